Background: an optimization exercise with open tools, aiming at small area and few clock cycles per item. Do not read the settings as production practice. Only simulation tests tie the RTL to the original design; equivalence was not proved. Runs are listed by start time; runs that overlapped did not see each other's results, and the first one shown may already differ from the original design. The series may have gaps, and a smaller design here may also do less where the tests do not look. Power is estimated from default activity; no workload was simulated.

--- flow/constraint.sdc ---
create_clock -name core_clock -period 6.5 [get_ports {clk_i}]
set_input_delay 1.3000 -clock core_clock [delete_from_list [all_inputs] [get_ports {clk_i}]]
set_output_delay 1.3000 -clock core_clock [all_outputs]
set_load 0.01 [all_outputs]
--- flow/design.v ---
package defs;
    typedef logic [31:0] data_t;
    typedef logic [4:0]  reg_addr_t;
    typedef logic [2:0]  funct3_t;
    typedef logic [6:0]  funct7_t;
    typedef enum logic [6:0] {
        LOAD           = 7'b0000011,
        STORE          = 7'b0100011,
        ARITHMETIC_IMM = 7'b0010011,
        ARITHMETIC_REG = 7'b0110011,
        BRANCH         = 7'b1100011,
        JAL            = 7'b1101111,
        JALR           = 7'b1100111,
        AUIPC          = 7'b0010111,
        LUI            = 7'b0110111
    } opcode_t;
    typedef enum logic [2:0] {
        IMM_I_TYPE,
        IMM_S_TYPE,
        IMM_B_TYPE,
        IMM_U_TYPE,
        IMM_J_TYPE,
        IMM_UNKNOWN
    } imm_sel_t;
    typedef enum logic [3:0] {
        ALU_ADD,
        ALU_SUB,
        ALU_SLL,
        ALU_SLT,
        ALU_SLTU,
        ALU_XOR,
        ALU_SRL,
        ALU_SRA,
        ALU_OR,
        ALU_AND,
        ALU_PASSB
    } alu_op_t;
    localparam reg_addr_t REG_UNKNOWN    = '0;
    localparam funct3_t   FUNCT3_UNKNOWN = '0;
    localparam funct7_t   FUNCT7_UNKNOWN = '0;
endpackage
`timescale 1ns/1ps
module imm_gen
(
    input  defs::imm_sel_t    imm_sel_c,
    input  logic [24:0] imm_i,
    output defs::data_t       imm_o
);
    always_comb begin
        case (imm_sel_c)
            defs::IMM_I_TYPE: begin
                imm_o = {{20{imm_i[24]}}, imm_i[24:13]};
            end
            defs::IMM_S_TYPE: begin
                imm_o = {{20{imm_i[24]}}, imm_i[24:18], imm_i[4:0]};
            end
            defs::IMM_B_TYPE: begin
                imm_o = {{20{imm_i[24]}}, imm_i[0], imm_i[23:18], imm_i[4:1], 1'b0};
            end
            defs::IMM_U_TYPE: begin
                imm_o = {imm_i[24:5], 12'b0};
            end
            defs::IMM_J_TYPE: begin
                imm_o = {{12{imm_i[24]}}, imm_i[12:5], imm_i[13], imm_i[23:14], 1'b0};
            end
            default: begin
                imm_o = '0;
            end
        endcase
    end
endmodule
`timescale 1ns/1ps
module id
(
    input  defs::data_t     instruction_i,
    output defs::opcode_t   op_o,
    output defs::reg_addr_t rd_o,
    output defs::reg_addr_t rs1_o,
    output defs::reg_addr_t rs2_o,
    output defs::funct3_t   funct3_o,
    output defs::funct7_t   funct7_o,
    output defs::data_t     imm_o
);
    defs::opcode_t  op;
    defs::imm_sel_t imm_sel;
    logic     has_rd;
    logic     has_rs1;
    logic     has_rs2;
    logic     has_f3;
    logic     has_f7;
    assign op = defs::opcode_t'(instruction_i[6:0]);
    always_comb begin
        imm_sel = defs::IMM_UNKNOWN;
        has_rd  = 1'b0;
        has_rs1 = 1'b0;
        has_rs2 = 1'b0;
        has_f3  = 1'b0;
        has_f7  = 1'b0;
        case (op)
            defs::LOAD, defs::ARITHMETIC_IMM, defs::JALR: begin
                imm_sel = defs::IMM_I_TYPE;
                has_rd  = 1'b1;
                has_rs1 = 1'b1;
                has_f3  = 1'b1;
            end
            defs::STORE: begin
                imm_sel = defs::IMM_S_TYPE;
                has_rs1 = 1'b1;
                has_rs2 = 1'b1;
                has_f3  = 1'b1;
            end
            defs::BRANCH: begin
                imm_sel = defs::IMM_B_TYPE;
                has_rs1 = 1'b1;
                has_rs2 = 1'b1;
                has_f3  = 1'b1;
            end
            defs::ARITHMETIC_REG: begin
                has_rd  = 1'b1;
                has_rs1 = 1'b1;
                has_rs2 = 1'b1;
                has_f3  = 1'b1;
                has_f7  = 1'b1;
            end
            defs::JAL: begin
                imm_sel = defs::IMM_J_TYPE;
                has_rd  = 1'b1;
            end
            defs::AUIPC, defs::LUI: begin
                imm_sel = defs::IMM_U_TYPE;
                has_rd  = 1'b1;
            end
            default: begin
                imm_sel = defs::IMM_UNKNOWN;
            end
        endcase
    end
    assign op_o     = op;
    assign rd_o     = has_rd  ? defs::reg_addr_t'(instruction_i[11:7])  : defs::REG_UNKNOWN;
    assign rs1_o    = has_rs1 ? defs::reg_addr_t'(instruction_i[19:15]) : defs::REG_UNKNOWN;
    assign rs2_o    = has_rs2 ? defs::reg_addr_t'(instruction_i[24:20]) : defs::REG_UNKNOWN;
    assign funct3_o = has_f3  ? defs::funct3_t'(instruction_i[14:12])   : defs::FUNCT3_UNKNOWN;
    assign funct7_o = has_f7  ? defs::funct7_t'(instruction_i[31:25])   : defs::FUNCT7_UNKNOWN;
    imm_gen u_imm_gen (
        .imm_sel_c (imm_sel),
        .imm_i     (instruction_i[31:7]),
        .imm_o     (imm_o)
    );
endmodule
`timescale 1ns/1ps
module reg_file
#(
    parameter int NREGS = 32
) (
    input  logic      clk_i,
    input  logic      rst_i,
    input  defs::reg_addr_t ra1_i,
    input  defs::reg_addr_t ra2_i,
    output defs::data_t     rd1_o,
    output defs::data_t     rd2_o,
    input  logic      we_i,
    input  defs::reg_addr_t wa_i,
    input  defs::data_t     wd_i
);
    localparam int AW = $clog2(NREGS);
    defs::data_t regs [NREGS];
    assign rd1_o = (ra1_i != '0 && int'(ra1_i) < NREGS) ? regs[ra1_i[AW-1:0]] : '0;
    assign rd2_o = (ra2_i != '0 && int'(ra2_i) < NREGS) ? regs[ra2_i[AW-1:0]] : '0;
    always_ff @(posedge clk_i) begin
        if (rst_i) begin
            for (int i = 0; i < NREGS; i++) begin
                regs[i] <= '0;
            end
        end else if (we_i && wa_i != '0 && int'(wa_i) < NREGS) begin
            regs[wa_i[AW-1:0]] <= wd_i;
        end
    end
endmodule
`timescale 1ns/1ps
module alu
(
    input  defs::alu_op_t op_i,
    input  defs::data_t   a_i,
    input  defs::data_t   b_i,
    output defs::data_t   y_o
);
    logic [4:0] shamt;
    assign shamt = b_i[4:0];
    always_comb begin
        case (op_i)
            defs::ALU_ADD:   y_o = a_i + b_i;
            defs::ALU_SUB:   y_o = a_i - b_i;
            defs::ALU_SLL:   y_o = a_i << shamt;
            defs::ALU_SLT:   y_o = {31'b0, $signed(a_i) < $signed(b_i)};
            defs::ALU_SLTU:  y_o = {31'b0, a_i < b_i};
            defs::ALU_XOR:   y_o = a_i ^ b_i;
            defs::ALU_SRL:   y_o = a_i >> shamt;
            defs::ALU_SRA:   y_o = defs::data_t'($signed(a_i) >>> shamt);
            defs::ALU_OR:    y_o = a_i | b_i;
            defs::ALU_AND:   y_o = a_i & b_i;
            defs::ALU_PASSB: y_o = b_i;
            default:   y_o = '0;
        endcase
    end
endmodule
`timescale 1ns/1ps
module issue_stage
(
    input  logic      clk_i,
    input  logic      rst_i,
    input  logic      in_valid_i,
    output logic      in_ready_o,
    input  defs::data_t     pc_i,
    input  defs::opcode_t   op_i,
    input  defs::reg_addr_t rd_i,
    input  defs::reg_addr_t rs1_i,
    input  defs::reg_addr_t rs2_i,
    input  defs::funct3_t   funct3_i,
    input  defs::funct7_t   funct7_i,
    input  defs::data_t     imm_i,
    input  defs::data_t     rd1_i,
    input  defs::data_t     rd2_i,
    input  defs::reg_addr_t fwd_rd_i,
    input  logic      fwd_we_i,
    input  defs::data_t     fwd_data_i,
    input  logic      out_ready_i,
    output logic      s1_valid_o,
    output defs::opcode_t   s1_op_o,
    output defs::reg_addr_t s1_rd_o,
    output logic      s1_we_o,
    output defs::alu_op_t   s1_alu_op_o,
    output defs::data_t     s1_a_o,
    output defs::data_t     s1_b_o,
    output defs::data_t     s1_rs1v_o,
    output defs::data_t     s1_rs2v_o,
    output defs::data_t     s1_imm_o,
    output defs::data_t     s1_pc_o,
    output defs::funct3_t   s1_funct3_o
);
    logic    load_en;
    defs::data_t   rs1v;
    defs::data_t   rs2v;
    defs::data_t   a_d;
    defs::data_t   b_d;
    defs::alu_op_t alu_op_d;
    logic    we_d;
    function automatic defs::alu_op_t arith_op(defs::funct3_t f3, logic alt);
        case (f3)
            3'b000:  arith_op = alt ? defs::ALU_SUB : defs::ALU_ADD;
            3'b001:  arith_op = defs::ALU_SLL;
            3'b010:  arith_op = defs::ALU_SLT;
            3'b011:  arith_op = defs::ALU_SLTU;
            3'b100:  arith_op = defs::ALU_XOR;
            3'b101:  arith_op = alt ? defs::ALU_SRA : defs::ALU_SRL;
            3'b110:  arith_op = defs::ALU_OR;
            default: arith_op = defs::ALU_AND;
        endcase
    endfunction
    assign in_ready_o = !s1_valid_o || out_ready_i;
    assign load_en    = in_valid_i && in_ready_o;
    assign rs1v = (fwd_we_i && fwd_rd_i != '0 && fwd_rd_i == rs1_i) ? fwd_data_i : rd1_i;
    assign rs2v = (fwd_we_i && fwd_rd_i != '0 && fwd_rd_i == rs2_i) ? fwd_data_i : rd2_i;
    always_comb begin
        a_d      = rs1v;
        b_d      = imm_i;
        alu_op_d = defs::ALU_ADD;
        we_d     = rd_i != '0;
        case (op_i)
            defs::ARITHMETIC_REG: begin
                b_d      = rs2v;
                alu_op_d = arith_op(funct3_i, funct7_i[5]);
            end
            defs::ARITHMETIC_IMM: begin
                alu_op_d = arith_op(funct3_i, imm_i[10] && funct3_i == 3'b101);
            end
            defs::JAL, defs::JALR: begin
                a_d = pc_i;
                b_d = 32'd4;
            end
            defs::AUIPC: begin
                a_d = pc_i;
            end
            defs::LUI: begin
                alu_op_d = defs::ALU_PASSB;
            end
            defs::LOAD: begin
                alu_op_d = defs::ALU_ADD;
            end
            defs::STORE, defs::BRANCH: begin
                we_d = 1'b0;
            end
            default: begin
                a_d  = '0;
                b_d  = '0;
                we_d = 1'b0;
            end
        endcase
    end
    always_ff @(posedge clk_i) begin
        if (rst_i) begin
            s1_valid_o <= 1'b0;
        end else if (in_ready_o) begin
            s1_valid_o <= in_valid_i;
        end
    end
    always_ff @(posedge clk_i) begin
        if (load_en) begin
            s1_op_o     <= op_i;
            s1_rd_o     <= rd_i;
            s1_we_o     <= we_d;
            s1_alu_op_o <= alu_op_d;
            s1_a_o      <= a_d;
            s1_b_o      <= b_d;
            s1_rs1v_o   <= rs1v;
            s1_rs2v_o   <= rs2v;
            s1_imm_o    <= imm_i;
            s1_pc_o     <= pc_i;
            s1_funct3_o <= funct3_i;
        end
    end
endmodule
`timescale 1ns/1ps
module execute_stage
(
    input  logic      clk_i,
    input  logic      rst_i,
    input  logic      s1_valid_i,
    output logic      s1_ready_o,
    input  defs::opcode_t   s1_op_i,
    input  defs::reg_addr_t s1_rd_i,
    input  logic      s1_we_i,
    input  defs::alu_op_t   s1_alu_op_i,
    input  defs::data_t     s1_a_i,
    input  defs::data_t     s1_b_i,
    input  defs::data_t     s1_rs1v_i,
    input  defs::data_t     s1_rs2v_i,
    input  defs::data_t     s1_imm_i,
    input  defs::data_t     s1_pc_i,
    input  defs::funct3_t   s1_funct3_i,
    output defs::reg_addr_t fwd_rd_o,
    output logic      fwd_we_o,
    output defs::data_t     fwd_data_o,
    output logic      rf_we_o,
    output defs::reg_addr_t rf_wa_o,
    output defs::data_t     rf_wd_o,
    output logic      retire_valid_o,
    input  logic      retire_ready_i,
    output defs::data_t     retire_pc_o,
    output defs::reg_addr_t retire_rd_o,
    output logic      retire_we_o,
    output defs::data_t     retire_data_o
);
    logic  capture;
    logic  taken;
    defs::data_t alu_y;
    defs::data_t result;
    alu u_alu (
        .op_i (s1_alu_op_i),
        .a_i  (s1_a_i),
        .b_i  (s1_b_i),
        .y_o  (alu_y)
    );
    always_comb begin
        case (s1_funct3_i)
            3'b000:  taken = s1_rs1v_i == s1_rs2v_i;
            3'b001:  taken = s1_rs1v_i != s1_rs2v_i;
            3'b100:  taken = $signed(s1_rs1v_i) < $signed(s1_rs2v_i);
            3'b101:  taken = $signed(s1_rs1v_i) >= $signed(s1_rs2v_i);
            3'b110:  taken = s1_rs1v_i < s1_rs2v_i;
            3'b111:  taken = s1_rs1v_i >= s1_rs2v_i;
            default: taken = 1'b0;
        endcase
    end
    assign result = (s1_op_i == defs::BRANCH) ? {31'b0, taken} : alu_y;
    assign s1_ready_o = !retire_valid_o || retire_ready_i;
    assign capture    = s1_valid_i && s1_ready_o;
    assign fwd_rd_o   = s1_rd_i;
    assign fwd_we_o   = s1_valid_i && s1_we_i;
    assign fwd_data_o = result;
    assign rf_we_o = capture && s1_we_i;
    assign rf_wa_o = s1_rd_i;
    assign rf_wd_o = result;
    always_ff @(posedge clk_i) begin
        if (rst_i) begin
            retire_valid_o <= 1'b0;
        end else if (s1_ready_o) begin
            retire_valid_o <= s1_valid_i;
        end
    end
    always_ff @(posedge clk_i) begin
        if (capture) begin
            retire_pc_o   <= s1_pc_i;
            retire_rd_o   <= s1_rd_i;
            retire_we_o   <= s1_we_i;
            retire_data_o <= result;
        end
    end
endmodule
`timescale 1ns/1ps
module rv32i_exec
#(
    parameter int NREGS = 32
) (
    input  logic      clk_i,
    input  logic      rst_i,
    input  logic      instr_valid_i,
    output logic      instr_ready_o,
    input  defs::data_t     instr_i,
    input  defs::data_t     pc_i,
    output logic      retire_valid_o,
    input  logic      retire_ready_i,
    output defs::data_t     retire_pc_o,
    output defs::reg_addr_t retire_rd_o,
    output logic      retire_we_o,
    output defs::data_t     retire_data_o
);
    defs::opcode_t   dec_op;
    defs::reg_addr_t dec_rd;
    defs::reg_addr_t dec_rs1;
    defs::reg_addr_t dec_rs2;
    defs::funct3_t   dec_funct3;
    defs::funct7_t   dec_funct7;
    defs::data_t     dec_imm;
    defs::data_t     rf_rd1;
    defs::data_t     rf_rd2;
    logic      rf_we;
    defs::reg_addr_t rf_wa;
    defs::data_t     rf_wd;
    defs::reg_addr_t fwd_rd;
    logic      fwd_we;
    defs::data_t     fwd_data;
    logic      s1_valid;
    logic      s1_ready;
    defs::opcode_t   s1_op;
    defs::reg_addr_t s1_rd;
    logic      s1_we;
    defs::alu_op_t   s1_alu_op;
    defs::data_t     s1_a;
    defs::data_t     s1_b;
    defs::data_t     s1_rs1v;
    defs::data_t     s1_rs2v;
    defs::data_t     s1_imm;
    defs::data_t     s1_pc;
    defs::funct3_t   s1_funct3;
    id u_id (
        .instruction_i (instr_i),
        .op_o          (dec_op),
        .rd_o          (dec_rd),
        .rs1_o         (dec_rs1),
        .rs2_o         (dec_rs2),
        .funct3_o      (dec_funct3),
        .funct7_o      (dec_funct7),
        .imm_o         (dec_imm)
    );
    reg_file #(
        .NREGS (NREGS)
    ) u_reg_file (
        .clk_i (clk_i),
        .rst_i (rst_i),
        .ra1_i (dec_rs1),
        .ra2_i (dec_rs2),
        .rd1_o (rf_rd1),
        .rd2_o (rf_rd2),
        .we_i  (rf_we),
        .wa_i  (rf_wa),
        .wd_i  (rf_wd)
    );
    issue_stage u_issue (
        .clk_i       (clk_i),
        .rst_i       (rst_i),
        .in_valid_i  (instr_valid_i),
        .in_ready_o  (instr_ready_o),
        .pc_i        (pc_i),
        .op_i        (dec_op),
        .rd_i        (dec_rd),
        .rs1_i       (dec_rs1),
        .rs2_i       (dec_rs2),
        .funct3_i    (dec_funct3),
        .funct7_i    (dec_funct7),
        .imm_i       (dec_imm),
        .rd1_i       (rf_rd1),
        .rd2_i       (rf_rd2),
        .fwd_rd_i    (fwd_rd),
        .fwd_we_i    (fwd_we),
        .fwd_data_i  (fwd_data),
        .out_ready_i (s1_ready),
        .s1_valid_o  (s1_valid),
        .s1_op_o     (s1_op),
        .s1_rd_o     (s1_rd),
        .s1_we_o     (s1_we),
        .s1_alu_op_o (s1_alu_op),
        .s1_a_o      (s1_a),
        .s1_b_o      (s1_b),
        .s1_rs1v_o   (s1_rs1v),
        .s1_rs2v_o   (s1_rs2v),
        .s1_imm_o    (s1_imm),
        .s1_pc_o     (s1_pc),
        .s1_funct3_o (s1_funct3)
    );
    execute_stage u_execute (
        .clk_i          (clk_i),
        .rst_i          (rst_i),
        .s1_valid_i     (s1_valid),
        .s1_ready_o     (s1_ready),
        .s1_op_i        (s1_op),
        .s1_rd_i        (s1_rd),
        .s1_we_i        (s1_we),
        .s1_alu_op_i    (s1_alu_op),
        .s1_a_i         (s1_a),
        .s1_b_i         (s1_b),
        .s1_rs1v_i      (s1_rs1v),
        .s1_rs2v_i      (s1_rs2v),
        .s1_imm_i       (s1_imm),
        .s1_pc_i        (s1_pc),
        .s1_funct3_i    (s1_funct3),
        .fwd_rd_o       (fwd_rd),
        .fwd_we_o       (fwd_we),
        .fwd_data_o     (fwd_data),
        .rf_we_o        (rf_we),
        .rf_wa_o        (rf_wa),
        .rf_wd_o        (rf_wd),
        .retire_valid_o (retire_valid_o),
        .retire_ready_i (retire_ready_i),
        .retire_pc_o    (retire_pc_o),
        .retire_rd_o    (retire_rd_o),
        .retire_we_o    (retire_we_o),
        .retire_data_o  (retire_data_o)
    );
endmodule
--- flow/run.sh ---
#!/bin/bash
# synth_recipe.tcl (not shown) runs the flow's synth.tcl, then flattens the netlist and writes it again
# the make line also repeats each setting of config.mk as NAME=value (left out here)
make -C /OpenROAD-flow-scripts/flow DESIGN_CONFIG=/design/flow/config.mk WORK_HOME=/design/flow/orfs CLKGATE_MAP_FILE= SYNTH_SCRIPT=/design/flow/synth_recipe.tcl finish
--- flow/config.mk ---
export PLATFORM = sky130hd
export DESIGN_NAME = rv32i_exec
export DESIGN_NICKNAME = rv32i_exec
export VERILOG_FILES = /design/flow/design.v
export SDC_FILE = /design/flow/constraint.sdc
export NUM_CORES = 4
export LEC_CHECK = 0
export CAP_MARGIN = 40
export CORE_MARGIN = 2
export CORE_UTILIZATION = 30
export SLEW_MARGIN = 20
==> metrics.csv, run 1 <==
metric,value,unit
ys_seq_area_share,50.8,%
crit_path_start_kind,flip-flop,
drive_gt1_share,11.7,%
die_area,0.255,mm2
ir_drop,0.244,mV
setup_violations,0,
cpPeakStageDelay,0.76,ns
slowest_stage,edfxtp_1,
max_cap_violations,0,
hold_viol_final,0,
route.detailed.drc,0,
synth_cell_types,92,
critPathTopFamily,compound AO/OA/AOI/OAI gates,
cts.sink_count,1276,
status,"complete, no violations",
cts.path.max_buffers,3,
wire_per_inst,33.4,um
worst_hold_slack,0.414,ns
critPathBufInv,4,
wl,372,mm
numCtsBuffers,144,
period_minus_slack,5.60,ns
via_count,69512,
fmax,0.179,GHz
synth-main-ff-cell,edfxtp_1,
end_kind,flip-flop,
cts_max_level,4,
start_util,30.1,%
grt.overflow.total,0,
synth_cells,7663,
worstHoldPathType,flip-flop to flip-flop,
slew_headroom,24.1,%
grt_pass1_vias,65784,
syn_to_final_growth,15.7,%
syn_area,0.0754,mm2
post_cts_resized,0,
die_y,505,um
leakagePower,31.1,nW
viasPerCell,6.23,
crit_chain,"inv_1, ha_1, o21ai_0, nor4_1, a22oi_1, nor3_1, o21ai_0, buf_4, o31a_1, xnor2_1, a221oi_1, buf_4, nand2b_1, buf_12, nor2_1",
rows,184,
grt_max_degree,112,
layout.nets,7887,
yosysTopAreaCell,edfxtp_1,
avgSynthCellArea,9.84,um2
pin_count,140,
ys_seq_elements,1276,
die_width,505,um
cts.hold.buffers_added,0,
first_pass_iters,7,
power.density,240,mW/mm2
drtIter0Drc,11548,
gr-usage-all-layers,27.9,%
worstPathArrival,6.14,ns
synth_edf_count,1274,
clockRootBuffer,clkbuf_16,
clk_pin_slew,0.08,ns
worst_pin_slew,1.14,ns
port_buffers,139,
path_class,flip-flop to flip-flop,
rsz0062_at_grt,no,
startpoint,u_issue.s1_a_o[6],
fin_setup_tns,0,ns
place_congestion,1.00,
fin_crit_sh,86.1,%
synthTopCellsByArea,"edfxtp_1 (51%), nor2_1 (7.4%), mux2i_1 (5.5%)",
clock_latency,0.85,ns
yosysWarnings,6,
fin_skew,0.0650,ns
worstHoldStart,u_issue.s1_pc_o[28],
drv_slew,0,
core,0.251,mm2
ant_nets,0,
antenna_found_initial,19,
post-dp-hpwl,251,mm
grt_pass1_wl,512,mm
r2r_start,u_issue.s1_a_o[6],
worstPathRequired,7.04,ns
synth_top_area_share,50.7,%
cts_tree,done,
async_flop_share,0,%
post-cts-setup-buffer-count,0,
cp_max_fo,32,
-- layout by cell type (no fill, tap or decap), types with 28 or more instances in the layout --
| master | n |
|---|---|
| or3_1 | 28 |
| a21oi_1 | 415 |
| ha_1 | 136 |
| a21o_1 | 42 |
| o2111ai_1 | 30 |
| o21ai_0 | 351 |
| and3_1 | 50 |
| nand2_1 | 743 |
| nand2_2 | 28 |
| a221o_1 | 47 |
| buf_4 | 323 |
| nor2_1 | 1485 |
| a22oi_1 | 65 |
| nand3_1 | 184 |
| clkbuf_16 | 144 |
| clkbuf_1 | 32 |
| inv_1 | 192 |
| edfxtp_1 | 1274 |
| a31oi_1 | 86 |
| nor3_1 | 99 |
| nand2b_2 | 31 |
| conb_1 | 32 |
| nor2b_1 | 56 |
| mux2_2 | 85 |
| a221oi_1 | 187 |
| nand4_1 | 36 |
| o211ai_1 | 28 |
| clkdlybuf4s50_1 | 133 |
| nand2b_1 | 31 |
| mux4_2 | 77 |
| o22ai_1 | 121 |
| o221ai_1 | 82 |
| mux2i_1 | 418 |
| buf_12 | 58 |
| o32ai_1 | 28 |
| a211oi_1 | 167 |
-- flip-flops by register name, summed over array words and instances, names as in the netlist, 3 cells and up --
name	cells
u_execute.retire_data_o	32
u_execute.retire_pc_o	32
u_execute.retire_rd_o	5
u_issue.s1_a_o	32
u_issue.s1_alu_op_o	4
u_issue.s1_b_o	32
u_issue.s1_funct3_o	3
u_issue.s1_op_o	7
u_issue.s1_pc_o	32
u_issue.s1_rd_o	5
u_issue.s1_rs1v_o	32
u_issue.s1_rs2v_o	32
u_reg_file.regs	1024
-- worst paths after layout --
path                                                   to  slack [ns]  depth (start not counted)
worst min-delay path            u_execute.retire_pc_o[28]        0.41                          0
worst max-delay path              u_reg_file.regs[14][26]        0.90                         15
worst min register to register  u_execute.retire_pc_o[28]        0.41                          0
worst max register to register    u_reg_file.regs[14][26]        0.90                         15
-- cell families (layout without fill, tap and decap cells) --
kind of cell | Yosys count | in the layout | share of synthesized area (%)
compound gates | 1883 | 1883 | 16.9
xor+xnor | 20 | 20 | 0.232
fa+ha+maj | 138 | 138 | 2.31
buf+inv | 905 | 1004 | 4.85
flops | 1276 | 1276 | 50.8
mux | 580 | 580 | 9.12
other cells | 1 | 40 | 0.00497
simple gates | 2860 | 2860 | 15.8
-- through the flow --
stage / std cells / power [mW] / cell area, um2 / setup WS (ns) / util, %
floorplan: 7694 / 11.2 / 75500 / 0.291 / -
global placement: 10843 / 12.7 / 82200 / 0.361 / 32.8
detailed placement: 10870 / 12.7 / 82500 / 0.537 / 32.9
CTS: 11128 / 20.9 / 87100 / 1.07 / 34.8
global route: 11141 / 21.4 / 87200 / 0.926 / 34.8
finish: 11149 / 21.0 / 87200 / 0.904 / 34.8
-- per-layer routing --
| metal | share of wire [%] | vias to the layer above | wire length [um] | track usage (%) |
|---|---|---|---|---|
| met1 | 36 | 34290 | 134000 | 34.2 |
| met5 | 0.021 | - | 79 | 0 |
| met2 | 44 | 5550 | 163000 | 43.2 |
| met3 | 13 | 1288 | 47000 | 8.04 |
| li1 | - | 28372 | - | - |
| met4 | 7.5 | 12 | 27800 | 17.4 |
-- Yosys cell counts, types with 31 or more instances --
| cell type | count |
|---|---|
| o21ai_0 | 354 |
| inv_1 | 192 |
| nand4_1 | 36 |
| o221ai_1 | 82 |
| mux4_2 | 77 |
| and3_1 | 53 |
| ha_1 | 136 |
| nand3_1 | 186 |
| a21o_1 | 42 |
| a31oi_1 | 86 |
| mux2_2 | 85 |
| clkbuf_1 | 462 |
| buf_1 | 102 |
| o22ai_1 | 121 |
| o2111ai_1 | 31 |
| nor2b_1 | 57 |
| a221oi_1 | 187 |
| mux2i_1 | 418 |
| nand2_1 | 777 |
| edfxtp_1 | 1274 |
| a22oi_1 | 65 |
| a221o_1 | 47 |
| nor3_1 | 103 |
| nor2_1 | 1492 |
| a21oi_1 | 416 |
| buf_2 | 125 |
| a211oi_1 | 167 |
| nand2b_1 | 64 |
-- cell type report --
cell class / count / area, um2
Inverter: 195 / 734
Clock buffer: 177 / 3740
Fill cell: 24976 / 163000
Timing Repair Buffer: 551 / 5310
Clock inverter: 81 / 900
Tap cell: 3348 / 4190
Antenna cell: 8 / 20.0
Sequential cell: 1276 / 38300
Multi-Input combinational cell: 5513 / 34100
-- power by group --
group	internal [mW]	switching (mW)	total [mW]
Clock	4.54	3.71	8.25
Combinational	0.897	2.23	3.12
Sequential	9.37	0.213	9.58
Total	14.8	6.15	21.0
Testbench counts, summed over its fixed seeds: cycles 16,016, items 16,000.
==> inputs of run 2 (changes only) <==
==> flow/design.v (replaced) <==
package defs;
    typedef logic [31:0] data_t;
    typedef logic [4:0]  reg_addr_t;
    localparam logic [6:0] OP_LOAD   = 7'b0000011;
    localparam logic [6:0] OP_STORE  = 7'b0100011;
    localparam logic [6:0] OP_IMM    = 7'b0010011;
    localparam logic [6:0] OP_REG    = 7'b0110011;
    localparam logic [6:0] OP_BRANCH = 7'b1100011;
    localparam logic [6:0] OP_JAL    = 7'b1101111;
    localparam logic [6:0] OP_JALR   = 7'b1100111;
    localparam logic [6:0] OP_AUIPC  = 7'b0010111;
    localparam logic [6:0] OP_LUI    = 7'b0110111;
endpackage
`timescale 1ns/1ps
module reg_file
(
    input  logic            clk_i,
    input  logic            rst_i,
    input  defs::reg_addr_t ra1_i,
    input  defs::reg_addr_t ra2_i,
    output defs::data_t     rd1_o,
    output defs::data_t     rd2_o,
    input  logic            we_i,
    input  defs::reg_addr_t wa_i,
    input  defs::data_t     wd_i
);
    defs::data_t regs [1:31];
    logic [31:1] live;
    logic [31:1] wsel;
    logic [31:1] sel1;
    logic [31:1] sel2;
    always_comb begin
        for (int i = 1; i < 32; i++) begin
            wsel[i] = we_i && (wa_i == 5'(i));
            sel1[i] = live[i] && (ra1_i == 5'(i));
            sel2[i] = live[i] && (ra2_i == 5'(i));
        end
    end
    for (genvar b = 0; b < 32; b++) begin : g_bit
        logic [31:1] col;
        for (genvar i = 1; i < 32; i++) begin : g_col
            assign col[i] = regs[i][b];
        end
        rf_rbit u_r1 (.sel_i(sel1), .d_i(col), .q_o(rd1_o[b]));
        rf_rbit u_r2 (.sel_i(sel2), .d_i(col), .q_o(rd2_o[b]));
    end
    always_ff @(posedge clk_i) begin
        if (rst_i) begin
            live <= '0;
        end else begin
            live <= live | wsel;
        end
    end
    always_ff @(posedge clk_i) begin
        for (int i = 1; i < 32; i++) begin
            if (wsel[i]) begin
                regs[i] <= wd_i;
            end
        end
    end
endmodule
module rf_rbit
(
    input  logic [31:1] sel_i,
    input  logic [31:1] d_i,
    output logic        q_o
);
    logic [10:0] n;
    for (genvar k = 0; k < 10; k++) begin : g_grp
        rf_aoi3 u_g (.s_i(sel_i[3*k+3:3*k+1]), .d_i(d_i[3*k+3:3*k+1]), .y_o(n[k]));
    end
    assign n[10] = !(|(sel_i[31] & d_i[31]));
    assign q_o = !(&n);
endmodule
module rf_aoi3
(
    input  logic [2:0] s_i,
    input  logic [2:0] d_i,
    output logic       y_o
);
    assign y_o = !(|(s_i & d_i));
endmodule
`timescale 1ns/1ps
module alu
(
    input  defs::data_t a_i,
    input  defs::data_t b_i,
    input  logic        cin_i,
    input  logic [1:0]  grp_i,
    input  logic [2:0]  f3_i,
    input  logic        alt_i,
    output defs::data_t y_o
);
    defs::data_t p, g, s, sh;
    logic        cout;
    logic        ltu, lts, eq, taken;
    logic        is_arith;
    alu_add u_add (
        .a_i    (a_i),
        .b_i    (b_i),
        .cin_i  (cin_i),
        .p_o    (p),
        .g_o    (g),
        .s_o    (s),
        .cout_o (cout)
    );
    alu_shift u_shift (
        .a_i     (a_i),
        .shamt_i (b_i[4:0]),
        .left_i  (!f3_i[2]),
        .arith_i (alt_i),
        .y_o     (sh)
    );
    assign ltu = !cout;
    assign lts = (a_i[31] ^ b_i[31] ^ cin_i) ? a_i[31] : s[31];
    assign eq  = &p;
    always_comb begin
        case (f3_i)
            3'b000:  taken = eq;
            3'b001:  taken = !eq;
            3'b100:  taken = lts;
            3'b101:  taken = !lts;
            3'b110:  taken = ltu;
            3'b111:  taken = !ltu;
            default: taken = 1'b0;
        endcase
    end
    logic r_sum, r_sh, r_xor, r_or, r_and;
    assign is_arith = grp_i == 2'b01;
    assign r_sum = grp_i == 2'b10 || (is_arith && f3_i == 3'b000);
    assign r_sh  = is_arith && f3_i[1:0] == 2'b01;
    assign r_xor = is_arith && f3_i == 3'b100;
    assign r_or  = is_arith && f3_i == 3'b110;
    assign r_and = is_arith && f3_i == 3'b111;
    always_comb begin
        y_o = ({32{r_sum}} & s) | ({32{r_sh}} & sh) | ({32{r_xor}} & p) |
              ({32{r_or}} & (p | g)) | ({32{r_and}} & g);
        y_o[0] = y_o[0] | (is_arith && f3_i == 3'b010 && lts) |
                 (is_arith && f3_i == 3'b011 && ltu) | (grp_i == 2'b11 && taken);
    end
endmodule
module alu_add
(
    input  defs::data_t a_i,
    input  defs::data_t b_i,
    input  logic        cin_i,
    output defs::data_t p_o,
    output defs::data_t g_o,
    output defs::data_t s_o,
    output logic        cout_o
);
    logic [31:0] gp [0:5];
    logic [31:0] pp [0:5];
    assign p_o = a_i ^ b_i;
    assign g_o = a_i & b_i;
    always_comb begin
        gp[0] = g_o;
        pp[0] = p_o;
        gp[0][0] = g_o[0] | (p_o[0] & cin_i);
        for (int l = 0; l < 5; l++) begin
            for (int i = 0; i < 32; i++) begin
                if ((i >> l) & 1) begin
                    gp[l+1][i] = gp[l][i] | (pp[l][i] & gp[l][((i >> l) << l) - 1]);
                    pp[l+1][i] = pp[l][i] & pp[l][((i >> l) << l) - 1];
                end else begin
                    gp[l+1][i] = gp[l][i];
                    pp[l+1][i] = pp[l][i];
                end
            end
        end
    end
    assign s_o    = p_o ^ {gp[5][30:0], cin_i};
    assign cout_o = gp[5][31];
endmodule
module alu_shift
(
    input  defs::data_t a_i,
    input  logic [4:0]  shamt_i,
    input  logic        left_i,
    input  logic        arith_i,
    output defs::data_t y_o
);
    defs::data_t sh_in, sh_out;
    logic        fill;
    assign fill = arith_i && a_i[31] && !left_i;
    always_comb begin
        for (int i = 0; i < 32; i++) begin
            sh_in[i] = left_i ? a_i[31-i] : a_i[i];
        end
    end
    assign sh_out = defs::data_t'($signed({fill, sh_in}) >>> shamt_i);
    always_comb begin
        for (int i = 0; i < 32; i++) begin
            y_o[i] = left_i ? sh_out[31-i] : sh_out[i];
        end
    end
endmodule
`timescale 1ns/1ps
module rv32i_exec
(
    input  logic            clk_i,
    input  logic            rst_i,
    input  logic            instr_valid_i,
    output logic            instr_ready_o,
    input  defs::data_t     instr_i,
    input  defs::data_t     pc_i,
    output logic            retire_valid_o,
    input  logic            retire_ready_i,
    output defs::data_t     retire_pc_o,
    output defs::reg_addr_t retire_rd_o,
    output logic            retire_we_o,
    output defs::data_t     retire_data_o
);
    logic [6:0]      op;
    logic [2:0]      f3;
    defs::reg_addr_t rd, rs1, rs2;
    logic            is_reg, is_imm, is_lui, is_auipc, is_jal, is_jalr, is_load, is_store, is_branch;
    logic            is_arith, is_link, writes, sub;
    defs::data_t     imm_i, imm_s, imm_u;
    defs::data_t     rf_rd1, rf_rd2, rs1v, rs2v;
    defs::data_t     a_d, b_d;
    logic [1:0]      grp_d;
    defs::data_t     a_q, b_q;
    logic            cin_q;
    logic [1:0]      grp_q;
    logic [2:0]      f3_q;
    logic            alt_q;
    defs::reg_addr_t rd_q;
    defs::data_t     result;
    logic            handover;
    assign op  = instr_i[6:0];
    assign f3  = instr_i[14:12];
    assign rd  = instr_i[11:7];
    assign rs1 = instr_i[19:15];
    assign rs2 = instr_i[24:20];
    assign is_reg    = op == defs::OP_REG;
    assign is_imm    = op == defs::OP_IMM;
    assign is_lui    = op == defs::OP_LUI;
    assign is_auipc  = op == defs::OP_AUIPC;
    assign is_jal    = op == defs::OP_JAL;
    assign is_jalr   = op == defs::OP_JALR;
    assign is_load   = op == defs::OP_LOAD;
    assign is_store  = op == defs::OP_STORE;
    assign is_branch = op == defs::OP_BRANCH;
    assign is_arith  = is_reg || is_imm;
    assign is_link   = is_jal || is_jalr;
    assign writes    = is_arith || is_lui || is_auipc || is_link || is_load;
    assign imm_i = {{20{instr_i[31]}}, instr_i[31:20]};
    assign imm_s = {{20{instr_i[31]}}, instr_i[31:25], instr_i[11:7]};
    assign imm_u = {instr_i[31:12], 12'b0};
    assign instr_ready_o = !retire_valid_o || retire_ready_i;
    assign handover      = retire_valid_o && retire_ready_i;
    reg_file u_reg_file (
        .clk_i (clk_i),
        .rst_i (rst_i),
        .ra1_i (rs1),
        .ra2_i (rs2),
        .rd1_o (rf_rd1),
        .rd2_o (rf_rd2),
        .we_i  (handover),
        .wa_i  (rd_q),
        .wd_i  (result)
    );
    assign rs1v = (retire_valid_o && rd_q != '0 && rd_q == rs1) ? result : rf_rd1;
    assign rs2v = (retire_valid_o && rd_q != '0 && rd_q == rs2) ? result : rf_rd2;
    assign sub = is_branch || (is_arith && (f3 == 3'b010 || f3 == 3'b011)) ||
                 (is_reg && f3 == 3'b000 && instr_i[30]);
    always_comb begin
        a_d = rs1v;
        if (is_auipc || is_link) begin
            a_d = pc_i;
        end else if (is_lui) begin
            a_d = '0;
        end
    end
    always_comb begin
        b_d = imm_i;
        if (is_reg || is_branch) begin
            b_d = rs2v;
        end else if (is_store) begin
            b_d = imm_s;
        end else if (is_lui || is_auipc) begin
            b_d = imm_u;
        end else if (is_link) begin
            b_d = 32'd4;
        end
        if (sub) begin
            b_d = ~b_d;
        end
    end
    always_comb begin
        grp_d = 2'b00;
        if (is_arith) begin
            grp_d = 2'b01;
        end else if (is_lui || is_auipc || is_link || is_load || is_store) begin
            grp_d = 2'b10;
        end else if (is_branch) begin
            grp_d = 2'b11;
        end
    end
    always_ff @(posedge clk_i) begin
        if (rst_i) begin
            retire_valid_o <= 1'b0;
        end else if (instr_ready_o) begin
            retire_valid_o <= instr_valid_i;
        end
    end
    always_ff @(posedge clk_i) begin
        if (instr_ready_o) begin
            a_q         <= a_d;
            b_q         <= b_d;
            cin_q       <= sub;
            grp_q       <= grp_d;
            f3_q        <= f3;
            alt_q       <= instr_i[30];
            rd_q        <= writes ? rd : 5'd0;
            retire_pc_o <= pc_i;
        end
    end
    alu u_alu (
        .a_i   (a_q),
        .b_i   (b_q),
        .cin_i (cin_q),
        .grp_i (grp_q),
        .f3_i  (f3_q),
        .alt_i (alt_q),
        .y_o   (result)
    );
    assign retire_rd_o   = rd_q;
    assign retire_we_o   = rd_q != '0;
    assign retire_data_o = result;
endmodule
--- a/flow/config.mk
+++ b/flow/config.mk
@@ -11 +11,2 @@
 export SLEW_MARGIN = 20
+export SYNTH_HIERARCHICAL = 1
==> run 2 against run 1 <==
  * Global-route usage is 4.4 points lower
  * Die area is 32% lower
  * Sequential share of layout area is 11 points higher
  * Utilization is 1.2 points higher
  * Maximum frequency is 12% lower
  * Critical path depth is 1 higher
  * Clock-buffer cell count is 31 lower
  * Clock skew is 0.026 ns higher
==> metrics.csv, run 2 <==
metric,value,unit,change
cts_max_level,3,,was 4
end_kind,output port,,was flip-flop
worst_r2r_path_depth,18,,was 15
max_cap_violations,0,,unchanged
rsz0062_at_grt,no,,unchanged
cts.path.max_buffers,3,,unchanged
cts_tree,done,,unchanged
fill_cells,15976,,was 24976
top_register,u_reg_file.regs,,unchanged
cp_max_fo,7,,was 32
p_seq_share,50.6,%,was 45.7%
die_area,0.175,mm2,was 0.255 mm2
die_y,418,um,was 505 um
pin_count,140,,unchanged
final_common_cell,edfxtp_1,,was nor2_1
antenna_found_initial,17,,was 19
swShare,24.1,%,was 29.3%
wire_per_inst,35.8,um,was 33.4 um
cts.sink_count,1132,,was 1276
drive_gt1_share,15.6,%,was 11.7%
avgSynthCellArea,15.5,um2,was 9.84 um2
multi_input_area,0.0172,mm2,was 0.0341 mm2
syn_to_final_growth,18.9,%,was 15.7%
synth_cells,3311,,was 7663
largest_reg_flops,992,,was 1024
grt.overflow.total,0,,unchanged
grt_max_degree,80,,was 112
synthTopCellsByArea,"edfxtp_1 (64%), a222oi_1 (12%), mux2i_1 (1.8%)",,"was edfxtp_1 (51%), nor2_1 (7.4%), mux2i_1 (5.5%)"
path_class,flip-flop to output port,,was flip-flop to flip-flop
drv_slew,0,,unchanged
grt_pass1_wl,294,mm,was 512 mm
wl,215,mm,was 372 mm
drtIter0Drc,10467,,was 11548
syn_area,0.0514,mm2,was 0.0754 mm2
cts.hold.buffers_added,0,,unchanged
p_comb_share,8.5,%,was 14.9%
clock_latency,0.77,ns,was 0.85 ns
route.detailed.drc,0,,unchanged
fmax,0.158,GHz,was 0.179 GHz
rrSetupSlack,1.25,ns,was 0.90 ns
fin_setup_tns,0,ns,unchanged
ant_nets,0,,unchanged
synth-main-ff-cell,edfxtp_1,,unchanged
totalPowerFinal,16.2,mW,was 21.0 mW
synth_edf_count,1100,,was 1274
yosysWarnings,14,,was 6
seq_area,0.0337,mm2,was 0.0383 mm2
core,0.170,mm2,was 0.251 mm2
hold-path-endpoint,u_reg_file.live[24],,was u_execute.retire_pc_o[28]
ir_drop,0.234,mV,was 0.244 mV
grt_pass1_vias,37553,,was 65784
ys_seq_area_share,65.5,%,was 50.8%
power.density,265,mW/mm2,was 240 mW/mm2
crit_path_start_kind,flip-flop,,unchanged
first_pass_iters,12,,was 7
power.switching,3.90,mW,was 6.15 mW
start_util,30.3,%,was 30.1%
slew_headroom,37.0,%,was 24.1%
worstHoldPathType,flip-flop to flip-flop,,unchanged
viasPerCell,6.73,,was 6.23
period_minus_slack,6.34,ns,was 5.60 ns
port_buffers,139,,unchanged
worstReg2RegEnd,b_q[0],,was u_reg_file.regs[14][26]
hold_viol_final,0,,unchanged
worstPathRequired,5.20,ns,was 7.04 ns
fin_skew,0.0908,ns,was 0.0650 ns
mostFrequentLayoutCells,"edfxtp_1 (1100), a222oi_1 (640), nand2_1 (198)",,"was nor2_1 (1485), edfxtp_1 (1274), nand2_1 (743)"
yosysMostFrequentCell,edfxtp_1,,was nor2_1
fin_crit_sh,97.6,%,was 86.1%
worstHoldStart,u_reg_file.live[24],,was u_issue.s1_pc_o[28]
p_int,12.3,mW,was 14.8 mW
clockRootBuffer,clkbuf_16,,unchanged
clock_power_share,40.8,%,was 39.4%
clk_pin_slew,0.06,ns,was 0.08 ns
place_congestion,0.939,,was 1.00
ys_seq_elements,1132,,was 1276
yosysTopAreaCell,edfxtp_1,,unchanged
synth_top_cells_by_count,"edfxtp_1 (1100), a222oi_1 (640), nand2_1 (198)",,"was nor2_1 (1492), edfxtp_1 (1274), nand2_1 (777)"
rows,151,,was 184
r2r_start,a_q[0],,was u_issue.s1_a_o[6]
post-cts-setup-buffer-count,0,,unchanged
fin_util,36.0,%,was 34.8%
via_count,40427,,was 69512
die_width,418,um,was 505 um
leakagePower,21.0,nW,was 31.1 nW
layout.nets,3790,,was 7887
setup_violations,0,,unchanged
synth_top_area_share,64.3,%,was 50.7%
worst_pin_slew,0.945,ns,was 1.14 ns
status,"complete, no violations",,unchanged
synth_cell_types,107,,was 92
gr-usage-all-layers,23.6,%,was 27.9%
worst_hold_path.num_cells,2,,was 0
startpoint,a_q[0],,was u_issue.s1_a_o[6]
worstPathArrival,5.04,ns,was 6.14 ns
numCtsBuffers,114,,was 144
async_flop_share,0,%,unchanged
post-dp-hpwl,144,mm,was 251 mm
run 2: changes by cell type after synthesis, moves of 324 or more:
cell      before  now
a21oi_1      416   38
a222oi_1       3  640
clkbuf_1     462   39
mux2i_1      418   94
nand2_1      777  198
nor2_1      1492   80
run 2: modules after synthesis (local to each module, per instance):
| module | flops+latches | cell area (um2) | times used | cells inside |
|---|---|---|---|---|
| reg_file | 1023 | 31700 | 1 | 1240 |
| rv32i_exec | 109 | 5420 | 1 | 411 |
| alu_shift | 0 | 3690 | 1 | 466 |
| alu_add | 0 | 1490 | 1 | 183 |
| alu | 0 | 978 | 1 | 115 |
| rf_rbit | 0 | 27.5 | 64 | 4 |
| rf_aoi3 | 0 | 10.0 | 640 | 1 |
run 2: how the worst max path moves through the flow:
| stage | end | slack [ns] | cells after the start |
|---|---|---|---|
| 2_1_floorplan | instr_ready_o | 1.20 | 1 |
| 4_1_cts | retire_data_o[17] | 0.07 | 10 |
| 6_report | retire_data_o[0] | 0.16 | 16 |
| 3_3_place_gp | retire_data_o[0] | 0.46 | 16 |
| 3_5_place_dp | retire_data_o[0] | 0.47 | 16 |
| 5_1_grt | retire_data_o[0] | 0.04 | 16 |
run 2: critical path: stages, from the launching register on:
cell and delay [ns]:
edfxtp_1 0.51, inv_1 0.15, fa_1 0.20, inv_1 0.05
fa_1 0.43, a211o_2 0.34, a21oi_2 0.22, o311a_2 0.29
a211oi_2 0.10, or3_1 0.38, o41ai_2 0.22, a21o_1 0.19
o21ai_0 0.12, o22a_1 0.20, mux2i_1 0.13, a211o_4 0.37
dlygate4sd2_1 0.33
run 2: kinds of logic after synthesis:
family | count (synthesis) | share of synthesized area [%]
compound gates | 1090 | 19.9
flops | 1132 | 65.5
fa+ha+maj | 39 | 1.03
xor+xnor | 65 | 1.11
mux | 158 | 3.98
buf+inv | 170 | 1.61
simple gates | 657 | 6.84
run 2: what timing repair did:
action                                  CTS  global route
pin swaps                                 0             1
endpoints found under the setup margin    2             6
resized for setup                         6             4
run 2: through the flow:
step | hold slack [ns] | std cells | cell area (um2) | setup WS (ns)
finish | 0.485 | 6004 | 61100 | 0.156
global route | 0.505 | 5999 | 61100 | 0.0401
CTS | 0.482 | 5993 | 61000 | 0.0678
global placement | 0.465 | 5755 | 56800 | 0.463
floorplan | 0.456 | 3311 | 51400 | 1.20
detailed placement | 0.473 | 5781 | 57300 | 0.465
run 2: power groups by stage:
stage	Clock, mW	Combinational [mW]	Sequential (mW)
final	6.62	1.38	8.21
after global routing	6.93	1.44	8.21
after CTS	6.66	1.35	8.21
after detailed placement	0	1.34	8.37
after global placement	0	1.33	8.37
after floorplan	0	0.712	8.36
run 2: routing by layer:
layer | global-route usage [%] | up-vias | part of all wire [%] | wire, um
li1 | - | 16073 | - | -
met1 | 30.7 | 20364 | 36 | 77700
met2 | 36.9 | 3456 | 45 | 96900
met3 | 6.02 | 516 | 14 | 29700
met4 | 10.5 | 18 | 5.0 | 10800
met5 | 0 | - | 0.059 | 126
run 2: area by class of cell:
cell class	count	area share, %
clock buffers	146	4.96
inverters	65	0.403
repair buffers	362	5.68
well taps	2218	4.54
diodes	6	0.0246
flip-flops and latches	1132	55.1
clock inverters	66	1.11
multi-input cells	2009	28.2
Testbench counts for the RTL of run 2, summed over its fixed seeds: cycles 16,008, items 16,000.
==> inputs of run 3 (changes only) <==
--- a/flow/design.v
+++ b/flow/design.v
@@ -24,3 +24,6 @@
     input  defs::reg_addr_t wa_i,
-    input  defs::data_t     wd_i
+    input  defs::data_t     wd_i,
+    input  logic            fwd1_i,
+    input  logic            fwd2_i,
+    input  defs::data_t     fwd_data_i
 );
@@ -34,4 +37,4 @@
             wsel[i] = we_i && (wa_i == 5'(i));
-            sel1[i] = live[i] && (ra1_i == 5'(i));
-            sel2[i] = live[i] && (ra2_i == 5'(i));
+            sel1[i] = live[i] && !fwd1_i && (ra1_i == 5'(i));
+            sel2[i] = live[i] && !fwd2_i && (ra2_i == 5'(i));
         end
@@ -43,4 +46,4 @@
         end
-        rf_rbit u_r1 (.sel_i(sel1), .d_i(col), .q_o(rd1_o[b]));
-        rf_rbit u_r2 (.sel_i(sel2), .d_i(col), .q_o(rd2_o[b]));
+        rf_rbit u_r1 (.sel_i({fwd1_i, sel1}), .d_i({fwd_data_i[b], col}), .q_o(rd1_o[b]));
+        rf_rbit u_r2 (.sel_i({fwd2_i, sel2}), .d_i({fwd_data_i[b], col}), .q_o(rd2_o[b]));
     end
@@ -63,4 +66,4 @@
 (
-    input  logic [31:1] sel_i,
-    input  logic [31:1] d_i,
+    input  logic [32:1] sel_i,
+    input  logic [32:1] d_i,
     output logic        q_o
@@ -71,3 +74,3 @@
     end
-    assign n[10] = !(|(sel_i[31] & d_i[31]));
+    rf_aoi2 u_g2 (.s_i(sel_i[32:31]), .d_i(d_i[32:31]), .y_o(n[10]));
     assign q_o = !(&n);
@@ -82,2 +85,10 @@
 endmodule
+module rf_aoi2
+(
+    input  logic [1:0] s_i,
+    input  logic [1:0] d_i,
+    output logic       y_o
+);
+    assign y_o = !(|(s_i & d_i));
+endmodule
 `timescale 1ns/1ps
@@ -109,4 +120,3 @@
         .shamt_i (b_i[4:0]),
-        .left_i  (!f3_i[2]),
-        .arith_i (alt_i),
+        .fill_i  (alt_i && f3_i[2] && a_i[31]),
         .y_o     (sh)
@@ -127,6 +137,13 @@
     end
-    logic r_sum, r_sh, r_xor, r_or, r_and;
+    defs::data_t sh_rev;
+    always_comb begin
+        for (int i = 0; i < 32; i++) begin
+            sh_rev[i] = sh[31-i];
+        end
+    end
+    logic r_sum, r_sl, r_sr, r_xor, r_or, r_and;
     assign is_arith = grp_i == 2'b01;
     assign r_sum = grp_i == 2'b10 || (is_arith && f3_i == 3'b000);
-    assign r_sh  = is_arith && f3_i[1:0] == 2'b01;
+    assign r_sl  = is_arith && f3_i == 3'b001;
+    assign r_sr  = is_arith && f3_i == 3'b101;
     assign r_xor = is_arith && f3_i == 3'b100;
@@ -135,3 +152,3 @@
     always_comb begin
-        y_o = ({32{r_sum}} & s) | ({32{r_sh}} & sh) | ({32{r_xor}} & p) |
+        y_o = ({32{r_sum}} & s) | ({32{r_sr}} & sh) | ({32{r_sl}} & sh_rev) | ({32{r_xor}} & p) |
               ({32{r_or}} & (p | g)) | ({32{r_and}} & g);
@@ -178,20 +195,6 @@
     input  logic [4:0]  shamt_i,
-    input  logic        left_i,
-    input  logic        arith_i,
+    input  logic        fill_i,
     output defs::data_t y_o
 );
-    defs::data_t sh_in, sh_out;
-    logic        fill;
-    assign fill = arith_i && a_i[31] && !left_i;
-    always_comb begin
-        for (int i = 0; i < 32; i++) begin
-            sh_in[i] = left_i ? a_i[31-i] : a_i[i];
-        end
-    end
-    assign sh_out = defs::data_t'($signed({fill, sh_in}) >>> shamt_i);
-    always_comb begin
-        for (int i = 0; i < 32; i++) begin
-            y_o[i] = left_i ? sh_out[31-i] : sh_out[i];
-        end
-    end
+    assign y_o = defs::data_t'($signed({fill_i, a_i}) >>> shamt_i);
 endmodule
@@ -222,2 +225,4 @@
     logic [1:0]      grp_d;
+    logic            fwd1, fwd2;
+    logic            is_sll;
     defs::data_t     a_q, b_q;
@@ -261,11 +266,21 @@
         .wa_i  (rd_q),
-        .wd_i  (result)
+        .wd_i  (result),
+        .fwd1_i     (fwd1),
+        .fwd2_i     (fwd2),
+        .fwd_data_i (result)
     );
-    assign rs1v = (retire_valid_o && rd_q != '0 && rd_q == rs1) ? result : rf_rd1;
-    assign rs2v = (retire_valid_o && rd_q != '0 && rd_q == rs2) ? result : rf_rd2;
+    assign fwd1 = retire_valid_o && rd_q != '0 && rd_q == rs1;
+    assign fwd2 = retire_valid_o && rd_q != '0 && rd_q == rs2;
+    assign rs1v = rf_rd1;
+    assign rs2v = rf_rd2;
     assign sub = is_branch || (is_arith && (f3 == 3'b010 || f3 == 3'b011)) ||
                  (is_reg && f3 == 3'b000 && instr_i[30]);
+    assign is_sll = is_arith && f3 == 3'b001;
     always_comb begin
         a_d = rs1v;
-        if (is_auipc || is_link) begin
+        if (is_sll) begin
+            for (int i = 0; i < 32; i++) begin
+                a_d[i] = rs1v[31-i];
+            end
+        end else if (is_auipc || is_link) begin
             a_d = pc_i;
--- a/flow/config.mk
+++ b/flow/config.mk
@@ -9,3 +9,5 @@
 export CORE_MARGIN = 2
-export CORE_UTILIZATION = 30
+export CORE_UTILIZATION = 55
+export CTS_BUF_LIST = sky130_fd_sc_hd__clkbuf_8
+export CTS_CLUSTER_SIZE = 20
 export SLEW_MARGIN = 20
==> run 3 against run 2 <==
  * Critical path type unchanged
  * Clock-buffer cell count grew 42
  * Critical endpoint is now retire_data_o[8]
  * Cell area down 3.7%
  * Total power decreased by 5.8%
  * Synthesized cell count fell by 3.9%
  * Routed wire length increased by 4.7%
  * Final cell count shrank 17%
==> metrics.csv, run 3 <==
metric,value,unit,change
status,"complete, no violations",,unchanged
hold-path-endpoint,u_reg_file.live[21],,was u_reg_file.live[24]
rows,111,,was 151
worst_pin_slew,0.982,ns,was 0.945 ns
syn_area,0.0504,mm2,was 0.0514 mm2
synth_top_area_share,65.5,%,was 64.3%
async_flop_share,0,%,unchanged
post-dp-hpwl,150,mm,was 144 mm
ant_nets,0,,unchanged
swShare,25.0,%,was 24.1%
avgSynthCellArea,15.8,um2,was 15.5 um2
fmax,0.156,GHz,was 0.158 GHz
worst_hold_path.num_cells,2,,unchanged
start_util,55.2,%,was 30.3%
largest_reg_flops,992,,unchanged
cts_max_level,4,,was 3
p_int,11.5,mW,was 12.3 mW
yosysTopAreaCell,edfxtp_1,,unchanged
worst_r2r_path_depth,21,,was 18
worstPathArrival,5.10,ns,was 5.04 ns
die_width,307,um,was 418 um
cpPeakStageDelay,0.67,ns,was 0.51 ns
r2r_start,a_q[0],,unchanged
synthTopCellsByArea,"edfxtp_1 (66%), a222oi_1 (13%), nand4_1 (1.7%)",,"was edfxtp_1 (64%), a222oi_1 (12%), mux2i_1 (1.8%)"
rrSetupSlack,1.09,ns,was 1.25 ns
die_y,307,um,was 418 um
yosysWarnings,13,,was 14
p_comb_share,7.6,%,was 8.5%
path_class,flip-flop to output port,,unchanged
fin_crit_sh,98.4,%,was 97.6%
wire_per_inst,45.1,um,was 35.8 um
power.density,260,mW/mm2,was 265 mW/mm2
ys_seq_elements,1132,,unchanged
p_seq_share,53.9,%,was 50.6%
clk_pin_slew,0.07,ns,was 0.06 ns
route.detailed.drc,0,,unchanged
slowest_stage,clkdlybuf4s50_1,,was edfxtp_1
worstHoldStart,u_reg_file.live[21],,was u_reg_file.live[24]
first_pass_iters,15,,was 12
end_kind,output port,,unchanged
top_register,u_reg_file.regs,,unchanged
viasPerCell,8.47,,was 6.73
port_buffers,139,,unchanged
final_cells,5000,,was 6004
setup_violations,0,,unchanged
cts.path.max_buffers,3,,unchanged
slew_headroom,34.4,%,was 37.0%
place_congestion,1.00,,was 0.939
grt_pass1_vias,38920,,was 37553
fin_util,64.5,%,was 36.0%
critPathBufInv,4,,was 3
fin_setup_tns,0,ns,unchanged
die_area,0.0941,mm2,was 0.175 mm2
synth_cells,3183,,was 3311
yosysMostFrequentCell,edfxtp_1,,unchanged
wl,225,mm,was 215 mm
cts_tree,done,,unchanged
clock_power_share,38.5,%,was 40.8%
drive_gt1_share,19.0,%,was 15.6%
drtIter0Drc,12905,,was 10467
mostFrequentLayoutCells,"edfxtp_1 (1100), a222oi_1 (642), buf_4 (203)",,"was edfxtp_1 (1100), a222oi_1 (640), nand2_1 (198)"
worstPathRequired,5.20,ns,about the same
grt_pass1_wl,306,mm,was 294 mm
ir_drop,0.213,mV,was 0.234 mV
crit_path_start_kind,flip-flop,,unchanged
clock_latency,0.91,ns,was 0.77 ns
period_minus_slack,6.40,ns,was 6.34 ns
worst_hold_slack,0.487,ns,was 0.485 ns
final_common_cell,edfxtp_1,,unchanged
worstHoldPathType,flip-flop to flip-flop,,unchanged
fill_cells,6512,,was 15976
synth_cell_types,105,,was 107
cp_max_fo,3,,was 7
via_count,42371,,was 40427
drv_slew,0,,unchanged
power.switching,3.82,mW,was 3.90 mW
synth-main-ff-cell,edfxtp_1,,unchanged
grt_max_degree,54,,was 80
ys_seq_area_share,66.8,%,was 65.5%
fin_skew,0.0424,ns,was 0.0908 ns
worstReg2RegEnd,a_q[0],,was b_q[0]
leakagePower,20.4,nW,was 21.0 nW
synth_top_cells_by_count,"edfxtp_1 (1100), a222oi_1 (642), nand4_1 (138)",,"was edfxtp_1 (1100), a222oi_1 (640), nand2_1 (198)"
layout.nets,3764,,was 3790
clockRootBuffer,clkbuf_8,,was clkbuf_16
max_cap_violations,0,,unchanged
gr-usage-all-layers,46.9,%,was 23.6%
syn_to_final_growth,16.8,%,was 18.9%
critPathTopFamily,adder cells,,was compound AO/OA/AOI/OAI gates
synth_edf_count,1100,,unchanged
core,0.0912,mm2,was 0.170 mm2
rsz0062_at_grt,no,,unchanged
cts.sink_count,1132,,unchanged
dp.cells,4657,,was 5781
numCtsBuffers,180,,was 114
pin_count,140,,unchanged
hold_viol_final,0,,unchanged
antenna_found_initial,15,,was 17
grt.overflow.total,0,,unchanged
crit_chain,"inv_1, fa_1, inv_1, fa_1, a211o_2, a221o_2, a21oi_1, nor2b_1, nor2_1, fa_1, inv_1, nand2_1, nand3_1, clkdlybuf4s50_1",,"was inv_1, fa_1, inv_1, fa_1, a211o_2, a21oi_2, o311a_2, a211oi_2, or3_1, o41ai_2, a21o_1, o21ai_0, o22a_1, mux2i_1, a211o_4, dlygate4sd2_1"
-- run 3: metal layers --
layer / part of all wire [%] / global-route usage, % / up-vias
li1: - / - / 15820
met1: 32 / 60.2 / 20676
met2: 41 / 65.0 / 4866
met3: 19 / 20.4 / 985
met4: 8.0 / 30.0 / 24
met5: 0.12 / 0.672 / -
-- run 3: what timing repair did --
action	CTS	global route
gates resized for setup	4	4
setup buffers	0	0
hold buffers	0	0
endpoints found under the setup margin	2	7
-- run 3: kinds of logic (layout without fill, tap and decap cells) --
| kind of cell | after synthesis | after routing | synth area share, % |
|---|---|---|---|
| buffers and inverters | 153 | 774 | 1.53 |
| flip-flops | 1132 | 1132 | 66.8 |
| other | 0 | 10 | 0 |
| XOR/XNOR | 64 | 64 | 1.11 |
| AO/OA/AOI/OAI | 1059 | 1059 | 19.6 |
| AND/OR/NAND/NOR | 651 | 651 | 7.39 |
| multiplexers | 85 | 85 | 2.50 |
| adder cells (fa/ha/maj) | 39 | 39 | 1.05 |
-- run 3: power groups by stage --
stage	sequential [mW]	clock, mW	combinational, mW
CTS	8.24	5.86	1.12
detailed placement	8.39	0	1.11
finish	8.24	5.88	1.16
floorplan	8.36	0	0.574
global route	8.24	6.16	1.20
global placement	8.39	0	1.10
-- run 3: final cells by class --
class / count / area (um2) / share of cell area, %
Sequential cell: 1132 / 33700 / 57.2
Multi-Input combinational cell: 1898 / 16400 / 27.8
Timing Repair Buffer: 386 / 3700 / 6.28
Clock buffer: 188 / 2590 / 4.39
Tap cell: 1186 / 1480 / 2.52
Clock inverter: 140 / 810 / 1.37
Inverter: 60 / 225 / 0.382
Antenna cell: 10 / 25.0 / 0.0425
-- run 3: tightest hold or removal path, stage by stage, from the launching register on --
cell	delay (ns)
dfxtp_1	0.32
inv_1	0.05
o22ai_1	0.07
-- run 3: worst max path at each step --
stage	startpoint	end	slack, ns	cells after the start
6_report	a_q[0]	retire_data_o[8]	0.10	14
5_1_grt	a_q[0]	retire_data_o[8]	0.01	14
4_1_cts	b_q[1]	retire_data_o[9]	0.02	8
3_5_place_dp	instr_i[16]	a_q[0]	0.35	12
3_3_place_gp	instr_i[16]	a_q[0]	0.19	12
2_1_floorplan	instr_i[22]	b_q[2]	0.86	11
-- run 3: metrics by stage --
step | area, um2 | worst slack (ns) | power, mW
6_report | 58900 | 0.104 | 15.3
5_1_grt | 58900 | 0.0121 | 15.6
4_1_cts | 58800 | 0.0236 | 15.2
3_5_place_dp | 55300 | 0.354 | 9.51
3_3_place_gp | 54700 | 0.187 | 9.49
2_1_floorplan | 50400 | 0.859 | 8.93
-- run 3: Yosys stat by module, one instance, submodules excluded --
module,flip-flops and latches,copies in the design,area [um2],cells inside
rf_rbit,0,64,23.8,4
reg_file,1023,1,31700,1246
rf_aoi2,0,64,12.5,1
alu_shift,0,1,2110,227
alu_add,0,1,1490,183
rv32i_exec,109,1,5210,385
alu,0,1,1150,182
rf_aoi3,0,640,10.0,1
Testbench counts for the RTL of run 3, summed over its fixed seeds: cycles 16,008, items 16,000.
==> inputs of run 4 (changes only) <==
==> flow/flow/run.sh (new file) <==
#!/bin/bash
# The standard layout, with the smallest buffer on the ports.
set -euo pipefail
cd "$(dirname "$0")/.."
bash ./standard.sh "BUFFER_PORTS_ARGS=-buffer_cell sky130_fd_sc_hd__buf_1" finish > orfs_make.log 2>&1
==> flow/standard.sh (new file) <==
#!/bin/bash
# synth_recipe.tcl (not shown) runs the flow's synth.tcl, then flattens the netlist and writes it again
# the make line also repeats each setting of config.mk as NAME=value (left out here)
make -C /OpenROAD-flow-scripts/flow DESIGN_CONFIG=/design/flow/config.mk WORK_HOME=/design/flow/orfs CLKGATE_MAP_FILE= SYNTH_SCRIPT=/design/flow/synth_recipe.tcl "${@:-finish}"
--- a/flow/config.mk
+++ b/flow/config.mk
@@ -9,4 +9,5 @@
 export CORE_MARGIN = 2
-export CORE_UTILIZATION = 55
-export CTS_BUF_LIST = sky130_fd_sc_hd__clkbuf_8
+export CORE_UTILIZATION = 45
+export CTS_BUF_LIST = sky130_fd_sc_hd__clkbuf_16
+export CTS_CLUSTER_DIAMETER = 60
 export CTS_CLUSTER_SIZE = 20
removed: flow/run.sh
==> run 4 against run 3 <==
  * Hold slack is essentially flat
  * Cell area shrank 1.5%
  * Clock power is essentially flat
  * Highest routed layer unchanged
  * Critical path depth shrank 1
  * Non-clock buffer count shrank 16
==> metrics.csv, run 4 <==
metric,value,unit,change
status,"complete, no violations",,unchanged
syn_area,0.0504,mm2,unchanged
setup_violations,0,,unchanged
synth_cell_types,105,,unchanged
ys_seq_elements,1132,,unchanged
cts.path.max_buffers,3,,unchanged
ys_seq_area_share,66.8,%,unchanged
drv_slew,0,,unchanged
route.detailed.drc,0,,unchanged
numCtsBuffers,93,,was 180
syn_to_final_growth,15.1,%,was 16.8%
worst_hold_slack,0.486,ns,was 0.487 ns
cts_tree,done,,unchanged
grt.overflow.total,0,,unchanged
start_util,45.5,%,was 55.2%
worstHoldPathType,flip-flop to flip-flop,,unchanged
max_cap_violations,0,,unchanged
cp_max_fo,6,,was 3
power.density,262,mW/mm2,was 260 mW/mm2
ant_nets,0,,unchanged
gr-usage-all-layers,37.0,%,was 46.9%
synth_xor_xnor_area_share,1.11,%,unchanged
final_common_cell,edfxtp_1,,unchanged
worstPathRequired,5.20,ns,about the same
synth_compound_area_share,19.6,%,unchanged
yosysMostFrequentCell,edfxtp_1,,unchanged
async_flop_share,0,%,unchanged
yosysTopAreaCell,edfxtp_1,,unchanged
p_comb_share,7.0,%,was 7.6%
placed_cell_area,0.0548,mm2,was 0.0553 mm2
worstPathArrival,5.10,ns,about the same
p_seq_share,54.2,%,was 53.9%
fin_crit_sh,98.5,%,was 98.4%
port_buffers,139,,unchanged
synth_edf_count,1100,,unchanged
fin_util,52.4,%,was 64.5%
first_pass_iters,15,,unchanged
final_cells,5129,,was 5000
drtIter0Drc,11637,,was 12905
grt_pass1_vias,37996,,was 38920
worst_pin_slew,1.03,ns,was 0.982 ns
top_register,u_reg_file.regs,,unchanged
via_count,40988,,was 42371
die_area,0.115,mm2,was 0.0941 mm2
viasPerCell,7.99,,was 8.47
totalPowerFinal,15.2,mW,was 15.3 mW
ir_drop,0.183,mV,was 0.213 mV
mostFrequentLayoutCells,"edfxtp_1 (1100), a222oi_1 (642), buf_4 (186)",,"was edfxtp_1 (1100), a222oi_1 (642), buf_4 (203)"
slew_headroom,31.4,%,was 34.4%
swShare,25.3,%,was 25.0%
end_kind,output port,,unchanged
clk_pin_slew,0.08,ns,was 0.07 ns
wire_per_inst,43.0,um,was 45.1 um
power.switching,3.84,mW,was 3.82 mW
grt_max_degree,65,,was 54
fill_cells,9065,,was 6512
pre_cts_ws,0.446,ns,was 0.354 ns
p_int,11.3,mW,was 11.5 mW
grt_pass1_wl,300,mm,was 306 mm
drive_gt1_share,17.4,%,was 19.0%
fin_setup_tns,0,ns,unchanged
dp.cells,4944,,was 4657
die_width,339,um,was 307 um
fmax,0.156,GHz,about the same
rows,122,,was 111
pin_count,140,,unchanged
synth_top_cells_by_count,"edfxtp_1 (1100), a222oi_1 (642), nand4_1 (138)",,unchanged
synth-simple-area-share,7.39,%,unchanged
cts.sink_count,1132,,unchanged
place_congestion,1.05,,was 1.00
crit_path_start_kind,flip-flop,,unchanged
avgSynthCellArea,15.8,um2,unchanged
fin_area,0.0580,mm2,was 0.0589 mm2
synth_cells,3183,,unchanged
clock_power_share,38.8,%,was 38.5%
post-cts-setup-buffer-count,0,,unchanged
path_class,flip-flop to output port,,unchanged
synthTopCellsByArea,"edfxtp_1 (66%), a222oi_1 (13%), nand4_1 (1.7%)",,unchanged
hold_viol_final,0,,unchanged
largest_reg_flops,992,,unchanged
rsz0062_at_grt,no,,unchanged
synthAdderAreaFrac,1.05,%,unchanged
post-dp-hpwl,147,mm,was 150 mm
yosysWarnings,13,,unchanged
layout.nets,3661,,was 3764
fin_ws,0.0976,ns,was 0.104 ns
core,0.111,mm2,was 0.0912 mm2
clock_latency,0.72,ns,was 0.91 ns
fin_skew,0.0571,ns,was 0.0424 ns
yosys-mux-area-fraction,2.50,%,unchanged
period_minus_slack,6.40,ns,about the same
cts_max_level,3,,was 4
synth-main-ff-cell,edfxtp_1,,unchanged
die_y,339,um,was 307 um
synth_top_area_share,65.5,%,unchanged
leakagePower,19.6,nW,was 20.4 nW
synth_comb_area_leader,compound AO/OA/AOI/OAI gates,,unchanged
clockRootBuffer,clkbuf_16,,was clkbuf_8
antenna_found_initial,20,,was 15
wl,220,mm,was 225 mm
[run 4: Yosys stat by module, one instance, submodules excluded, excerpt]
module | cell area (um2) | flops+latches | cells inside
rv32i_exec | 5210 | 109 | 385
alu_shift | 2110 | 0 | 227
alu_add | 1490 | 0 | 183
alu | 1150 | 0 | 182
rf_rbit | 23.8 | 0 | 4
rf_aoi2 | 12.5 | 0 | 1
rf_aoi3 | 10.0 | 0 | 1
[run 4: kinds of logic after synthesis]
group	after synthesis
AO/OA/AOI/OAI	1059
XOR/XNOR	64
adder cells (fa/ha/maj)	39
buffers and inverters	153
flip-flops	1132
multiplexers	85
AND/OR/NAND/NOR	651
[run 4: area by class of cell]
type	instances	area [um2]	share of cell area, %
Timing Repair Buffer	370	2740	4.71
Inverter	60	225	0.388
Multi-Input combinational cell	1898	16400	28.2
Tap cell	1488	1860	3.21
Sequential cell	1132	33700	58.0
Antenna cell	12	30.0	0.0518
Clock buffer	94	2350	4.05
Clock inverter	75	764	1.32
[run 4: worst paths after layout]
kind / from / end / slack [ns] / cells after the start
max: a_q[5] / retire_data_o[0] / 0.1 / 13
min: u_reg_file.live[27] / u_reg_file.live[27] / 0.49 / 2
max reg2reg: a_q[5] / b_q[0] / 0.86 / 18
min reg2reg: u_reg_file.live[27] / u_reg_file.live[27] / 0.49 / 2
[run 4: metal layers]
layer	track usage [%]	wire, um
met1	47.6	75000
met2	52.3	90000
met3	13.5	36600
met4	24.3	18200
met5	3.67	656
[run 4: critical path, cell delays in order, from the launching register on]
cell	delay (ns)
edfxtp_1	0.82
ha_1	0.45
a2111o_1	0.42
a21oi_2	0.22
o311a_2	0.29
a211oi_1	0.11
nor3_2	0.31
o21ai_1	0.16
a21o_1	0.23
maj3_2	0.32
mux2i_1	0.18
xnor2_1	0.12
o211ai_4	0.51
buf_1	0.22
[run 4: timing repair]
action / CTS / global route
hold buffers: 0 / 0
gates resized for setup: 0 / 1
setup endpoints to repair: 0 / 1
hold endpoints to repair: 0 / 0
[run 4: power groups by stage]
stage               Clock, mW  Sequential, mW  Combinational, mW
global route             6.16            8.23               1.11
finish                   5.89            8.23               1.07
detailed placement          0            8.39               1.03
CTS                      5.91            8.22               1.04
floorplan                   0            8.36              0.574
global placement            0            8.39               1.01
==> inputs of run 5 (changes only) <==
==> flow/run.sh (new file) <==
#!/bin/bash
# synth_recipe.tcl (not shown) runs the flow's synth.tcl, then flattens the netlist and writes it again
# the make line also repeats each setting of config.mk as NAME=value (left out here)
make -C /OpenROAD-flow-scripts/flow DESIGN_CONFIG=/design/flow/config.mk WORK_HOME=/design/flow/orfs CLKGATE_MAP_FILE= SYNTH_SCRIPT=/design/flow/synth_recipe.tcl finish
--- a/flow/config.mk
+++ b/flow/config.mk
@@ -11,4 +11,4 @@
 export CTS_BUF_LIST = sky130_fd_sc_hd__clkbuf_16
-export CTS_CLUSTER_DIAMETER = 60
-export CTS_CLUSTER_SIZE = 20
+export CTS_CLUSTER_DIAMETER = 50
+export CTS_CLUSTER_SIZE = 14
 export SLEW_MARGIN = 20
removed: flow/flow/run.sh
removed: flow/standard.sh
==> run 5 against run 4 <==
  * Sequential share of layout area down 1.5 points
  * Utilization up 1.4 points
  * Clock skew down 0.013 ns
  * Setup slack better by 0.19 ns
  * Global-route usage up 0.14 points
  * Critical path type unchanged
==> metrics.csv, run 5 <==
metric,value,unit,change
met3_wirelength,37.4,mm,was 36.6 mm
fin_setup_tns,0,ns,unchanged
drtIter0Drc,11612,,was 11637
cts_tree,done,,unchanged
synth_comb_area_leader,compound AO/OA/AOI/OAI gates,,unchanged
via_count,40844,,was 40988
syn_area,0.0504,mm2,unchanged
max_cap_violations,0,,unchanged
rsz0062_at_grt,no,,unchanged
slew_headroom,33.1,%,was 31.4%
fin_skew,0.0444,ns,was 0.0571 ns
die_y,339,um,unchanged
fin_crit_sh,95.6,%,was 98.5%
antenna_found_initial,11,,was 20
highest_layer,met5,,unchanged
synth-simple-area-share,7.39,%,unchanged
pin_count,140,,unchanged
core,0.111,mm2,unchanged
worst_pin_slew,1.00,ns,was 1.03 ns
cts.path.max_buffers,3,,unchanged
path_class,flip-flop to output port,,unchanged
worstPathArrival,4.91,ns,was 5.10 ns
worst_r2r_path_depth,18,,unchanged
rrSetupSlack,0.75,ns,was 0.86 ns
clk_pin_slew,0.07,ns,was 0.08 ns
r2r_start,b_q[5],,was a_q[5]
yosys-mux-area-fraction,2.50,%,unchanged
route.detailed.drc,0,,unchanged
synth_cells,3183,,unchanged
rows,122,,unchanged
period_minus_slack,6.21,ns,was 6.40 ns
numCtsBuffers,113,,was 93
hold_viol_final,0,,unchanged
viasPerCell,7.91,,was 7.99
place_congestion,1.03,,was 1.05
cts_max_level,3,,unchanged
ys_seq_area_share,66.8,%,unchanged
async_flop_share,0,%,unchanged
synth_cell_types,105,,unchanged
startpoint,b_q[1],,was a_q[5]
clockRootBuffer,clkbuf_16,,unchanged
largest_reg_flops,992,,unchanged
wl_met2,91.9,mm,was 90.0 mm
syn_to_final_growth,18.2,%,was 15.1%
worstHoldPathType,flip-flop to flip-flop,,unchanged
drv_slew,0,,unchanged
layout.nets,3694,,was 3661
wl,221,mm,was 220 mm
synthAdderAreaFrac,1.05,%,unchanged
grt.overflow.total,0,,unchanged
synth-main-ff-cell,edfxtp_1,,unchanged
final_common_cell,edfxtp_1,,unchanged
setup_violations,0,,unchanged
drive_gt1_share,18.0,%,was 17.4%
yosysTopAreaCell,edfxtp_1,,unchanged
fin_area,0.0596,mm2,was 0.0580 mm2
grt_pass1_vias,38276,,was 37996
yosysWarnings,13,,unchanged
worstPathRequired,5.20,ns,about the same
clock_latency,0.73,ns,was 0.72 ns
synth_compound_area_share,19.6,%,unchanged
gr-usage-all-layers,37.2,%,was 37.0%
wire_per_inst,42.8,um,was 43.0 um
synth_edf_count,1100,,unchanged
synth_top_area_share,65.5,%,unchanged
endpoint,retire_data_o[13],,was retire_data_o[0]
yosysMostFrequentCell,edfxtp_1,,unchanged
status,"complete, no violations",,unchanged
fmax,0.161,GHz,was 0.156 GHz
placed_cell_area,0.0557,mm2,was 0.0548 mm2
die_width,339,um,unchanged
mostFrequentLayoutCells,"edfxtp_1 (1100), a222oi_1 (642), buf_4 (200)",,"was edfxtp_1 (1100), a222oi_1 (642), buf_4 (186)"
cts.sink_count,1132,,unchanged
first_pass_iters,15,,unchanged
end_kind,output port,,unchanged
leakagePower,20.3,nW,was 19.6 nW
crit_path_start_kind,flip-flop,,unchanged
top_register,u_reg_file.regs,,unchanged
grt_pass1_wl,301,mm,was 300 mm
cp_max_fo,53,,was 6
start_util,45.5,%,unchanged
synth_xor_xnor_area_share,1.11,%,unchanged
post-dp-hpwl,149,mm,was 147 mm
synth_top_cells_by_count,"edfxtp_1 (1100), a222oi_1 (642), nand4_1 (138)",,unchanged
avgSynthCellArea,15.8,um2,unchanged
port_buffers,139,,unchanged
synthTopCellsByArea,"edfxtp_1 (66%), a222oi_1 (13%), nand4_1 (1.7%)",,unchanged
ys_seq_elements,1132,,unchanged
fill_cells,8972,,was 9065
power.density,266,mW/mm2,was 262 mW/mm2
grt_max_degree,54,,was 65
ant_nets,0,,unchanged
worstReg2RegEnd,b_q[0],,unchanged
ir_drop,0.218,mV,was 0.183 mV
die_area,0.115,mm2,unchanged
wl_met1,73.3,mm,was 75.0 mm
-- run 5: cells by family after synthesis --
family / after synthesis
AOI/OAI and AO/OA: 1059
buffers and inverters: 153
DFF: 1132
muxes: 85
adders and majority gates: 39
and+or+nand+nor: 651
xor gates and xnor gates: 64
-- run 5: layout make-up --
| type | instances | area [um2] | share of cell area (%) |
|---|---|---|---|
| sequential | 1132 | 33700 | 56.5 |
| multi-input combinational | 1898 | 16400 | 27.5 |
| timing repair buffer | 383 | 3730 | 6.27 |
| clock buffer | 115 | 2880 | 4.83 |
| tap | 1488 | 1860 | 3.13 |
| clock inverter | 82 | 776 | 1.30 |
| inverter | 60 | 225 | 0.378 |
| antenna | 6 | 15.0 | 0.0252 |
-- run 5: critical path: stages, from the launching register on --
cell	delay, ns
edfxtp_1	0.53
buf_6	0.50
mux2i_1	0.29
mux4_2	0.52
a221oi_1	0.85
a22oi_1	0.20
nand3_1	0.59
clkdlybuf4s50_1	0.67
-- run 5: per-stage QoR --
stage	instances	worst slack (ns)	hold slack [ns]	utilization [%]	total power [mW]
floorplan	3183	0.859	0.456	-	8.93
global placement	4919	0.183	0.470	49.7	9.46
detailed placement	4950	0.157	0.472	50.2	9.48
CTS	5147	0.00687	0.485	53.5	15.8
global route	5158	0.144	0.502	53.7	16.2
finish	5164	0.286	0.491	53.7	15.8
-- run 5: Yosys stat by module (local to each module, per instance) --
module	times used	cells inside
rf_rbit	64	4
alu_shift	1	227
rf_aoi3	640	1
alu_add	1	183
rf_aoi2	64	1
reg_file	1	1246
rv32i_exec	1	385
alu	1	182
-- run 5: repair_timing --
item	4_1_cts	5_1_grt
setup buffers	0	0
setup endpoints to repair	0	2
hold endpoints to repair	0	0
hold buffers	0	0
resized for setup	0	6
-- run 5: how the worst min path moves through the flow --
stage                             start             endpoint  slack (ns)  cells after the start
floorplan           u_reg_file.live[10]  u_reg_file.live[10]        0.46                      2
global placement    u_reg_file.live[17]  u_reg_file.live[17]        0.47                      2
detailed placement   u_reg_file.live[1]   u_reg_file.live[1]        0.47                      2
CTS                  u_reg_file.live[1]   u_reg_file.live[1]        0.48                      2
global route        u_reg_file.live[26]  u_reg_file.live[26]        0.50                      2
finish               u_reg_file.live[1]   u_reg_file.live[1]        0.49                      2
-- run 5: report_power, final --
group | switching [mW] | internal [mW] | total [mW]
registers | 0.0885 | 8.15 | 8.24
clock network | 2.92 | 3.57 | 6.48
logic | 0.761 | 0.363 | 1.12
total | 3.77 | 12.1 | 15.8
-- run 5: metal layers --
layer  vias up  global-route usage (%)
met3       819                    13.8
met1     20204                    47.4
met5         -                   0.917
met4        10                    24.0
met2      4163                    53.3
li1      15648                       -
==> inputs of run 6 (changes only) <==
==> flow/flow/run.sh (new file) <==
#!/bin/bash
# The standard layout with two changes: the smallest buffer on the ports,
# and a clock tree of larger sink clusters without dummy loads.
set -euo pipefail
cd "$(dirname "$0")/.."
CTS="-sink_clustering_enable -repair_clock_nets -dont_use_dummy_load -buf_list sky130_fd_sc_hd__clkbuf_16 -sink_clustering_size 24 -sink_clustering_max_diameter 60"
bash ./standard.sh "BUFFER_PORTS_ARGS=-buffer_cell sky130_fd_sc_hd__buf_1" "CTS_ARGS=$CTS" finish > orfs_make.log 2>&1
==> flow/standard.sh (new file) <==
#!/bin/bash
# synth_recipe.tcl (not shown) runs the flow's synth.tcl, then flattens the netlist and writes it again
# the make line also repeats each setting of config.mk as NAME=value (left out here)
make -C /OpenROAD-flow-scripts/flow DESIGN_CONFIG=/design/flow/config.mk WORK_HOME=/design/flow/orfs CLKGATE_MAP_FILE= SYNTH_SCRIPT=/design/flow/synth_recipe.tcl "${@:-finish}"
--- a/flow/config.mk
+++ b/flow/config.mk
@@ -7,8 +7,5 @@
 export LEC_CHECK = 0
-export CAP_MARGIN = 40
+export CAP_MARGIN = 20
 export CORE_MARGIN = 2
 export CORE_UTILIZATION = 45
-export CTS_BUF_LIST = sky130_fd_sc_hd__clkbuf_16
-export CTS_CLUSTER_DIAMETER = 50
-export CTS_CLUSTER_SIZE = 14
 export SLEW_MARGIN = 20
removed: flow/run.sh
==> run 6 against run 5 <==
  * Largest power group unchanged
  * Combinational power down 4%
  * Still clean on timing, DRC and antenna
  * Global-route usage down 0.28 points
  * Sequential share of layout area up 2.8 points
  * Maximum frequency down 1.3%
  * Sequential cell count unchanged
  * Cell area down 4.7%
  * Clock-buffer cell count down 20
==> metrics.csv, run 6 <==
metric,value,unit,change
status,"complete, no violations",,unchanged
synth_top_area_share,65.5,%,unchanged
post-dp-hpwl,144,mm,was 149 mm
worst_pin_slew,1.27,ns,was 1.00 ns
period_minus_slack,6.29,ns,was 6.21 ns
start_util,45.5,%,unchanged
power.density,252,mW/mm2,was 266 mW/mm2
wl,220,mm,was 221 mm
rsz0062_at_grt,no,,unchanged
slowest_stage,edfxtp_1,,was a221oi_1
cpPeakStageDelay,0.65,ns,was 0.85 ns
ant_nets,0,,unchanged
top_register,u_reg_file.regs,,unchanged
worstReg2RegEnd,b_q[0],,unchanged
critPathTopFamily,compound AO/OA/AOI/OAI gates,,was buffers and inverters
route.detailed.drc,0,,unchanged
leakagePower,19.0,nW,was 20.3 nW
cts.path.max_buffers,3,,unchanged
via_count,40659,,was 40844
async_flop_share,0,%,unchanged
cts.sink_count,1132,,unchanged
drv_slew,0,,unchanged
yosysTopAreaCell,edfxtp_1,,unchanged
cts_max_level,3,,unchanged
fin_area,0.0568,mm2,was 0.0596 mm2
port_buffers,139,,unchanged
avgSynthCellArea,15.8,um2,unchanged
synth_top_cells_by_count,"edfxtp_1 (1100), a222oi_1 (642), nand4_1 (138)",,unchanged
ys_seq_area_share,66.8,%,unchanged
clock_latency,0.73,ns,about the same
drive_gt1_share,15.3,%,was 18.0%
synthTopCellsByArea,"edfxtp_1 (66%), a222oi_1 (13%), nand4_1 (1.7%)",,unchanged
worstHoldPathType,flip-flop to flip-flop,,unchanged
core,0.111,mm2,unchanged
wire_per_inst,43.7,um,was 42.8 um
end_kind,output port,,unchanged
rows,122,,unchanged
crit_chain,"ha_1, and4_1, and3_1, nand2b_1, a311oi_1, or3_1, o41ai_2, a21o_1, maj3_2, mux2i_1, xnor2_1, o211ai_4, buf_1",,"was buf_6, mux2i_1, mux4_2, a221oi_1, a22oi_1, nand3_1, clkdlybuf4s50_1"
worst_hold_path.num_cells,2,,unchanged
cts_tree,done,,unchanged
fin_setup_tns,0,ns,unchanged
pin_count,140,,unchanged
die_width,339,um,unchanged
setup_violations,0,,unchanged
ys_seq_elements,1132,,unchanged
synth_cell_types,105,,unchanged
hold_viol_final,0,,unchanged
worstPathRequired,5.20,ns,about the same
fin_skew,0.118,ns,was 0.0444 ns
critPathBufInv,1,,was 2
synth-main-ff-cell,edfxtp_1,,unchanged
crit_path_start_kind,flip-flop,,unchanged
largest_reg_flops,992,,unchanged
worst_r2r_path_depth,18,,unchanged
rrSetupSlack,0.85,ns,was 0.75 ns
clk_pin_slew,0.07,ns,about the same
path_class,flip-flop to output port,,unchanged
grt.overflow.total,0,,unchanged
slew_headroom,15.1,%,was 33.1%
placed_cell_area,0.0543,mm2,was 0.0557 mm2
final_common_cell,edfxtp_1,,unchanged
grt_pass1_wl,298,mm,was 301 mm
cp_max_fo,9,,was 53
r2r_start,a_q[23],,was b_q[5]
cts.hold.buffers_added,0,,unchanged
worstPathArrival,4.99,ns,was 4.91 ns
die_area,0.115,mm2,unchanged
drtIter0Drc,11491,,was 11612
yosysMostFrequentCell,edfxtp_1,,unchanged
max_cap_violations,0,,unchanged
layout.nets,3633,,was 3694
synth_edf_count,1100,,unchanged
gr-usage-all-layers,36.9,%,was 37.2%
worstHoldStart,u_reg_file.live[27],,was u_reg_file.live[1]
fmax,0.159,GHz,was 0.161 GHz
grt_pass1_vias,37570,,was 38276
clockRootBuffer,clkbuf_16,,unchanged
place_congestion,1.05,,was 1.03
mostFrequentLayoutCells,"edfxtp_1 (1100), a222oi_1 (642), buf_4 (188)",,"was edfxtp_1 (1100), a222oi_1 (642), buf_4 (200)"
yosysWarnings,13,,unchanged
syn_to_final_growth,12.6,%,was 18.2%
syn_area,0.0504,mm2,unchanged
fin_crit_sh,96.8,%,was 95.6%
die_y,339,um,unchanged
antenna_found_initial,15,,was 11
viasPerCell,8.09,,was 7.91
hold-path-endpoint,u_reg_file.live[27],,was u_reg_file.live[1]
ir_drop,0.202,mV,was 0.218 mV
worst_hold_slack,0.486,ns,was 0.491 ns
path_depth,13,,was 7
numCtsBuffers,95,,was 113
first_pass_iters,17,,was 15
synth_cells,3183,,unchanged
grt_max_degree,74,,was 54
run 6: cell count changes in the layout (fill, tap and decap cells not counted), moves of 12 or more:
cell | previous run | this run
buf_1 | 0 | 139
clkdlybuf4s50_1 | 138 | 0
inv_6 | 15 | 0
inv_1 | 77 | 58
buf_4 | 200 | 188
clkbuf_16 | 115 | 95
run 6: worst reg2reg max path, stage by stage (launching register included):
cell	delay, ns
edfxtp_1	0.65
ha_1	0.62
and4_1	0.31
and3_1	0.24
nand2b_1	0.09
a311oi_1	0.47
or3_1	0.29
o41ai_2	0.09
a21o_1	0.18
maj3_2	0.31
mux2i_1	0.18
xnor2_1	0.19
o211ai_4	0.25
buf_4	0.36
a22oi_2	0.17
nand3_1	0.10
or3_1	0.35
a22oi_1	0.32
xnor2_1	0.13
run 6: Yosys stat by module, one instance, submodules excluded:
module | cells | cell area, um2
alu | 182 | 1150
rf_rbit | 4 | 23.8
alu_add | 183 | 1490
rf_aoi2 | 1 | 12.5
alu_shift | 227 | 2110
rf_aoi3 | 1 | 10.0
rv32i_exec | 385 | 5210
reg_file | 1246 | 31700
run 6: kinds of logic after synthesis:
logic type | count (synthesis) | synth area share, %
AOI/OAI and AO/OA | 1059 | 19.6
xor gates and xnor gates | 64 | 1.11
adders and majority gates | 39 | 1.05
muxes | 85 | 2.50
buffers and inverters | 153 | 1.53
DFF | 1132 | 66.8
and+or+nand+nor | 651 | 7.39
run 6: what timing repair did:
item / CTS / global route
endpoints found under the hold margin: 0 / 0
gates resized for setup: 0 / 2
setup buffers: 0 / 3
endpoints found under the setup margin: 0 / 1
run 6: worst max path at each step:
stage,startpoint,endpoint
floorplan,instr_i[22],b_q[2]
global placement,instr_i[22],b_q[2]
detailed placement,instr_i[22],b_q[14]
CTS,a_q[5],retire_data_o[0]
global route,a_q[0],retire_data_o[0]
finish,a_q[23],retire_data_o[0]
run 6: routing by layer:
layer	track usage (%)	wire, um
met1	47.0	73600
met5	1.21	394
met2	52.1	90600
met3	14.4	37000
met4	24.1	18100
run 6: final cells by class:
class / instances / area [um2]
inverter: 60 / 225
antenna: 14 / 35.0
clock buffer: 95 / 2380
multi-input combinational: 1898 / 16400
timing repair buffer: 340 / 2210
sequential: 1132 / 33700
tap: 1488 / 1860
fill: 9163 / 54100
run 6: through the flow:
stage	instances	setup WS, ns	power [mW]	utilization, %
2_1_floorplan	3183	0.859	8.93	-
3_3_place_gp	4911	0.459	9.41	48.9
3_5_place_dp	4913	0.492	9.42	49.0
4_1_cts	5008	0.131	14.3	51.1
5_1_grt	5015	0.153	14.6	51.2
6_report	5027	0.206	14.3	51.2
run 6: report_power, final:
part           internal (mW)  leakage (nW)  switching, mW
Sequential              8.15          11.1         0.0825
Clock                   2.56          1.17           2.47
Combinational          0.292          6.75          0.776
==> inputs of run 7 (changes only) <==
--- a/flow/design.v
+++ b/flow/design.v
@@ -168,18 +168,22 @@
 );
-    logic [31:0] gp [0:5];
-    logic [31:0] pp [0:5];
     assign p_o = a_i ^ b_i;
     assign g_o = a_i & b_i;
+    logic [31:0] cg, cp;
     always_comb begin
-        gp[0] = g_o;
-        pp[0] = p_o;
-        gp[0][0] = g_o[0] | (p_o[0] & cin_i);
+        cg = g_o;
+        cp = p_o;
+        cg[0] = g_o[0] | (p_o[0] & cin_i);
         for (int l = 0; l < 5; l++) begin
             for (int i = 0; i < 32; i++) begin
-                if ((i >> l) & 1) begin
-                    gp[l+1][i] = gp[l][i] | (pp[l][i] & gp[l][((i >> l) << l) - 1]);
-                    pp[l+1][i] = pp[l][i] & pp[l][((i >> l) << l) - 1];
-                end else begin
-                    gp[l+1][i] = gp[l][i];
-                    pp[l+1][i] = pp[l][i];
+                if ((i % (2 << l)) == (2 << l) - 1) begin
+                    cg[i] = cg[i] | (cp[i] & cg[i - (1 << l)]);
+                    cp[i] = cp[i] & cp[i - (1 << l)];
+                end
+            end
+        end
+        for (int l = 3; l >= 0; l--) begin
+            for (int i = 0; i < 32; i++) begin
+                if ((i % (2 << l)) == (1 << l) - 1 && i >= (2 << l)) begin
+                    cg[i] = cg[i] | (cp[i] & cg[i - (1 << l)]);
+                    cp[i] = cp[i] & cp[i - (1 << l)];
                 end
@@ -188,4 +192,4 @@
     end
-    assign s_o    = p_o ^ {gp[5][30:0], cin_i};
-    assign cout_o = gp[5][31];
+    assign s_o    = p_o ^ {cg[30:0], cin_i};
+    assign cout_o = cg[31];
 endmodule
==> run 7 against run 6 <==
  * Non-clock buffer count fell by 11
  * Utilization fell by 0.27 points
  * Area after synthesis fell by 0.30%
  * Clock power barely moved
  * Setup slack improved by 0.013 ns
  * Highest routed layer unchanged
  * Sequential power barely moved
  * Critical endpoint unchanged
  * Total power fell by 0.51%
  * Die area fell by 0.30%
  * Still clean
  * Critical path depth rose by 4
  * Clock-buffer cell count fell by 1
  * Largest cell class unchanged
==> metrics.csv, run 7 <==
metric,value,unit,change
hold_viol_final,0,,unchanged
worst_hold_slack,0.479,ns,was 0.486 ns
async_flop_share,0,%,unchanged
via_count,40445,,was 40659
syn_to_final_growth,12.2,%,was 12.6%
fin_setup_tns,0,ns,unchanged
start_util,45.4,%,was 45.5%
worstPathArrival,4.98,ns,was 4.99 ns
clock_latency,0.72,ns,was 0.73 ns
synth_cells,3150,,was 3183
syn_area,0.0503,mm2,was 0.0504 mm2
synth_cell_types,90,,was 105
worstReg2RegEnd,a_q[0],,was b_q[0]
cts.hold.buffers_added,0,,unchanged
r2r_start,b_q[0],,was a_q[23]
yosysTopAreaCell,edfxtp_1,,unchanged
drtIter0Drc,11589,,was 11491
fmax,0.159,GHz,about the same
ir_drop,0.190,mV,was 0.202 mV
worstPathRequired,5.20,ns,about the same
period_minus_slack,6.28,ns,was 6.29 ns
ys_seq_elements,1132,,unchanged
mostFrequentLayoutCells,"edfxtp_1 (1100), a222oi_1 (642), buf_4 (184)",,"was edfxtp_1 (1100), a222oi_1 (642), buf_4 (188)"
fin_skew,0.0916,ns,was 0.118 ns
viasPerCell,8.13,,was 8.09
final_cells,4973,,was 5027
startpoint,b_q[0],,was a_q[23]
cts.path.max_buffers,3,,unchanged
final_common_cell,edfxtp_1,,unchanged
post-dp-hpwl,147,mm,was 144 mm
clk_pin_slew,0.09,ns,was 0.07 ns
route.detailed.drc,0,,unchanged
place_congestion,0.968,,was 1.05
port_buffers,139,,unchanged
ant_nets,0,,unchanged
crit_path_start_kind,flip-flop,,unchanged
setup_violations,0,,unchanged
slew_headroom,11.1,%,was 15.1%
worst_pin_slew,1.33,ns,was 1.27 ns
cts_tree,done,,unchanged
synth-main-ff-cell,edfxtp_1,,unchanged
max_cap_violations,0,,unchanged
synth_top_cells_by_count,"edfxtp_1 (1100), a222oi_1 (642), nand4_1 (140)",,"was edfxtp_1 (1100), a222oi_1 (642), nand4_1 (138)"
first_pass_iters,14,,was 17
antenna_found_initial,19,,was 15
die_width,338,um,was 339 um
yosysWarnings,11,,was 13
status,"complete, no violations",,unchanged
drv_slew,0,,unchanged
power.density,253,mW/mm2,was 252 mW/mm2
synthTopCellsByArea,"edfxtp_1 (66%), a222oi_1 (13%), nand4_1 (1.7%)",,unchanged
worst_r2r_path_depth,22,,was 18
synth_edf_count,1100,,unchanged
end_kind,output port,,unchanged
core,0.111,mm2,about the same
worstHoldPathType,flip-flop to flip-flop,,unchanged
top_register,u_reg_file.regs,,unchanged
rows,122,,unchanged
synth_top_area_share,65.7,%,was 65.5%
dp.cells,4874,,was 4913
wire_per_inst,44.8,um,was 43.7 um
grt_pass1_wl,303,mm,was 298 mm
path_class,flip-flop to output port,,unchanged
gr-usage-all-layers,37.7,%,was 36.9%
layout.nets,3599,,was 3633
clockRootBuffer,clkbuf_16,,unchanged
wl,223,mm,was 220 mm
grt_pass1_vias,37700,,was 37570
cp_max_fo,4,,was 9
cts_max_level,3,,unchanged
rrSetupSlack,0.82,ns,was 0.85 ns
fin_crit_sh,96.6,%,was 96.8%
ys_seq_area_share,67.0,%,was 66.8%
endpoint,retire_data_o[0],,unchanged
largest_reg_flops,992,,unchanged
pin_count,140,,unchanged
avgSynthCellArea,16.0,um2,was 15.8 um2
leakagePower,18.9,nW,was 19.0 nW
numCtsBuffers,94,,was 95
die_y,338,um,was 339 um
cts.sink_count,1132,,unchanged
grt_max_degree,62,,was 74
drive_gt1_share,14.7,%,was 15.3%
grt.overflow.total,0,,unchanged
yosysMostFrequentCell,edfxtp_1,,unchanged
rsz0062_at_grt,no,,unchanged
die_area,0.114,mm2,was 0.115 mm2
[run 7: cell types whose count changed after synthesis, moves of 3 or more]
| cell | previous run | this run |
|---|---|---|
| fa_1 | 6 | 17 |
| xor2_1 | 10 | 15 |
| nor2b_1 | 20 | 15 |
| o21ai_0 | 13 | 10 |
| nand3_1 | 107 | 102 |
| inv_1 | 58 | 66 |
| xnor2_1 | 54 | 45 |
| nor2_1 | 97 | 85 |
[run 7: worst min-delay path by stage]
stage / from / to / slack (ns) / cells after the start
floorplan: u_reg_file.live[10] / u_reg_file.live[10] / 0.46 / 2
global placement: u_reg_file.live[11] / u_reg_file.live[11] / 0.47 / 2
detailed placement: u_reg_file.live[13] / u_reg_file.live[13] / 0.47 / 2
CTS: u_reg_file.live[13] / u_reg_file.live[13] / 0.48 / 2
global route: u_reg_file.live[13] / u_reg_file.live[13] / 0.50 / 2
finish: u_reg_file.live[13] / u_reg_file.live[13] / 0.48 / 2
[run 7: Yosys stat by module, one instance, submodules excluded, a selection]
module,cells,flops+latches,cell area (um2)
rv32i_exec,385,109,5210
alu_shift,227,0,2110
alu_add,150,0,1340
rf_rbit,4,0,23.8
alu,182,0,1150
rf_aoi3,1,0,10.0
[run 7: through the flow]
step                area [um2]  setup slack (ns)  total power [mW]  utilization (%)
floorplan                50300             0.859              8.90                -
global placement         54000             0.497              9.37             48.8
detailed placement       54000             0.479              9.38             48.8
CTS                      56400            0.0322              14.2             50.9
global route             56400            0.0308              14.6             50.9
finish                   56400             0.219              14.3             51.0
[run 7: kinds of logic (layout without fill, tap and decap cells)]
| kind of cell | count (synthesis) | count (layout) | share of synthesized area (%) |
|---|---|---|---|
| compound gates | 1040 | 1040 | 19.3 |
| xor+xnor | 60 | 60 | 1.05 |
| fa+ha+maj | 50 | 50 | 1.50 |
| buf+inv | 161 | 491 | 1.59 |
| flops | 1132 | 1132 | 67.0 |
| mux | 85 | 85 | 2.50 |
| other cells | 0 | 5 | 0 |
| simple gates | 622 | 622 | 7.09 |
[run 7: timing repair]
item	CTS	global route
endpoints found under the setup margin	0	1
resized for setup	0	2
setup buffers	0	0
[run 7: area by class of cell]
class                      instances  area [um2]
multi-input combinational       1857       16200
fill                            9070       54300
clock buffer                      94        2350
inverter                          68         255
timing repair buffer             329        2040
tap                             1488        1860
sequential                      1132       33700
antenna                            5        12.5
[run 7: worst max-delay path, stage by stage (launching register included)]
cell	delay, ns
edfxtp_1	0.40
inv_1	0.11
fa_1	0.20
inv_1	0.06
fa_1	0.42
a211oi_1	0.27
o21ai_2	0.11
o2111ai_2	0.31
o22a_1	0.27
o31a_1	0.21
o21ai_1	0.11
fa_1	0.40
xor2_1	0.19
maj3_2	0.32
mux2i_1	0.16
xnor2_1	0.12
o211ai_4	0.32
clkbuf_2	0.28
[run 7: power by group]
part | internal [mW] | leakage [nW] | switching, mW
Combinational | 0.269 | 6.68 | 0.753
Sequential | 8.15 | 11.0 | 0.0881
Clock | 2.53 | 1.16 | 2.47
Total | 10.9 | 18.9 | 3.31
[run 7: per-layer routing]
layer	track usage (%)	share of wire, %	vias up
li1	-	-	15254
met1	48.9	34	19895
met2	53.4	41	4410
met3	14.0	17	860
met4	23.5	7.8	26
met5	0	0.094	-
Testbench counts for the RTL of run 7, summed over its fixed seeds: cycles 16,008, items 16,000.
==> inputs of run 8 (changes only) <==
==> flow/flow/run.sh (replaced) <==
#!/bin/bash
# The standard layout with two changes: the smallest buffer on the ports,
# and a clock tree of larger sink clusters without dummy loads.
set -euo pipefail
cd "$(dirname "$0")/.."
CTS="-sink_clustering_enable -repair_clock_nets -dont_use_dummy_load -buf_list sky130_fd_sc_hd__clkbuf_16 -sink_clustering_size 28 -sink_clustering_max_diameter 64"
bash ./standard.sh "BUFFER_PORTS_ARGS=-buffer_cell sky130_fd_sc_hd__buf_1" "CTS_ARGS=$CTS" finish > orfs_make.log 2>&1
==> run 8 against run 7 <==
  * Area after synthesis stayed put
  * Combinational power hardly changed
  * Clock skew is 0.033 ns higher
  * Sequential cell count stayed put
  * Final cell count is 0.18% lower
  * First-iteration DRC count is 0.46% higher
  * Via count is 0.30% higher
  * Die area stayed put
  * Non-clock buffer count stayed put
  * Critical endpoint unchanged
  * Highest routed layer unchanged
==> metrics.csv, run 8 <==
metric,value,unit,change
status,"complete, no violations",,unchanged
path_class,flip-flop to output port,,unchanged
post-dp-hpwl,147,mm,unchanged
cts_max_level,3,,unchanged
synth_cells,3150,,unchanged
avgSynthCellArea,16.0,um2,unchanged
async_flop_share,0,%,unchanged
grt_pass1_vias,37561,,was 37700
route.detailed.drc,0,,unchanged
wire_per_inst,44.9,um,was 44.8 um
die_area,0.114,mm2,unchanged
fin_setup_tns,0,ns,unchanged
synth_top_cells_by_count,"edfxtp_1 (1100), a222oi_1 (642), nand4_1 (140)",,unchanged
hold_viol_final,0,,unchanged
slowest_stage,edfxtp_1,,was fa_1
synth_comb_area_leader,compound AO/OA/AOI/OAI gates,,unchanged
synth-main-ff-cell,edfxtp_1,,unchanged
start_util,45.4,%,unchanged
ant_nets,0,,unchanged
yosysWarnings,11,,unchanged
cts_tree,done,,unchanged
period_minus_slack,6.30,ns,was 6.28 ns
crit_top_cell,fa_1,,unchanged
worst_hold_path.num_cells,2,,unchanged
viasPerCell,8.17,,was 8.13
rrSetupSlack,0.86,ns,was 0.82 ns
leakagePower,18.8,nW,was 18.9 nW
synth_compound_area_share,19.3,%,unchanged
worst_pin_slew,1.36,ns,was 1.33 ns
r2r_start,cin_q,,was b_q[0]
grt_max_degree,62,,unchanged
clockRootBuffer,clkbuf_16,,unchanged
synth_cell_types,90,,unchanged
fin_skew,0.125,ns,was 0.0916 ns
fin_ws,0.204,ns,was 0.219 ns
grt_pass1_wl,303,mm,about the same
cts.hold.buffers_added,0,,unchanged
cp_max_fo,4,,unchanged
yosysTopAreaCell,edfxtp_1,,unchanged
worst_r2r_path_depth,22,,unchanged
drive_gt1_share,14.5,%,was 14.7%
ys_seq_area_share,67.0,%,unchanged
worstPathArrival,5.00,ns,was 4.98 ns
seq_area,0.0337,mm2,unchanged
synth_xor_xnor_area_share,1.05,%,unchanged
numCtsBuffers,85,,was 94
clock_latency,0.73,ns,was 0.72 ns
syn_area,0.0503,mm2,unchanged
synth-simple-area-share,7.09,%,unchanged
totalPowerFinal,14.0,mW,was 14.3 mW
end_kind,output port,,unchanged
yosysMostFrequentCell,edfxtp_1,,unchanged
port_buffers,139,,unchanged
top_register,u_reg_file.regs,,unchanged
synthAdderAreaFrac,1.50,%,unchanged
grt.overflow.total,0,,unchanged
worstHoldStart,u_reg_file.live[15],,was u_reg_file.live[13]
power.density,249,mW/mm2,was 253 mW/mm2
cts.sink_count,1132,,unchanged
fmax,0.159,GHz,about the same
cts.path.max_buffers,3,,unchanged
ys_seq_elements,1132,,unchanged
gr-usage-all-layers,37.6,%,was 37.7%
fin_crit_sh,96.9,%,was 96.6%
final_common_cell,edfxtp_1,,unchanged
syn_to_final_growth,11.8,%,was 12.2%
worstPathRequired,5.20,ns,about the same
largest_reg_flops,992,,unchanged
fill_cells,9088,,was 9070
layout.nets,3590,,was 3599
core,0.111,mm2,unchanged
pin_count,140,,unchanged
die_y,338,um,unchanged
pre_cts_ws,0.479,ns,unchanged
ir_drop,0.183,mV,was 0.190 mV
die_width,338,um,unchanged
synth_edf_count,1100,,unchanged
synthTopCellsByArea,"edfxtp_1 (66%), a222oi_1 (13%), nand4_1 (1.7%)",,unchanged
worst_hold_slack,0.483,ns,was 0.479 ns
mostFrequentLayoutCells,"edfxtp_1 (1100), a222oi_1 (642), buf_4 (184)",,unchanged
cpPeakStageDelay,0.42,ns,about the same
synth_top_area_share,65.7,%,unchanged
setup_violations,0,,unchanged
yosys-mux-area-fraction,2.50,%,unchanged
drtIter0Drc,11642,,was 11589
clk_pin_slew,0.09,ns,about the same
worstReg2RegEnd,a_q[0],,unchanged
hold-path-endpoint,u_reg_file.live[15],,was u_reg_file.live[13]
crit_path_start_kind,flip-flop,,unchanged
rows,122,,unchanged
via_count,40568,,was 40445
slew_headroom,9.60,%,was 11.1%
worstHoldPathType,flip-flop to flip-flop,,unchanged
antenna_found_initial,17,,was 19
rsz0062_at_grt,no,,unchanged
max_cap_violations,0,,unchanged
first_pass_iters,17,,was 14
place_congestion,0.968,,unchanged
drv_slew,0,,unchanged
multi_input_area,0.0162,mm2,unchanged
crit_chain,"inv_1, fa_1, inv_1, fa_1, a211oi_1, o21ai_2, o2111ai_2, o22a_1, o31a_1, o21ai_1, fa_1, xor2_1, maj3_2, mux2i_1, xnor2_1, o211ai_4, buf_1",,"was inv_1, fa_1, inv_1, fa_1, a211oi_1, o21ai_2, o2111ai_2, o22a_1, o31a_1, o21ai_1, fa_1, xor2_1, maj3_2, mux2i_1, xnor2_1, o211ai_4, clkbuf_2"
wl,223,mm,unchanged
## run 8: cell counts after synthesis
No cell type changed its count.
## run 8: critical path, delay by kind of cell, from the launching register on
family | cells | cell delay (ns)
flip-flops | 1 | 0.42
AO/OA/AOI/OAI | 7 | 1.60
adder cells (fa/ha/maj) | 4 | 1.32
buffers and inverters | 3 | 0.54
XOR/XNOR | 2 | 0.31
multiplexers | 1 | 0.16
## run 8: timing repair
action,CTS,global route
endpoints found under the setup margin,0,1
setup buffers,0,0
gates resized for setup,0,1
## run 8: worst max path at each step
stage | startpoint | endpoint | slack (ns) | cells past startpoint
after floorplan | instr_i[22] | b_q[2] | 0.86 | 11
after global placement | instr_i[20] | b_q[23] | 0.50 | 12
after detailed placement | instr_i[20] | b_q[23] | 0.48 | 12
after CTS | cin_q | retire_data_o[0] | 0.1 | 17
after global routing | a_q[0] | retire_data_o[0] | 0.002 | 17
final | cin_q | retire_data_o[0] | 0.20 | 17
## run 8: modules after synthesis, one instance, submodules excluded
module      cell area, um2  cells  times used
alu_shift             2110    227           1
reg_file             31700   1246           1
rf_aoi2               12.5      1          64
alu                   1150    182           1
rf_rbit               23.8      4          64
alu_add               1340    150           1
rf_aoi3               10.0      1         640
rv32i_exec            5210    385           1
## run 8: metal layers
metal	vias to the layer above	track usage [%]	part of all wire [%]
li1	15223	-	-
met1	20253	49.0	34
met2	4222	53.3	42
met3	852	13.7	17
met4	18	23.5	7.6
met5	-	0.0833	0.052
## run 8: stage by stage
step,cell area (um2),cells,utilization [%]
finish,56200,4964,50.7
floorplan,50300,3150,-
CTS,56100,4959,50.7
detailed placement,54000,4874,48.8
global route,56200,4959,50.7
global placement,54000,4872,48.8
## run 8: layout make-up
type	count	area share, %
timing repair buffer	329	3.63
multi-input combinational	1857	28.8
inverter	68	0.454
tap	1488	3.31
clock buffer	85	3.79
antenna	5	0.0223
sequential	1132	60.0
## run 8: kinds of logic after synthesis
| kind of cell | after synthesis |
|---|---|
| AOI/OAI and AO/OA | 1040 |
| xor gates and xnor gates | 60 |
| adders and majority gates | 50 |
| buffers and inverters | 161 |
| DFF | 1132 |
| muxes | 85 |
| and+or+nand+nor | 622 |
## run 8: where the power goes
group / leakage (nW) / switching [mW] / internal, mW
logic: 6.68 / 0.753 / 0.268
clock network: 1.05 / 2.43 / 2.30
registers: 11.0 / 0.0878 / 8.15

==> port drivers added, routing unchanged <==
No port has a modelled driver above. Below, the same layouts with a new extraction and two added sets of constraints. Step 1, drivers: a clkbuf_16 drives clk_i and a buf_2 each remaining input, both assumed. Step 2 moves the port delays by t, midway between the first and last clock arrival at a register: inputs arrive t later, outputs are due t later. That takes back most of the time a late clock gives input paths. Slacks: no drivers / after step 1 / after step 2; pairs: no drivers / after step 1.
run | shift t [ns] | setup WS [ns] | hold WS [ns] | worst setup path after step 2 | worst data-port slew with drivers (ns)
run 1 | 0.908 | 0.904 / 0.904 / 0.116 | 0.414 / 0.414 / 0.414 | input to register | 0.08
run 2 | 0.803 | 0.156 / 0.076 / 0.809 | 0.485 / 0.485 / 0.485 | input to register | 0.10
run 3 | 0.946 | 0.104 / 0.041 / 0.035 | 0.487 / 0.487 / 0.487 | input to register | 0.06
run 4 | 0.774 | 0.098 / 0.018 / 0.094 | 0.486 / 0.486 / 0.486 | input to register | 0.05
run 5 | 0.772 | 0.286 / 0.220 / -0.200 | 0.491 / 0.491 / 0.491 | input to register | 0.06
run 6 | 0.743 | 0.206 / 0.133 / 0.164 | 0.486 / 0.486 / 0.486 | input to register | 0.04
run 7 | 0.747 | 0.219 / 0.149 / 0.383 | 0.479 / 0.479 / 0.479 | input to register | 0.04
run 8 | 0.736 | 0.204 / 0.134 / 0.336 | 0.483 / 0.483 / 0.483 | input to register | 0.04
Met with ideal ports but missed after step 2: setup timing in run 5. The setup slack of run 1, which loses most, moves by 0.000 ns with the drivers and by -0.788 ns with both steps.
